This is an optimization exercise on Yosys and OpenROAD, whose aim is small area, not a production implementation.
Where RTL was checked, it was by simulation tests only, not by an equivalence proof against the original.
Runs are listed by start time; runs that overlapped did not see each other's results, and the first one shown may already differ from the original design.
The series may have gaps, and a smaller design here may also do less where the tests do not look.
Function not checked in run 5: the RTL went through the layout flow alone.
Power and IR drop assume default switching activity.

==> design/flow/design.v <==
`default_nettype none
package khf_pkg;
    localparam int NUM_HOTKEYS = 4;
    localparam int CFG_IDX_W   = 3;
    localparam int CFG_DATA_W  = 20;
    localparam logic [1:0] KV_RELEASE = 2'd0;
    localparam logic [1:0] KV_PRESS   = 2'd1;
    localparam logic [1:0] KV_REPEAT  = 2'd2;
    localparam logic [7:0] K_BACKSPACE  = 8'd14;
    localparam logic [7:0] K_LEFTCTRL   = 8'd29;
    localparam logic [7:0] K_LEFTSHIFT  = 8'd42;
    localparam logic [7:0] K_RIGHTSHIFT = 8'd54;
    localparam logic [7:0] K_LEFTALT    = 8'd56;
    localparam logic [7:0] K_CAPSLOCK   = 8'd58;
    localparam logic [7:0] K_RIGHTCTRL  = 8'd97;
    localparam logic [7:0] K_RIGHTALT   = 8'd100;
    localparam logic [7:0] K_DELETE     = 8'd111;
    localparam logic [7:0] K_LEFTMETA   = 8'd125;
    localparam logic [7:0] K_RIGHTMETA  = 8'd126;
endpackage
`default_nettype wire
`default_nettype none
module khf_hotkey_match (
    input  logic [19:0] i_hotkey,    
    input  logic [7:0]  i_code,
    input  logic [3:0]  i_mods,
    output logic        o_hit
);
    logic [7:0] alt_key;
    logic [7:0] main_key;
    logic [3:0] mask;
    assign {alt_key, main_key, mask} = i_hotkey;
    assign o_hit = (main_key != 8'd0) &&
                   ((i_code == main_key) || ((alt_key != 8'd0) && (i_code == alt_key))) &&
                   (i_mods == mask);
endmodule
`default_nettype wire
`default_nettype none
module key_event_hotkey_filter (
    input  logic        i_clk,
    input  logic        i_rst_n,
    input  logic        i_cfg_we,
    input  logic [2:0]  i_cfg_index,
    input  logic [19:0] i_cfg_data,
    input  logic        i_valid,
    output logic        o_stall,
    input  logic        i_is_key_event,
    input  logic [9:0]  i_key_code,
    input  logic [1:0]  i_key_value,
    output logic        o_valid,
    input  logic        i_stall,
    output logic [1:0]  o_action,
    output logic [1:0]  o_hotkey_index,
    output logic        o_caps_lock_on,
    output logic        o_refresh_wait,
    output logic        o_text_candidate,
    output logic        o_word_reset
);
    localparam logic [63:0] MOD_CODE = {8'd126, 8'd125, 8'd97, 8'd29,
                                        8'd54, 8'd42, 8'd100, 8'd56};
    logic [79:0] r_hotkey;
    logic        r_s1_valid;
    logic        r_s1_ok;       
    logic [7:0]  r_s1_code;
    logic [1:0]  r_s1_val;
    logic [255:0] r_swal;
    logic [7:0]   r_held;       
    logic         r_caps;
    logic         r_oms;
    logic         r_rp;
    logic        r_out_valid;
    logic [1:0]  r_out_action;
    logic [1:0]  r_out_index;
    logic        r_out_refresh;
    logic        r_out_text;
    logic        r_out_wreset;
    logic        out_ready;
    logic        s1_advance;
    logic        active;
    logic        rel, press, prep;
    logic [7:0]  mod_sel;
    logic        is_mod;
    logic [7:0]  held_upd;
    logic [3:0]  mods;
    logic [3:0]  hit;
    logic        hit_any;
    logic [1:0]  hit_idx;
    logic        swal_rd;
    logic        drop;
    logic        hk;
    logic        fwd;
    logic        wr_code;
    assign out_ready  = !r_out_valid || !i_stall;
    assign s1_advance = r_s1_valid && out_ready;
    assign o_stall    = r_s1_valid && !out_ready;
    assign active     = s1_advance && r_s1_ok;
    assign rel   = (r_s1_val == 2'd0);
    assign press = (r_s1_val == 2'd1);
    assign prep  = (r_s1_val == 2'd1) || (r_s1_val == 2'd2);
    always_comb begin
        for (int m = 0; m < 8; m++) begin
            mod_sel[m]  = (r_s1_code == MOD_CODE[m*8 +: 8]);
            held_upd[m] = mod_sel[m] ? (r_s1_val == 2'd3 ? r_held[m] : !rel) : r_held[m];
        end
    end
    assign is_mod  = |mod_sel;
    assign mods[0] = held_upd[0] || held_upd[1];
    assign mods[1] = held_upd[2] || held_upd[3];
    assign mods[2] = held_upd[4] || held_upd[5];
    assign mods[3] = held_upd[6] || held_upd[7];
    genvar gi;
    generate
        for (gi = 0; gi < 4; gi++) begin : g_match
            khf_hotkey_match u_match (
                .i_hotkey (r_hotkey[gi*20 +: 20]),
                .i_code   (r_s1_code),
                .i_mods   (mods),
                .o_hit    (hit[gi])
            );
        end
    endgenerate
    assign hit_any = |hit;
    assign hit_idx = hit[0] ? 2'd0 : hit[1] ? 2'd1 : hit[2] ? 2'd2 : 2'd3;
    logic [15:0] row_dec, col_dec;
    logic [15:0] row_n, col_n, row_set_n;
    logic [15:0] row_rd;
    logic        swal_wr;
    logic [255:0] swal_nx;
    assign swal_wr = active && (rel || hk);
    always_comb begin
        for (int j = 0; j < 16; j++) begin
            row_dec[j]   = (r_s1_code[7:4] == 4'(j));
            col_dec[j]   = (r_s1_code[3:0] == 4'(j));
            row_n[j]     = !(!i_rst_n || (swal_wr && row_dec[j]));
            row_set_n[j] = !(i_rst_n && swal_wr && press && row_dec[j]);
            col_n[j]     = !(!i_rst_n || col_dec[j]);
        end
    end
    always_comb begin
        for (int j = 0; j < 16; j++) begin
            for (int k = 0; k < 16; k++) begin
                swal_nx[j*16+k] = !((row_set_n[j] || col_n[k]) &&
                                    !((row_n[j] || col_n[k]) && r_swal[j*16+k]));
            end
        end
    end
    always_ff @(posedge i_clk) begin
        r_swal <= swal_nx;
    end
    always_comb begin
        for (int j = 0; j < 16; j++) begin
            row_rd[j] = 1'b0;
            for (int k = 0; k < 16; k++) begin
                row_rd[j] = row_rd[j] || (col_dec[k] && r_swal[j*16+k]);
            end
        end
        swal_rd = 1'b0;
        for (int j = 0; j < 16; j++) begin
            swal_rd = swal_rd || (row_dec[j] && row_rd[j]);
        end
    end
    assign drop    = rel && swal_rd;
    assign hk      = press && hit_any;
    assign fwd     = !drop && !hk;
    assign wr_code = (r_s1_code == 8'd14) || (r_s1_code == 8'd111);
    always_ff @(posedge i_clk) begin
        if (!i_rst_n) begin
            r_hotkey    <= '0;
            r_s1_valid  <= 1'b0;
            r_out_valid <= 1'b0;
            r_held      <= '0;
            r_caps      <= 1'b0;
            r_oms       <= 1'b0;
            r_rp        <= 1'b0;
        end else begin
            if (i_cfg_we && !i_cfg_index[2]) begin
                r_hotkey[i_cfg_index[1:0]*20 +: 20] <= i_cfg_data;
            end
            if (!o_stall) begin
                r_s1_valid <= i_valid;
            end
            if (out_ready) begin
                r_out_valid <= r_s1_valid;
            end
            if (active) begin
                r_held <= held_upd;
                if (press && r_s1_code == 8'd58) begin
                    r_caps <= !r_caps;
                end
                if (fwd) begin
                    if (press && is_mod) begin
                        r_oms <= 1'b1;
                    end else if (rel && is_mod) begin
                        if (mods == 4'd0 && r_oms) begin
                            r_rp <= 1'b1;
                        end
                    end else if (press) begin
                        r_rp  <= 1'b0;
                        r_oms <= 1'b0;
                    end
                end
            end
        end
    end
    always_ff @(posedge i_clk) begin
        if (!o_stall) begin
            r_s1_ok   <= i_is_key_event && (i_key_code[9:8] == 2'b00);
            r_s1_code <= i_key_code[7:0];
            r_s1_val  <= i_key_value;
        end
        if (out_ready) begin
            r_out_action  <= !r_s1_ok ? 2'd0 : drop ? 2'd1 : hk ? 2'd2 : 2'd0;
            r_out_index   <= (r_s1_ok && hk) ? hit_idx : 2'd0;
            r_out_refresh <= r_s1_ok && fwd && press && !is_mod && r_rp;
            r_out_wreset  <= r_s1_ok && fwd && prep && wr_code;
            r_out_text    <= r_s1_ok && fwd && prep && !wr_code && !(mods[0] || mods[2] || mods[3]);
        end
    end
    assign o_valid          = r_out_valid;
    assign o_action         = r_out_action;
    assign o_hotkey_index   = r_out_index;
    assign o_caps_lock_on   = r_caps;
    assign o_refresh_wait   = r_out_refresh;
    assign o_text_candidate = r_out_text;
    assign o_word_reset     = r_out_wreset;
endmodule
`default_nettype wire
==> design/flow/run.sh <==
#!/bin/bash
# synth_recipe.tcl (not shown) runs the flow's synth.tcl, then flattens the netlist and writes it again
# the make line also repeats each setting of config.mk as NAME=value (left out here)
make -C /OpenROAD-flow-scripts/flow DESIGN_CONFIG=/design/flow/config.mk WORK_HOME=/design/flow/orfs CLKGATE_MAP_FILE= SYNTH_SCRIPT=/design/flow/synth_recipe.tcl finish
==> design/flow/config.mk <==
export PLATFORM = sky130hd
export DESIGN_NAME = key_event_hotkey_filter
export DESIGN_NICKNAME = key_event_hotkey_filter
export VERILOG_FILES = /design/flow/design.v
export SDC_FILE = /design/flow/constraint.sdc
export NUM_CORES = 4
export LEC_CHECK = 0
export ABC_AREA = 1
export CAP_MARGIN = 20
export CORE_MARGIN = 2
export CORE_UTILIZATION = 40
export SLEW_MARGIN = 20
==> design/flow/constraint.sdc <==
create_clock -name core_clock -period 10.0 [get_ports {i_clk}]
set_input_delay 2.0000 -clock core_clock [delete_from_list [all_inputs] [get_ports {i_clk}]]
set_output_delay 2.0000 -clock core_clock [all_outputs]
set_load 0.01 [all_outputs]
==> out/qor.yml, run 1 <==
run_status:
  status: "timing/DRC/antenna clean"
place:
  io_buffer_count: 50
  post-place-ws_ns: 4.028
  place_area_mm2: 0.02083
  place_congestion: 1.006
  dp_hpwl_um: 46080
logic_synthesis:
  syn_inst: 3142
  syn-num-nets: 3193
  yosys.cell_types.count: 48
  ys_async_sr_fraction_pct: 0
  syn_avg_cell_area_um2: 6.382
  synth_top_area_cell: "dfxtp_1"
  synth_top_area_share_pct: 34.84
  synth-main-ff-cell: "dfxtp_1"
  synth_top_cells_by_area: "dfxtp_1 (35%), nand2_1 (28%), nand3_1 (8.2%)"
  syn_area_mm2: 0.02005
  ys_seq_elements: 367
  ys_seq_area_share_pct: 37.54
  yosys_warnings: 1
  synth_enable_flop_cells: 18
sta:
  hold_viol_final: 0
  drv_slew: 0
  tightest_slew_ns: 1.079
  hold_slack_ns: 0.4427
  slew_headroom_pct: 28.09
  setup_ws_ns: 4.477
  finClkSkew_ns: 0.02939
  fin_tns_setup_ns: 0
  setup_violations: 0
  grt_setup_unrepaired: "no"
  fin_crit_ns: 5.523
  period_share_pct: 55.23
  fmax_mhz: 181.1
global_route:
  grt-ovfl-total: 0
  grt_max_degree: 198
  grt_pass1_vias: 19100
  grt_use_total_pct: 27.44
  grt_pass1_wl_um: 112000
  antenna_found_initial: 0
drt:
  wl_met1_um: 30800
  drt-total-wl_um: 72450
  dr.first_iter.drc_count: 2132
  post_drt_wl_per_cell_um: 19.05
  drtAntennaViolNets: 0
  wl_met3_um: 5082
  drc: 0
  top_layer: "met4"
  wl_met2_um: 33570
  avgViaCountPerCell: 5.360
  vias: 20390
  drtPass1Iterations: 6
setup_path:
  rr_startpoint: "r_s1_code[2]$_DFFE_PN_"
  worstReg2RegEnd: "r_swal[210]$_DFF_P_"
  startpoint_type: "flop"
  r2r_cells: 19
  critPathCaptureType: "flop"
  r2r_slack_ns: 4.48
  arrival_ns: 6.04
  required_ns: 10.52
  worst-path-max-fanout: 197
  crit_type: "flop to flop"
clock_tree:
  clock_latency_ns: 0.60
  cts_setup_buffers: 0
  cts_tree: "done"
  cts_buffer_depth: 3
  clkTransAtPathRegs_ns: 0.06
  cts_resized: 0
  cts_buffers: 44
  cts_root_buf: "clkbuf_16"
  cts.sinks: 367
  htreeDepth: 2
  hold_buffers: 0
power:
  cellPowerDensity_mw_per_mm2: 161.5
  peakVddDrop_uv: 113.0
  power_w: 0.003619
  p_leak_nw: 10.19
flow_run:
  cap_viol_max_count: 0
worst_hold_path:
  hold_depth: 2
  hold_end: "r_swal[138]$_DFF_P_"
  hp-class: "flop to flop"
  worstHoldStart: "r_swal[138]$_DFF_P_"
finish:
  area_delta_synth_final_pct: 11.76
  final_area_mm2: 0.02241
  drive_gt1_share_pct: 7.184
  num_antenna_cells: 0
  nets: 3152
floorplan:
  core_mm2: 0.04986
  die_width_um: 227.9
  die_area_mm2: 0.05194
  die_h_um: 227.9
  start_util_pct: 40.22
  fp-row-count: 82
  io_pins: 51
-- power breakdown --
part	internal (W)	switching (W)
sequential	0.00149	0.0000185
clock	0.00105	0.000685
combinational	0.0000985	0.000284
-- cell usage in the layout, fill, tap and decap left out, drive strengths merged, types with 9 or more instances in the layout --
cell type,n
a21oi,84
nand4,50
clkdlybuf4s50,49
nand3,339
buf,52
dfxtp,349
edfxtp,18
xnor2,31
ha,10
xor2,15
inv,153
a22oi,9
nor3,13
nor4,12
clkinv,18
nor2,205
nand2,1525
clkbuf,58
o22ai,23
o21ai,73
-- critical path: stages, from the launching register on --
cell,delay [ns]
edfxtp_1,0.90
nand2_4,0.28
nor2_4,0.85
nand2_1,0.17
nand2_1,0.10
nand2_1,0.10
inv_1,0.08
nand2_2,0.10
nand2_1,0.10
nand2_1,0.06
nor2_1,0.13
nand3_1,0.11
nand2_1,0.16
o21ai_4,0.10
nand2_4,0.32
nand2_4,0.11
nor2_8,0.64
buf_12,0.61
nand3_1,0.16
nand2_1,0.11
-- registers in the layout, indices dropped and copies added, names as in the netlist, 2 cells and up --
| name | flops |
|---|---|
| r_held | 8 |
| r_hotkey | 80 |
| r_out_action | 2 |
| r_out_index | 2 |
| r_s1_code | 8 |
| r_s1_val | 2 |
| r_swal | 256 |
-- stage by stage --
stage               instances  util [%]
detailed placement       3726     41.77
floorplan                3142         -
global route             3804     44.95
CTS                      3803     44.89
global placement         3726     41.76
finish                   3804     44.95
-- kinds of logic (layout without fill, tap and decap cells) --
family / after synthesis / in the layout / synth area share [%]
and+or+nand+nor: 2155 / 2155 / 45.41
DFF: 367 / 367 / 37.54
buffers and inverters: 347 / 337 / 8.242
AOI/OAI and AO/OA: 210 / 210 / 5.828
xor gates and xnor gates: 46 / 46 / 2.009
adders and majority gates: 10 / 10 / 0.6239
muxes: 7 / 7 / 0.3494
-- layout make-up --
class | instances | area (um2)
clock buffer | 58 | 1224
clock inverter | 19 | 330.3
fill | 5219 | 27450
inverter | 159 | 604.3
multi-input combinational | 2428 | 10970
sequential | 367 | 7527
tap | 672 | 840.8
timing repair buffer | 101 | 910.9
-- worst max-delay path by stage --
stage | slack [ns] | to | from
3_3_place_gp | 3.91 | r_hotkey[10]$_SDFFE_PN0P_ | i_cfg_index[0]
6_report | 4.48 | r_swal[210]$_DFF_P_ | r_s1_code[2]$_DFFE_PN_
3_5_place_dp | 4.03 | r_hotkey[0]$_SDFFE_PN0P_ | i_cfg_index[0]
2_1_floorplan | 5.54 | o_stall | i_stall
4_1_cts | 4.48 | o_stall | i_stall
5_1_grt | 4.11 | r_swal[214]$_DFF_P_ | r_s1_code[0]$_DFFE_PN_
-- Yosys cell counts (10+ instances only) --
master	instances
nand2_2	14
nand3_2	11
nand2_1	1491
nand4_1	50
ha_1	10
xnor2_1	31
buf_6	37
o22ai_1	23
nor3_1	13
buf_1	18
buf_2	10
nor2_1	189
nand3_1	328
clkbuf_1	109
o21ai_0	58
edfxtp_1	18
nor4_1	12
o21ai_1	14
xor2_1	15
a21oi_1	84
buf_4	14
inv_1	143
nand2_4	19
dfxtp_1	349
-- routing by layer --
layer  global-route usage [%]  vias to the layer above
li1                         -                     9865
met1                    36.07                     9523
met2                    45.27                      816
met3                    3.625                      186
met4                    11.64                        0
met5                        0                        -
==> inputs of run 2 (changes only) <==
==> design/flow/flow/run.sh (new file) <==
#!/bin/bash
# Layout flow: the standard synthesis, then the combinational logic is
# re-mapped for area with an area-oriented ABC script (registers untouched),
# then the standard layout from floorplan to finish.
set -euo pipefail
W=$(pwd)
P=${FLOW_PLATFORM:-sky130hd}
R=$W/orfs/results/$P/key_event_hotkey_filter/base
LIB=$FLOW_HOME/platforms/$P/lib/sky130_fd_sc_hd__tt_025C_1v80.lib

bash standard.sh synth > $W/flow_1_std_synth.log 2>&1

cp $R/1_2_yosys.v $W/std_1_2_yosys.v
export REMAP_LIB=$LIB REMAP_TOP=$FLOW_TOP
export REMAP_IN=$W/std_1_2_yosys.v REMAP_OUT=$W/remap_1_2_yosys.v
export REMAP_ABC=$W/flow/abc_area.script REMAP_STAT=$W/remap_stat.txt
export REMAP_SEQ="$(awk '/^ *cell *\(/{match($0,/"[^"]*"/); c=substr($0,RSTART+1,RLENGTH-2)} /^ *(ff|latch|statetable) *\(/{print c}' $LIB | sort -u | tr '\n' ' ')"
export REMAP_DONTUSE="$(sed -n '/DONT_USE_CELLS += /,/^#/p' $FLOW_HOME/platforms/$P/config.mk | grep -o 'sky130_fd_sc_hd__[a-z0-9_]*' | tr '\n' ' ')"
${YOSYS_EXE:-yosys} -c $W/flow/remap.tcl > $W/flow_2_remap.log 2>&1

sleep 1
cp $W/remap_1_2_yosys.v $R/1_2_yosys.v
touch $R/1_2_yosys.v

bash standard.sh > $W/flow_3_std_layout.log 2>&1
==> design/flow/flow/abc_area.script (new file) <==
&get -n
&st
&dch -f
&nf -a -R 1000
&put
==> design/flow/flow/remap.tcl (new file) <==
# Re-map the combinational logic of the standard synthesis netlist for area.
# The registers (their instances, names and cell types) are kept as they are.
yosys -import
set lib $::env(REMAP_LIB)
set in  $::env(REMAP_IN)
set out $::env(REMAP_OUT)
set script $::env(REMAP_ABC)
set seqcells $::env(REMAP_SEQ)
set dontuse $::env(REMAP_DONTUSE)

read_liberty -ignore_miss_func $lib
foreach c $seqcells { blackbox $c }
read_verilog -defer $in
hierarchy -top $::env(REMAP_TOP)
flatten
hierarchy -top $::env(REMAP_TOP)
opt_clean -purge
read_liberty -lib -overwrite $lib
stat
set du {}
foreach c $dontuse { lappend du -dont_use $c }
abc -script $script -liberty $lib {*}$du
opt_clean -purge
setundef -zero
splitnets
opt_clean -purge
hilomap -singleton -hicell sky130_fd_sc_hd__conb_1 HI -locell sky130_fd_sc_hd__conb_1 LO
insbuf -buf sky130_fd_sc_hd__buf_4 A X
check -assert -mapped
tee -o $::env(REMAP_STAT) stat -liberty $lib
write_verilog -noattr -nohex -nodec $out
==> design/flow/standard.sh (new file) <==
#!/bin/bash
# synth_recipe.tcl (not shown) runs the flow's synth.tcl, then flattens the netlist and writes it again
# the make line also repeats each setting of config.mk as NAME=value (left out here)
make -C /OpenROAD-flow-scripts/flow DESIGN_CONFIG=/design/flow/config.mk WORK_HOME=/design/flow/orfs CLKGATE_MAP_FILE= SYNTH_SCRIPT=/design/flow/synth_recipe.tcl "${@:-finish}"
removed: design/flow/run.sh
==> run 2 against run 1 <==
- still clean
- worst hold slack better by 0.016 ns
- via count is 31% lower
- first-iteration DRC count is 39% lower
- register-to-register slack worse by 0.37 ns
- critical path depth is 2 lower
- clock power is 18% lower
==> out/qor.yml, run 2 <==
run_status:
  status: "timing/DRC/antenna clean"  # unchanged
clock_tree:
  cts_tree: "done"  # unchanged
  clock_latency_ns: 0.57  # was 0.60 ns
  cts_root_buf: "clkbuf_16"  # unchanged
  cts.sinks: 367  # unchanged
  cts_buffer_depth: 3  # unchanged
  hold_buffers: 0  # unchanged
  cts_buffers: 40  # was 44
  htreeDepth: 2  # unchanged
  cts_setup_buffers: 0  # unchanged
  clkTransAtPathRegs_ns: 0.06  # about the same
  cts_resized: 0  # unchanged
floorplan:
  die_width_um: 195.4  # was 227.9 um
  io_pins: 51  # unchanged
  fp-row-count: 70  # was 82
  die_h_um: 195.4  # was 227.9 um
  die_area_mm2: 0.03817  # was 0.05194 mm2
  core_mm2: 0.03635  # was 0.04986 mm2
  start_util_pct: 40.31  # was 40.22%
finish:
  drive_gt1_share_pct: 7.684  # was 7.184%
  num_antenna_cells: 0  # unchanged
  final_core_util_pct: 48.13  # was 44.95%
  nets: 1833  # was 3,152
  layout_commonest_cell: "o21ai_0"  # was nand2_1
  largest_register_ffs: 256  # unchanged
  largest_register: "r_swal"  # unchanged
  final_cells: 2290  # was 3,804
  reg_top3: "r_swal: 256 flops, r_hotkey: 80 flops"  # unchanged
  most-common-layout-cells: "o21ai_0 (587), dfxtp_1 (349), nand2_1 (111)"  # was nand2_1 (1,491), dfxtp_1 (349), nand3_1 (328)
  area_delta_synth_final_pct: 19.41  # was 11.76%
drt:
  drc: 0  # unchanged
  vias: 14120  # was 20,390
  drtPass1Iterations: 7  # was 6
  drt-total-wl_um: 52190  # was 72,450 um
  dr.first_iter.drc_count: 1301  # was 2,132
  drtAntennaViolNets: 0  # unchanged
  post_drt_wl_per_cell_um: 22.79  # was 19.05 um
  avgViaCountPerCell: 6.168  # was 5.360
sta:
  drv_slew: 0  # unchanged
  hold_viol_final: 0  # unchanged
  finClkSkew_ns: 0.02077  # was 0.02939 ns
  setup_violations: 0  # unchanged
  hold_slack_ns: 0.4586  # was 0.4427 ns
  grt_setup_unrepaired: "no"  # unchanged
  setup_ws_ns: 4.109  # was 4.477 ns
  fmax_mhz: 169.8  # was 181.1 MHz
  fin_tns_setup_ns: 0  # unchanged
  fin_crit_ns: 5.891  # was 5.523 ns
  period_share_pct: 58.91  # was 55.23%
  slew_headroom_pct: 23.35  # was 28.09%
  tightest_slew_ns: 1.141  # was 1.079 ns
setup_path:
  crit_type: "flop to flop"  # unchanged
  required_ns: 10.43  # was 10.52 ns
  startpoint_type: "flop"  # unchanged
  r2r_slack_ns: 4.11  # was 4.48 ns
  arrival_ns: 6.32  # was 6.04 ns
  worst-path-max-fanout: 17  # was 197
  startpoint: "r_s1_code[4]$_DFFE_PN_"  # was r_s1_code[2]$_DFFE_PN_
  rr_startpoint: "r_s1_code[4]$_DFFE_PN_"  # was r_s1_code[2]$_DFFE_PN_
  critPathCaptureType: "flop"  # unchanged
logic_synthesis:
  syn_area_mm2: 0.01465  # was 0.02005 mm2
  syn-num-nets: 1691  # was 3,193
  syn_avg_cell_area_um2: 8.879  # was 6.382 um2
  syn_inst: 1650  # was 3,142
  yosys_warnings: 1  # unchanged
global_route:
  grt-ovfl-total: 0  # unchanged
  grt_pass1_wl_um: 79250  # was 112,000 um
  grt_use_total_pct: 26.98  # was 27.44%
  antenna_found_initial: 0  # unchanged
  grt_max_degree: 90  # was 198
  grt_pass1_vias: 13000  # was 19,100
power:
  cellPowerDensity_mw_per_mm2: 180.9  # was 161.5 mW/mm2
  peakVddDrop_uv: 119.3  # was 113.0 uV
  p_leak_nw: 6.042  # was 10.19 nW
worst_hold_path:
  hp-class: "flop to flop"  # unchanged
  worstHoldStart: "r_swal[0]$_DFF_P_"  # was r_swal[138]$_DFF_P_
place:
  io_buffer_count: 50  # unchanged
  place_congestion: 0.8628  # was 1.006
  dp_hpwl_um: 31000  # was 46,080 um
  dp.cells: 2218  # was 3,726
  post-place-ws_ns: 4.331  # was 4.028 ns
flow_run:
  cap_viol_max_count: 0  # unchanged
## run 2: per-stage QoR
step	area [um2]	power, W
2_1_floorplan	14650	0.001641
3_3_place_gp	16250	0.001768
3_5_place_dp	16250	0.001770
4_1_cts	17490	0.003178
5_1_grt	17490	0.003266
6_report	17490	0.003165
## run 2: report_power, final
group / internal, W / total, W / switching (W)
Clock: 0.000819 / 0.00142 / 0.000603
Sequential: 0.00149 / 0.00150 / 0.0000159
Combinational: 0.0000669 / 0.000239 / 0.000172
Total: 0.00237 / 0.00316 / 0.000790
## run 2: final timing paths
check	endpoint	depth (start not counted)
setup / recovery	r_swal[76]$_DFF_P_	17
hold / removal	r_swal[0]$_DFF_P_	1
setup reg to reg	r_swal[76]$_DFF_P_	17
hold reg to reg	r_swal[0]$_DFF_P_	1
## run 2: final cells by class
type	instances	area [um2]
Clock buffer	67	1204
Multi-Input combinational cell	1274	7238
Clock inverter	5	35.03
Sequential cell	367	7527
Inverter	9	33.78
Tap cell	468	585.6
Timing Repair Buffer	100	870.8
Fill cell	3443	18850
## run 2: worst max-delay path: stages (launching register included)
cell and delay [ns]:
edfxtp_1 0.33, buf_4 0.32, nand2_1 0.24, nor3_1 0.92, nand2_1 0.20, o21ai_0 0.20
o21ai_0 0.12, nor2_1 0.56, o22ai_1 0.17, a2111oi_0 0.78, nor4_1 0.18, nand2b_1 0.31
a21oi_1 0.20, buf_4 0.30, a21boi_0 0.35, buf_4 0.28, o21ai_0 0.15, o21ai_0 0.11
## run 2: per-layer routing
layer / global-route usage, % / routed length [um] / up-vias
met5: 0 / 0 / -
met3: 4.715 / 4595 / 102
met4: 8.623 / 1438 / 0
met1: 37.86 / 23120 / 6833
li1: - / - / 6595
met2: 42.21 / 23040 / 594
==> inputs of run 3 (changes only) <==
--- a/design/flow/design.v
+++ b/design/flow/design.v
@@ -60,7 +60,6 @@
                                         8'd54, 8'd42, 8'd100, 8'd56};
     logic [79:0] r_hotkey;
     logic        r_s1_valid;
-    logic        r_s1_ok;       
     logic [7:0]  r_s1_code;
     logic [1:0]  r_s1_val;
     logic [255:0] r_swal;
@@ -69,11 +68,8 @@
     logic         r_oms;
     logic         r_rp;
     logic        r_out_valid;
-    logic [1:0]  r_out_action;
-    logic [1:0]  r_out_index;
-    logic        r_out_refresh;
-    logic        r_out_text;
-    logic        r_out_wreset;
+    logic [3:0]  r_out_res;
+    logic        out_fwd;
     logic        out_ready;
     logic        s1_advance;
     logic        active;
@@ -93,7 +89,7 @@
     assign out_ready  = !r_out_valid || !i_stall;
     assign s1_advance = r_s1_valid && out_ready;
     assign o_stall    = r_s1_valid && !out_ready;
-    assign active     = s1_advance && r_s1_ok;
+    assign active     = s1_advance;
     assign rel   = (r_s1_val == 2'd0);
     assign press = (r_s1_val == 2'd1);
     assign prep  = (r_s1_val == 2'd1) || (r_s1_val == 2'd2);
@@ -203,25 +199,36 @@
         end
     end
     always_ff @(posedge i_clk) begin
-        if (!o_stall) begin
-            r_s1_ok   <= i_is_key_event && (i_key_code[9:8] == 2'b00);
-            r_s1_code <= i_key_code[7:0];
-            r_s1_val  <= i_key_value;
-        end
-        if (out_ready) begin
-            r_out_action  <= !r_s1_ok ? 2'd0 : drop ? 2'd1 : hk ? 2'd2 : 2'd0;
-            r_out_index   <= (r_s1_ok && hk) ? hit_idx : 2'd0;
-            r_out_refresh <= r_s1_ok && fwd && press && !is_mod && r_rp;
-            r_out_wreset  <= r_s1_ok && fwd && prep && wr_code;
-            r_out_text    <= r_s1_ok && fwd && prep && !wr_code && !(mods[0] || mods[2] || mods[3]);
-        end
-    end
+        if (!i_rst_n) begin
+            r_s1_code <= '0;
+            r_s1_val  <= '0;
+            r_out_res <= '0;
+        end else begin
+            if (!o_stall) begin
+                r_s1_code <= i_key_code[7:0];
+                r_s1_val  <= (i_is_key_event && (i_key_code[9:8] == 2'b00)) ? i_key_value : 2'd3;
+            end
+            if (out_ready) begin
+                if (drop) begin
+                    r_out_res <= 4'b0001;
+                end else if (hk) begin
+                    r_out_res <= {hit_idx, 2'b10};
+                end else begin
+                    r_out_res <= {prep && wr_code,
+                                  prep && !wr_code && !(mods[0] || mods[2] || mods[3]),
+                                  press && !is_mod && r_rp,
+                                  press && !is_mod && r_rp};
+                end
+            end
+        end
+    end
+    assign out_fwd = (r_out_res[1] == r_out_res[0]);
     assign o_valid          = r_out_valid;
-    assign o_action         = r_out_action;
-    assign o_hotkey_index   = r_out_index;
+    assign o_action         = {r_out_res[1] && !r_out_res[0], r_out_res[0] && !r_out_res[1]};
+    assign o_hotkey_index   = (r_out_res[1] && !r_out_res[0]) ? r_out_res[3:2] : 2'd0;
     assign o_caps_lock_on   = r_caps;
-    assign o_refresh_wait   = r_out_refresh;
-    assign o_text_candidate = r_out_text;
-    assign o_word_reset     = r_out_wreset;
+    assign o_refresh_wait   = r_out_res[1] && r_out_res[0];
+    assign o_text_candidate = out_fwd && r_out_res[2];
+    assign o_word_reset     = out_fwd && r_out_res[3];
 endmodule
 `default_nettype wire
--- a/design/flow/flow/run.sh
+++ b/design/flow/flow/run.sh
@@ -22,4 +22,7 @@
 cp $W/remap_1_2_yosys.v $R/1_2_yosys.v
 touch $R/1_2_yosys.v
 
-bash standard.sh > $W/flow_3_std_layout.log 2>&1
+# layout: no dummy loads in the clock tree, small clock buffers, and the
+# smallest buffer on the ports
+CTS="-sink_clustering_enable -repair_clock_nets -dont_use_dummy_load -buf_list sky130_fd_sc_hd__clkbuf_8 -sink_clustering_size 16 -sink_clustering_max_diameter 60"
+bash standard.sh "CTS_ARGS=$CTS" "BUFFER_PORTS_ARGS=-buffer_cell sky130_fd_sc_hd__buf_1" finish > $W/flow_3_std_layout.log 2>&1
--- a/design/flow/config.mk
+++ b/design/flow/config.mk
@@ -6,7 +6,7 @@
 export NUM_CORES = 4
 export LEC_CHECK = 0
 export ABC_AREA = 1
-export CAP_MARGIN = 20
+export CAP_MARGIN = 10
 export CORE_MARGIN = 2
-export CORE_UTILIZATION = 40
-export SLEW_MARGIN = 20
+export CORE_UTILIZATION = 55
+export SLEW_MARGIN = 10
==> run 3 against run 2 <==
- total power down 21%
- fmax down 4.5%
- register-to-register slack worse by 0.28 ns
- design area down 7.0%
==> out/qor.yml, run 3 <==
clock_tree:
  cts.sinks: 363  # was 367
  cts_tree: "done"  # unchanged
  clkTransAtPathRegs_ns: 0.10  # was 0.06 ns
  cts_buffers: 34  # was 40
  clock_latency_ns: 0.58  # was 0.57 ns
  cts_setup_buffers: 0  # unchanged
  cts_root_buf: "clkbuf_8"  # was clkbuf_16
  cts_buffer_depth: 3  # unchanged
  hold_buffers: 0  # unchanged
  cts_resized: 0  # unchanged
  htreeDepth: 2  # unchanged
sta:
  fin_crit_ns: 6.168  # was 5.891 ns
  slew_headroom_pct: 20.81  # was 23.35%
  hold_viol_final: 0  # unchanged
  fin_tns_setup_ns: 0  # unchanged
  grt_setup_unrepaired: "no"  # unchanged
  setup_violations: 0  # unchanged
  fmax_mhz: 162.1  # was 169.8 MHz
  drv_slew: 0  # unchanged
  finClkSkew_ns: 0.08277  # was 0.02077 ns
  hold_slack_ns: 0.4491  # was 0.4586 ns
  tightest_slew_ns: 1.183  # was 1.141 ns
  period_share_pct: 61.68  # was 58.91%
finish:
  largest_register_ffs: 256  # unchanged
  final_cells: 2178  # was 2,290
  largest_register: "r_swal"  # unchanged
  area_delta_synth_final_pct: 10.34  # was 19.41%
  layout_commonest_cell: "o21ai_0"  # unchanged
  nets: 1886  # was 1,833
  num_antenna_cells: 0  # unchanged
  reg_top3: "r_swal: 256 flops, r_hotkey: 80 flops"  # unchanged
  final_area_mm2: 0.01628  # was 0.01749 mm2
  drive_gt1_share_pct: 6.131  # was 7.684%
  most-common-layout-cells: "o21ai_0 (609), dfxtp_1 (363), nor2_1 (142)"  # was o21ai_0 (587), dfxtp_1 (349), nand2_1 (111)
place:
  dp.cells: 2144  # was 2,218
  place_congestion: 0.9221  # was 0.8628
  io_buffer_count: 50  # unchanged
  place_area_mm2: 0.01581  # was 0.01625 mm2
  dp_hpwl_um: 33490  # was 31,000 um
global_route:
  grt-ovfl-total: 0  # unchanged
  antenna_found_initial: 0  # unchanged
  grt_pass1_vias: 13900  # was 13,000
  grt_use_total_pct: 37.66  # was 26.98%
  grt_pass1_wl_um: 82010  # was 79,250 um
  grt_max_degree: 78  # was 90
logic_synthesis:
  syn_avg_cell_area_um2: 8.621  # was 8.879 um2
  syn_area_mm2: 0.01475  # was 0.01465 mm2
  yosys_warnings: 1  # unchanged
  syn_inst: 1711  # was 1,650
  syn-num-nets: 1752  # was 1,691
power:
  peakVddDrop_uv: 126.6  # was 119.3 uV
  p_leak_nw: 5.514  # was 6.042 nW
  cellPowerDensity_mw_per_mm2: 154.5  # was 180.9 mW/mm2
floorplan:
  die_width_um: 167.8  # was 195.4 um
  io_pins: 51  # unchanged
  fp-row-count: 59  # was 70
  die_h_um: 167.8  # was 195.4 um
  start_util_pct: 56.29  # was 40.31%
  core_mm2: 0.02621  # was 0.03635 mm2
  die_area_mm2: 0.02815  # was 0.03817 mm2
setup_path:
  crit_slowest_cell: "dfxtp_1"  # was nor3_1
  critPathCaptureType: "flop"  # unchanged
  worst-path-max-fanout: 17  # unchanged
  required_ns: 10.48  # was 10.43 ns
  path_common_cell: "o21ai_0"  # unchanged
  cp_top_family: "simple AND/OR/NAND/NOR gates"  # unchanged
  max_stage_delay_ns: 0.86  # was 0.92 ns
  startpoint_type: "flop"  # unchanged
  arrival_ns: 6.65  # was 6.32 ns
  path_cells: "nor2b_1 > nor3b_1 > nand2_1 > o21ai_0 > o21ai_0 > nor2_1 > o21ai_0 > nor4_1 > a31oi_1 > o211ai_1 > and2_0 > or2_0 > and2_0 > nand4_1 > o21ai_0"  # was buf_4 > nand2_1 > nor3_1 > nand2_1 > o21ai_0 > o21ai_0 > nor2_1 > o22ai_1 > a2111oi_0 > nor4_1 > nand2b_1 > a21oi_1 > buf_4 > a21boi_0 > buf_4 > o21ai_0 > o21ai_0
  crit_type: "flop to flop"  # unchanged
  path_buf_inv: 0  # was 3
drt:
  post_drt_wl_per_cell_um: 24.56  # was 22.79 um
  drc: 0  # unchanged
  wl_met3_um: 5663  # was 4595 um
  avgViaCountPerCell: 6.742  # was 6.168
  wl_met2_um: 23880  # was 23,040 um
  drtPass1Iterations: 7  # unchanged
  dr.first_iter.drc_count: 2015  # was 1,301
  drt-total-wl_um: 53480  # was 52,190 um
  vias: 14690  # was 14,120
  wl_met1_um: 20950  # was 23,120 um
  top_layer: "met4"  # unchanged
  drtAntennaViolNets: 0  # unchanged
run_status:
  status: "timing/DRC/antenna clean"  # unchanged
flow_run:
  cap_viol_max_count: 0  # unchanged
worst_hold_path:
  hp-class: "flop to flop"  # unchanged
[run 3: worst reg2reg max path, stage by stage, from the launching register on]
cell,delay [ns]
dfxtp_1,0.86
nor2b_1,0.34
nor3b_1,0.60
nand2_1,0.20
o21ai_0,0.17
o21ai_0,0.15
nor2_1,0.48
o21ai_0,0.17
nor4_1,0.38
a31oi_1,0.11
o211ai_1,0.18
and2_0,0.32
or2_0,0.26
and2_0,0.76
nand4_1,0.73
o21ai_0,0.40
[run 3: per-layer routing]
layer	GRT usage, %	vias to the layer above
li1	-	6735
met4	20.11	0
met3	6.240	196
met1	49.29	6917
met2	59.86	837
met5	0	-
[run 3: report_power, final]
group	leakage, nW	switching [W]	internal [W]
Sequential	2.93	0.0000167	0.00146
Clock	0.244	0.000482	0.000306
Combinational	2.34	0.000182	0.0000670
Total	5.51	0.000680	0.00183
[run 3: layout make-up]
| class | instances | area [um2] |
|---|---|---|
| Multi-Input combinational cell | 1339 | 7521 |
| Clock buffer | 34 | 467.9 |
| Tap cell | 335 | 419.2 |
| Fill cell | 2460 | 9931 |
| Timing Repair Buffer | 102 | 581.8 |
| Sequential cell | 363 | 7267 |
| Inverter | 5 | 18.77 |
[run 3: path summary, 6_finish.rpt]
kind	from	cells past startpoint	slack, ns	end
max	r_s1_code[4]$_SDFFE_PN0N_	15	3.83	r_swal[252]$_DFF_P_
min	r_swal[0]$_DFF_P_	1	0.45	r_swal[0]$_DFF_P_
max reg2reg	r_s1_code[4]$_SDFFE_PN0N_	15	3.83	r_swal[252]$_DFF_P_
min reg2reg	r_swal[0]$_DFF_P_	1	0.45	r_swal[0]$_DFF_P_
[run 3: stage by stage]
step / worst slack, ns / util [%] / power, W
2_1_floorplan: 5.001 / - / 0.001637
3_3_place_gp: 4.254 / 60.32 / 0.001751
3_5_place_dp: 3.958 / 60.32 / 0.001753
4_1_cts: 3.946 / 62.11 / 0.002510
5_1_grt: 3.492 / 62.11 / 0.002590
6_report: 3.832 / 62.11 / 0.002515
==> inputs of run 4 (changes only) <==
--- a/design/flow/flow/run.sh
+++ b/design/flow/flow/run.sh
@@ -24,5 +24,5 @@
 
 # layout: no dummy loads in the clock tree, small clock buffers, and the
 # smallest buffer on the ports
-CTS="-sink_clustering_enable -repair_clock_nets -dont_use_dummy_load -buf_list sky130_fd_sc_hd__clkbuf_8 -sink_clustering_size 16 -sink_clustering_max_diameter 60"
+CTS="-sink_clustering_enable -repair_clock_nets -dont_use_dummy_load -buf_list sky130_fd_sc_hd__clkbuf_4 -sink_clustering_size 10 -sink_clustering_max_diameter 40"
 bash standard.sh "CTS_ARGS=$CTS" "BUFFER_PORTS_ARGS=-buffer_cell sky130_fd_sc_hd__buf_1" finish > $W/flow_3_std_layout.log 2>&1
==> run 4 against run 3 <==
- synthesized cell count is the same
- critical path depth is the same
- die area is the same
- critical path type unchanged
==> out/qor.yml, run 4 <==
run_status:
  status: "timing/DRC/antenna clean"  # unchanged
finish:
  final_core_util_pct: 61.76  # was 62.11%
  drive_gt1_share_pct: 6.939  # was 6.131%
  most-common-layout-cells: "o21ai_0 (609), dfxtp_1 (363), nor2_1 (142)"  # unchanged
  area_delta_synth_final_pct: 9.729  # was 10.34%
  largest_register: "r_swal"  # unchanged
  layout_commonest_cell: "o21ai_0"  # unchanged
  reg_top3: "r_swal: 256 flops, r_hotkey: 80 flops"  # unchanged
  largest_register_ffs: 256  # unchanged
  seq_area_mm2: 0.007267  # unchanged
  nets: 1902  # was 1,886
  num-fill-cells: 2467  # was 2,460
  multiInputGateArea_mm2: 0.007521  # unchanged
clock_tree:
  cts_buffer_depth: 3  # unchanged
  clkTransAtPathRegs_ns: 0.11  # was 0.10 ns
  hold_buffers: 0  # unchanged
  cts_tree: "done"  # unchanged
  clock_latency_ns: 0.73  # was 0.58 ns
  cts_resized: 0  # unchanged
  cts_setup_buffers: 0  # unchanged
  cts.sinks: 363  # unchanged
  htreeDepth: 2  # unchanged
  cts_root_buf: "clkbuf_4"  # was clkbuf_8
  cts_buffers: 50  # was 34
floorplan:
  die_area_mm2: 0.02815  # unchanged
  fp-row-count: 59  # unchanged
  core_mm2: 0.02621  # unchanged
  die_width_um: 167.8  # unchanged
  start_util_pct: 56.29  # unchanged
  io_pins: 51  # unchanged
  die_h_um: 167.8  # unchanged
setup_path:
  crit_type: "flop to flop"  # unchanged
  required_ns: 10.61  # was 10.48 ns
  cp_top_family: "simple AND/OR/NAND/NOR gates"  # unchanged
  path_buf_inv: 0  # unchanged
  max_stage_delay_ns: 0.87  # was 0.86 ns
  path_common_cell: "o21ai_0"  # unchanged
  crit_slowest_cell: "dfxtp_1"  # unchanged
  arrival_ns: 6.83  # was 6.65 ns
  startpoint_type: "flop"  # unchanged
  critPathCaptureType: "flop"  # unchanged
  r2r_slack_ns: 3.78  # was 3.83 ns
  path_cells: "nor2b_1 > nor3b_1 > nand2_1 > o21ai_0 > o21ai_0 > nor2_1 > o21ai_0 > nor4_1 > a31oi_1 > o211ai_1 > and2_0 > or2_0 > and2_0 > nand4_1 > o21ai_0"  # unchanged
  worst-path-max-fanout: 17  # unchanged
logic_synthesis:
  syn_avg_cell_area_um2: 8.621  # unchanged
  syn-num-nets: 1752  # unchanged
  syn_area_mm2: 0.01475  # unchanged
  syn_inst: 1711  # unchanged
  yosys_warnings: 1  # unchanged
power:
  p_leak_nw: 5.500  # was 5.514 nW
  peakVddDrop_uv: 103.9  # was 126.6 uV
  cellPowerDensity_mw_per_mm2: 151.0  # was 154.5 mW/mm2
  power_w: 0.002444  # was 0.002515 W
place:
  io_buffer_count: 50  # unchanged
  place_congestion: 0.9221  # unchanged
  dp_hpwl_um: 33490  # unchanged
flow_run:
  cap_viol_max_count: 0  # unchanged
sta:
  grt_setup_unrepaired: "no"  # unchanged
  drv_slew: 0  # unchanged
  tightest_slew_ns: 1.196  # was 1.183 ns
  period_share_pct: 62.18  # was 61.68%
  slew_headroom_pct: 19.88  # was 20.81%
  fin_tns_setup_ns: 0  # unchanged
  hold_slack_ns: 0.4536  # was 0.4491 ns
  finClkSkew_ns: 0.06182  # was 0.08277 ns
  hold_viol_final: 0  # unchanged
  fin_crit_ns: 6.218  # was 6.168 ns
  setup_violations: 0  # unchanged
  fmax_mhz: 160.8  # was 162.1 MHz
drt:
  drtPass1Iterations: 8  # was 7
  vias: 14870  # was 14,690
  drc: 0  # unchanged
  drt-total-wl_um: 53790  # was 53,480 um
  post_drt_wl_per_cell_um: 24.51  # was 24.56 um
  drtAntennaViolNets: 0  # unchanged
  dr.first_iter.drc_count: 2040  # was 2,015
  avgViaCountPerCell: 6.772  # was 6.742
global_route:
  grt_pass1_vias: 14070  # was 13,900
  grt_max_degree: 78  # unchanged
  antenna_found_initial: 2  # was 0
  grt_pass1_wl_um: 82450  # was 82,010 um
  grt_use_total_pct: 37.91  # was 37.66%
  grt-ovfl-total: 0  # unchanged
worst_hold_path:
  hp-class: "flop to flop"  # unchanged
## run 4: per-stage QoR
stage | setup WS (ns) | area [um2] | cells
final | 3.782 | 16190 | 2195
after global routing | 3.466 | 16190 | 2195
after CTS | 3.933 | 16180 | 2194
after detailed placement | 3.958 | 15810 | 2144
after global placement | 4.254 | 15810 | 2144
after floorplan | 5.001 | 14750 | 1711
## run 4: path summary, 6_finish.rpt
check,startpoint,endpoint,cells past startpoint
max,r_s1_code[4]$_SDFFE_PN0N_,r_swal[252]$_DFF_P_,15
min,r_swal[0]$_DFF_P_,r_swal[0]$_DFF_P_,1
max reg2reg,r_s1_code[4]$_SDFFE_PN0N_,r_swal[252]$_DFF_P_,15
min reg2reg,r_swal[0]$_DFF_P_,r_swal[0]$_DFF_P_,1
## run 4: power breakdown
part	internal, W	total, W	switching [W]
clock	0.000229	0.000716	0.000487
sequential	0.00146	0.00148	0.0000166
combinational	0.0000670	0.000249	0.000182
total	0.00176	0.00244	0.000686
## run 4: worst register-to-register path: stages, from the launching register on
cell,delay [ns]
dfxtp_1,0.87
nor2b_1,0.35
nor3b_1,0.60
nand2_1,0.20
o21ai_0,0.17
o21ai_0,0.15
nor2_1,0.49
o21ai_0,0.18
nor4_1,0.38
a31oi_1,0.11
o211ai_1,0.18
and2_0,0.32
or2_0,0.26
and2_0,0.75
nand4_1,0.74
o21ai_0,0.41
## run 4: area by class of cell
cell class              count  share of cell area, %
clock buffers              50                  2.319
well taps                 335                  2.590
flip-flops and latches    363                  44.90
repair buffers            102                  3.595
inverters                   5                 0.1160
multi-input cells        1339                  46.47
diodes                      1                0.01546
## run 4: metal layers
metal	vias up	wire length, um	GRT usage [%]
met1	7026	21020	49.04
met5	-	18	0
li1	6794	-	-
met2	838	24090	60.62
met3	205	5582	6.831
met4	2	3076	20.11
==> inputs of run 5 (changes only) <==
--- a/design/flow/design.v
+++ b/design/flow/design.v
@@ -118,24 +118,25 @@
     assign hit_any = |hit;
     assign hit_idx = hit[0] ? 2'd0 : hit[1] ? 2'd1 : hit[2] ? 2'd2 : 2'd3;
     logic [15:0] row_dec, col_dec;
-    logic [15:0] row_n, col_n, row_set_n;
+    logic [15:0] row_n, col_n, row_s_n, col_s_n;
     logic [15:0] row_rd;
     logic        swal_wr;
     logic [255:0] swal_nx;
     assign swal_wr = active && (rel || hk);
     always_comb begin
         for (int j = 0; j < 16; j++) begin
-            row_dec[j]   = (r_s1_code[7:4] == 4'(j));
-            col_dec[j]   = (r_s1_code[3:0] == 4'(j));
-            row_n[j]     = !(!i_rst_n || (swal_wr && row_dec[j]));
-            row_set_n[j] = !(i_rst_n && swal_wr && press && row_dec[j]);
-            col_n[j]     = !(!i_rst_n || col_dec[j]);
+            row_dec[j] = (r_s1_code[7:4] == 4'(j));
+            col_dec[j] = (r_s1_code[3:0] == 4'(j));
+            row_n[j]   = !(!i_rst_n || (swal_wr && row_dec[j]));
+            col_n[j]   = !(!i_rst_n || col_dec[j]);
+            row_s_n[j] = !(i_rst_n && swal_wr && row_dec[j]);
+            col_s_n[j] = !(press && col_dec[j]);
         end
     end
     always_comb begin
         for (int j = 0; j < 16; j++) begin
             for (int k = 0; k < 16; k++) begin
-                swal_nx[j*16+k] = !((row_set_n[j] || col_n[k]) &&
+                swal_nx[j*16+k] = !((row_s_n[j] || col_s_n[k]) &&
                                     !((row_n[j] || col_n[k]) && r_swal[j*16+k]));
             end
         end
--- a/design/flow/config.mk
+++ b/design/flow/config.mk
@@ -8,5 +8,5 @@
 export ABC_AREA = 1
 export CAP_MARGIN = 10
 export CORE_MARGIN = 2
-export CORE_UTILIZATION = 55
+export CORE_UTILIZATION = 65
 export SLEW_MARGIN = 10
==> run 5 against run 4 <==
- non-clock buffer count is 8 lower
- clock power is 3.8% lower
- clock skew is 0.038 ns higher
- setup slack worse by 0.86 ns
- critical path type unchanged
- largest cell class unchanged
==> out/qor.yml, run 5 <==
clock_tree:
  clock_latency_ns: 0.74  # was 0.73 ns
  hold_buffers: 0  # unchanged
  cts_root_buf: "clkbuf_4"  # unchanged
  cts_tree: "done"  # unchanged
  cts_buffers: 46  # was 50
  cts_resized: 0  # unchanged
  cts.sinks: 363  # unchanged
  cts_buffer_depth: 3  # unchanged
  htreeDepth: 2  # unchanged
  clkTransAtPathRegs_ns: 0.09  # was 0.11 ns
  cts_setup_buffers: 0  # unchanged
global_route:
  grt_pass1_vias: 14280  # was 14,070
  grt_pass1_wl_um: 80930  # was 82,450 um
  antenna_found_initial: 1  # was 2
  grt_max_degree: 75  # was 78
  grt-ovfl-total: 0  # unchanged
  grt_use_total_pct: 43.51  # was 37.91%
place:
  place_area_mm2: 0.01571  # was 0.01581 mm2
  place_congestion: 0.9262  # was 0.9221
  io_buffer_count: 50  # unchanged
  dp_hpwl_um: 32450  # was 33,490 um
setup_path:
  cp_top_family: "simple AND/OR/NAND/NOR gates"  # unchanged
  required_ns: 10.58  # was 10.61 ns
  worst-path-max-fanout: 20  # was 17
  crit_slowest_cell: "nor2_2"  # was dfxtp_1
  crit_type: "flop to flop"  # unchanged
  max_stage_delay_ns: 0.91  # was 0.87 ns
  startpoint_type: "flop"  # unchanged
  arrival_ns: 7.65  # was 6.83 ns
  path_buf_inv: 1  # was 0
  path_cells: "nand2_1 > nor2_2 > nand2_1 > o21ai_0 > o21ai_0 > nor2_1 > o22ai_1 > a21o_1 > or4_1 > a31oi_1 > nor2_1 > buf_4 > nor2_1 > and3_1 > nand2_1 > o21ai_0"  # was nor2b_1 > nor3b_1 > nand2_1 > o21ai_0 > o21ai_0 > nor2_1 > o21ai_0 > nor4_1 > a31oi_1 > o211ai_1 > and2_0 > or2_0 > and2_0 > nand4_1 > o21ai_0
  critPathCaptureType: "flop"  # unchanged
drt:
  drtAntennaViolNets: 0  # unchanged
  dr.first_iter.drc_count: 2170  # was 2,040
  drc: 0  # unchanged
  post_drt_wl_per_cell_um: 24.65  # was 24.51 um
  vias: 15270  # was 14,870
  drt-total-wl_um: 53170  # was 53,790 um
  avgViaCountPerCell: 7.078  # was 6.772
  drtPass1Iterations: 8  # unchanged
logic_synthesis:
  syn_inst: 1735  # was 1,711
  yosys_warnings: 1  # unchanged
  syn-num-nets: 1776  # was 1,752
  syn_avg_cell_area_um2: 8.529  # was 8.621 um2
  syn_area_mm2: 0.01480  # was 0.01475 mm2
sta:
  setup_violations: 0  # unchanged
  fmax_mhz: 141.3  # was 160.8 MHz
  fin_tns_setup_ns: 0  # unchanged
  hold_slack_ns: 0.4477  # was 0.4536 ns
  fin_crit_ns: 7.075  # was 6.218 ns
  tightest_slew_ns: 1.217  # was 1.196 ns
  slew_headroom_pct: 18.67  # was 19.88%
  finClkSkew_ns: 0.09980  # was 0.06182 ns
  hold_viol_final: 0  # unchanged
  grt_setup_unrepaired: "no"  # unchanged
  drv_slew: 0  # unchanged
  period_share_pct: 70.75  # was 62.18%
finish:
  largest_register: "r_swal"  # unchanged
  area_delta_synth_final_pct: 8.591  # was 9.729%
  most-common-layout-cells: "o21ai_0 (607), dfxtp_1 (363), nor2_1 (136)"  # was o21ai_0 (609), dfxtp_1 (363), nor2_1 (142)
  layout_commonest_cell: "o21ai_0"  # unchanged
  final_area_mm2: 0.01607  # was 0.01619 mm2
  reg_top3: "r_swal: 256 flops, r_hotkey: 80 flops"  # unchanged
  drive_gt1_share_pct: 5.933  # was 6.939%
  num-fill-cells: 1925  # was 2,467
  largest_register_ffs: 256  # unchanged
  nets: 1914  # was 1,902
power:
  p_leak_nw: 5.409  # was 5.500 nW
  cellPowerDensity_mw_per_mm2: 150.3  # was 151.0 mW/mm2
  peakVddDrop_uv: 118.5  # was 103.9 uV
  power_w: 0.002416  # was 0.002444 W
floorplan:
  fp-row-count: 55  # was 59
  die_h_um: 154.9  # was 167.8 um
  io_pins: 51  # unchanged
  die_width_um: 154.9  # was 167.8 um
  start_util_pct: 65.76  # was 56.29%
  die_area_mm2: 0.02399  # was 0.02815 mm2
  core_mm2: 0.02250  # was 0.02621 mm2
flow_run:
  cap_viol_max_count: 0  # unchanged
run_status:
  status: "timing/DRC/antenna clean"  # unchanged
worst_hold_path:
  hp-class: "flop to flop"  # unchanged
run 5: cell type report:
| class | count | area (um2) | share of cell area [%] |
|---|---|---|---|
| antenna | 1 | 2.502 | 0.01557 |
| multi-input combinational | 1362 | 7550 | 46.98 |
| sequential | 363 | 7267 | 45.22 |
| inverter | 6 | 22.52 | 0.1402 |
| timing repair buffer | 94 | 525.5 | 3.270 |
| clock buffer | 46 | 345.3 | 2.149 |
| tap | 285 | 356.6 | 2.219 |
run 5: report_power, final:
| part | switching (W) | total (W) | leakage (nW) | internal, W |
|---|---|---|---|---|
| clock network | 0.000478 | 0.000689 | 0.212 | 0.000211 |
| logic | 0.000183 | 0.000249 | 2.27 | 0.0000659 |
| registers | 0.0000160 | 0.00148 | 2.93 | 0.00146 |
run 5: per-stage QoR:
stage	cells	worst slack (ns)	util, %
4_1_cts	2155	3.177	71.35
3_3_place_gp	2109	3.612	69.81
6_report	2157	2.925	71.41
5_1_grt	2157	2.345	71.41
3_5_place_dp	2109	3.195	69.81
2_1_floorplan	1735	4.668	-
run 5: routing by layer:
| layer | vias up | global-route usage [%] | wire length [um] |
|---|---|---|---|
| li1 | 6831 | - | - |
| met1 | 7111 | 54.55 | 18840 |
| met2 | 1047 | 68.68 | 23280 |
| met3 | 279 | 9.387 | 7133 |
| met4 | 0 | 27.25 | 3912 |
| met5 | - | 0 | 0 |
run 5: path summary, 6_finish.rpt:
path / endpoint / start / cells past startpoint / slack (ns)
worst max-delay path: r_swal[98]$_DFF_P_ / r_s1_code[2]$_SDFFE_PN0N_ / 16 / 2.93
worst min-delay path: r_swal[0]$_DFF_P_ / r_swal[0]$_DFF_P_ / 1 / 0.45
worst max register to register: r_swal[98]$_DFF_P_ / r_s1_code[2]$_SDFFE_PN0N_ / 16 / 2.93
worst min register to register: r_swal[0]$_DFF_P_ / r_swal[0]$_DFF_P_ / 1 / 0.45
==> inputs of run 6 (changes only) <==
--- a/design/flow/design.v
+++ b/design/flow/design.v
@@ -23,6 +23,7 @@
 module khf_hotkey_match (
     input  logic [19:0] i_hotkey,    
     input  logic [7:0]  i_code,
+    input  logic        i_code_nz,   
     input  logic [3:0]  i_mods,
     output logic        o_hit
 );
@@ -30,8 +31,8 @@
     logic [7:0] main_key;
     logic [3:0] mask;
     assign {alt_key, main_key, mask} = i_hotkey;
-    assign o_hit = (main_key != 8'd0) &&
-                   ((i_code == main_key) || ((alt_key != 8'd0) && (i_code == alt_key))) &&
+    assign o_hit = i_code_nz &&
+                   ((i_code == main_key) || ((i_code == alt_key) && (main_key != 8'd0))) &&
                    (i_mods == mask);
 endmodule
 `default_nettype wire
@@ -110,6 +111,7 @@
             khf_hotkey_match u_match (
                 .i_hotkey (r_hotkey[gi*20 +: 20]),
                 .i_code   (r_s1_code),
+                .i_code_nz(r_s1_code != 8'd0),
                 .i_mods   (mods),
                 .o_hit    (hit[gi])
             );
--- a/design/flow/flow/run.sh
+++ b/design/flow/flow/run.sh
@@ -13,7 +13,7 @@
 cp $R/1_2_yosys.v $W/std_1_2_yosys.v
 export REMAP_LIB=$LIB REMAP_TOP=$FLOW_TOP
 export REMAP_IN=$W/std_1_2_yosys.v REMAP_OUT=$W/remap_1_2_yosys.v
-export REMAP_ABC=$W/flow/abc_area.script REMAP_STAT=$W/remap_stat.txt
+export REMAP_ABC="$(ls $W/flow/abc*.script | tr "\n" " ")" REMAP_STAT=$W/remap_stat.txt
 export REMAP_SEQ="$(awk '/^ *cell *\(/{match($0,/"[^"]*"/); c=substr($0,RSTART+1,RLENGTH-2)} /^ *(ff|latch|statetable) *\(/{print c}' $LIB | sort -u | tr '\n' ' ')"
 export REMAP_DONTUSE="$(sed -n '/DONT_USE_CELLS += /,/^#/p' $FLOW_HOME/platforms/$P/config.mk | grep -o 'sky130_fd_sc_hd__[a-z0-9_]*' | tr '\n' ' ')"
 ${YOSYS_EXE:-yosys} -c $W/flow/remap.tcl > $W/flow_2_remap.log 2>&1
==> design/flow/flow/abc1.script (new file) <==
&get -n
&st
&dch -f
&nf -a -R 1000
&put
==> design/flow/flow/abc2.script (new file) <==
&get -n
&st
&synch2
&nf -a -R 1000
&put
strash
dch -f
amap
strash
dch -f
amap
topo
==> design/flow/flow/abc3.script (new file) <==
&get -n
&st
&synch2
&nf -a -R 1000
&put
strash
dch -f
amap
strash
dch -f
amap
strash
dch -f
amap
topo
==> design/flow/flow/abc4.script (new file) <==
&get -n
&st
&syn2
&dch -f
&nf -a -R 1000
&put
strash
dch -f
amap
strash
dch -f
amap
topo
==> design/flow/flow/abc5.script (new file) <==
&get -n
&st
&syn2
&dch -f
&nf -a -R 1000
&put
strash
dch -f
amap
topo
==> design/flow/flow/abc6.script (new file) <==
&get -n
&st
&dch -f
&nf -a -R 1000
&put
strash
dch -f
amap
&get -n
&st
&dch -f
&nf -a -R 1000
&put
strash
dch -f
amap
topo
==> design/flow/flow/abc7.script (new file) <==
&get -n
&st
&synch2 -f
&nf -a -R 1000
&put
strash
dch -f
amap
strash
dch -f
amap
topo
--- a/design/flow/flow/remap.tcl
+++ b/design/flow/flow/remap.tcl
@@ -1,10 +1,12 @@
 # Re-map the combinational logic of the standard synthesis netlist for area.
 # The registers (their instances, names and cell types) are kept as they are.
+# Each ABC script in REMAP_ABC is tried on the same logic; the mapping with
+# the smallest cell area is kept.
 yosys -import
 set lib $::env(REMAP_LIB)
 set in  $::env(REMAP_IN)
 set out $::env(REMAP_OUT)
-set script $::env(REMAP_ABC)
+set scripts $::env(REMAP_ABC)
 set seqcells $::env(REMAP_SEQ)
 set dontuse $::env(REMAP_DONTUSE)
 
@@ -14,13 +16,35 @@
 hierarchy -top $::env(REMAP_TOP)
 flatten
 hierarchy -top $::env(REMAP_TOP)
+read_liberty -lib -overwrite $lib
 opt_clean -purge
-read_liberty -lib -overwrite $lib
-stat
+tee -o $::env(REMAP_STAT).in stat -liberty $lib
+design -save base
+
 set du {}
 foreach c $dontuse { lappend du -dont_use $c }
-abc -script $script -liberty $lib {*}$du
-opt_clean -purge
+set best_area 1e18
+set best_script ""
+foreach script $scripts {
+  design -load base
+  abc -script $script -liberty $lib {*}$du
+  opt_clean -purge
+  tee -q -o $::env(REMAP_STAT).try stat -liberty $lib
+  set fh [open $::env(REMAP_STAT).try r]
+  set txt [read $fh]
+  close $fh
+  if {[regexp {Chip area for module[^:]*:\s*([0-9.]+)} $txt -> area]} {
+    puts "REMAP $script area $area"
+    if {$area < $best_area} {
+      set best_area $area
+      set best_script $script
+      design -save best
+    }
+  }
+}
+puts "REMAP best $best_script area $best_area"
+design -load best
+
 setundef -zero
 splitnets
 opt_clean -purge
--- a/design/flow/config.mk
+++ b/design/flow/config.mk
@@ -8,5 +8,5 @@
 export ABC_AREA = 1
 export CAP_MARGIN = 10
 export CORE_MARGIN = 2
-export CORE_UTILIZATION = 65
+export CORE_UTILIZATION = 60
 export SLEW_MARGIN = 10
removed: design/flow/flow/abc_area.script
==> run 6 against run 5 <==
- largest cell class is now sequential cells
- still clean
- synthesized cell count fell by 3.8%
- critical endpoint is now r_swal[117]$_DFF_P_
- first-iteration DRC count fell by 13%
- via count down 3.3%
- critical path type unchanged
- largest power group unchanged
==> out/qor.yml, run 6 <==
sta:
  finClkSkew_ns: 0.1190  # was 0.09980 ns
  slew_headroom_pct: 9.403  # was 18.67%
  hold_viol_final: 0  # unchanged
  hold_slack_ns: 0.4484  # was 0.4477 ns
  drv_slew: 0  # unchanged
  fin_tns_setup_ns: 0  # unchanged
  setup_ws_ns: 2.736  # was 2.925 ns
  period_share_pct: 72.64  # was 70.75%
  tightest_slew_ns: 1.354  # was 1.217 ns
  fmax_mhz: 137.7  # was 141.3 MHz
  setup_violations: 0  # unchanged
  grt_setup_unrepaired: "no"  # unchanged
  fin_crit_ns: 7.264  # was 7.075 ns
power:
  switching_share_pct: 27.50  # was 28.04%
  p_int_w: 0.001723  # was 0.001738 W
  pwr-share-seq_pct: 62.1  # was 61.2%
  pwr-share-clk_pct: 29.1  # was 28.5%
  cellPowerDensity_mw_per_mm2: 152.9  # was 150.3 mW/mm2
  power.switching_w: 0.0006534  # was 0.0006772 W
  p_comb_share_pct: 8.8  # was 10.3%
  peakVddDrop_uv: 92.98  # was 118.5 uV
  p_leak_nw: 5.050  # was 5.409 nW
flow_run:
  cap_viol_max_count: 0  # unchanged
global_route:
  antenna_found_initial: 3  # was 1
  grt-ovfl-total: 0  # unchanged
  grt_max_degree: 92  # was 75
  grt_pass1_vias: 13890  # was 14,280
  grt_use_total_pct: 40.74  # was 43.51%
  grt_pass1_wl_um: 78080  # was 80,930 um
place:
  post-place-ws_ns: 2.983  # was 3.195 ns
  place_congestion: 0.8958  # was 0.9262
  io_buffer_count: 50  # unchanged
  dp_hpwl_um: 31280  # was 32,450 um
floorplan:
  fp-row-count: 56  # was 55
  die_h_um: 158.3  # was 154.9 um
  die_area_mm2: 0.02505  # was 0.02399 mm2
  start_util_pct: 61.03  # was 65.76%
  core_mm2: 0.02340  # was 0.02250 mm2
  die_width_um: 158.3  # was 154.9 um
  io_pins: 51  # unchanged
finish:
  reg_top3: "r_swal: 256 flops, r_hotkey: 80 flops"  # unchanged
  most-common-layout-cells: "o21ai_0 (554), dfxtp_1 (363), nor2_1 (179)"  # was o21ai_0 (607), dfxtp_1 (363), nor2_1 (136)
  num-fill-cells: 2128  # was 1,925
  largest_register: "r_swal"  # unchanged
  area_delta_synth_final_pct: 8.839  # was 8.591%
  drive_gt1_share_pct: 5.791  # was 5.933%
  final_core_util_pct: 66.42  # was 71.41%
  layout_commonest_cell: "o21ai_0"  # unchanged
  nets: 1839  # was 1,914
  largest_register_ffs: 256  # unchanged
clock_tree:
  cts_setup_buffers: 0  # unchanged
  cts_tree: "done"  # unchanged
  cts_buffers: 47  # was 46
  clkTransAtPathRegs_ns: 0.11  # was 0.09 ns
  cts_resized: 0  # unchanged
  cts_root_buf: "clkbuf_4"  # unchanged
  cts.sinks: 363  # unchanged
  htreeDepth: 2  # unchanged
  cts_buffer_depth: 3  # unchanged
  hold_buffers: 0  # unchanged
  clock_latency_ns: 0.75  # was 0.74 ns
setup_path:
  startpoint_type: "flop"  # unchanged
  required_ns: 10.61  # was 10.58 ns
  arrival_ns: 7.87  # was 7.65 ns
  critPathCaptureType: "flop"  # unchanged
  crit_type: "flop to flop"  # unchanged
  worst-path-max-fanout: 22  # was 20
run_status:
  status: "timing/DRC/antenna clean"  # unchanged
logic_synthesis:
  syn_area_mm2: 0.01428  # was 0.01480 mm2
  syn_avg_cell_area_um2: 8.557  # was 8.529 um2
  syn_inst: 1669  # was 1,735
  syn-num-nets: 1710  # was 1,776
  yosys_warnings: 1  # unchanged
drt:
  avgViaCountPerCell: 6.973  # was 7.078
  drc: 0  # unchanged
  post_drt_wl_per_cell_um: 24.14  # was 24.65 um
  dr.first_iter.drc_count: 1880  # was 2,170
  vias: 14770  # was 15,270
  drt-total-wl_um: 51120  # was 53,170 um
  drtAntennaViolNets: 0  # unchanged
  drtPass1Iterations: 8  # unchanged
worst_hold_path:
  hp-class: "flop to flop"  # unchanged
-- run 6: per-stage QoR --
step / instances / instance area (um2) / power [W]
after floorplan: 1669 / 14280 / 0.001615
after global placement: 2066 / 15150 / 0.001704
after detailed placement: 2066 / 15150 / 0.001707
after CTS: 2113 / 15500 / 0.002362
after global routing: 2117 / 15540 / 0.002443
final: 2118 / 15540 / 0.002377
-- run 6: layout make-up --
| cell class | count | area [um2] | share of cell area (%) |
|---|---|---|---|
| tap | 319 | 399.1 | 2.568 |
| sequential | 363 | 7267 | 46.75 |
| antenna | 3 | 7.507 | 0.04829 |
| multi-input combinational | 1235 | 6812 | 43.82 |
| clock buffer | 47 | 352.8 | 2.270 |
| inverter | 67 | 252.7 | 1.626 |
| timing repair buffer | 84 | 454.2 | 2.922 |
-- run 6: path summary, 6_finish.rpt --
kind,startpoint,to,slack [ns],cells after the start
min reg2reg,r_swal[0]$_DFF_P_,r_swal[0]$_DFF_P_,0.45,2
min,r_swal[0]$_DFF_P_,r_swal[0]$_DFF_P_,0.45,2
max,r_s1_code[6]$_SDFFE_PN0N_,r_swal[117]$_DFF_P_,2.74,16
max reg2reg,r_s1_code[6]$_SDFFE_PN0N_,r_swal[117]$_DFF_P_,2.74,16
-- run 6: power by group through the flow --
| stage | logic (W) | registers [W] | clock network (W) |
|---|---|---|---|
| 3_5_place_dp | 0.000199 | 0.00151 | 0 |
| 3_3_place_gp | 0.000196 | 0.00151 | 0 |
| 2_1_floorplan | 0.000112 | 0.00150 | 0 |
| 5_1_grt | 0.000223 | 0.00148 | 0.000743 |
| 6_report | 0.000210 | 0.00148 | 0.000691 |
| 4_1_cts | 0.000199 | 0.00147 | 0.000688 |
-- run 6: worst max-delay path, cell delays in order (launching register included) --
cell and delay, ns:
dfxtp_1 0.73, clkinv_1 0.78, nor3_1 0.45, clkinv_1 0.47, nor3_1 0.51, a21oi_1 0.16, nor2_1 0.48, nor2_1 0.08
a2111o_1 0.39, a2111oi_0 0.63, nor4b_1 0.19, nor2_1 0.37, o21ai_2 0.07, buf_4 0.25, or3_1 0.52, or2_0 0.67
o21ai_0 0.39
-- run 6: layer usage --
metal	track usage [%]	vias up	part of all wire (%)
met4	26.43	0	7.0
met5	0	-	0
met3	8.492	249	12
met1	51.08	6898	37
met2	63.91	957	43
li1	-	6664	-
==> inputs of run 7 (changes only) <==
--- a/design/flow/design.v
+++ b/design/flow/design.v
@@ -22,18 +22,20 @@
 `default_nettype none
 module khf_hotkey_match (
     input  logic [19:0] i_hotkey,    
-    input  logic [7:0]  i_code,
+    input  logic [7:0]  i_code_n,    
     input  logic        i_code_nz,   
-    input  logic [3:0]  i_mods,
+    input  logic [3:0]  i_mods_n,    
     output logic        o_hit
 );
     logic [7:0] alt_key;
     logic [7:0] main_key;
     logic [3:0] mask;
+    logic       eq_main, eq_alt, eq_mask;
     assign {alt_key, main_key, mask} = i_hotkey;
-    assign o_hit = i_code_nz &&
-                   ((i_code == main_key) || ((i_code == alt_key) && (main_key != 8'd0))) &&
-                   (i_mods == mask);
+    assign eq_main = !(|(main_key & i_code_n)) && !(|(~(main_key | i_code_n)));
+    assign eq_alt  = !(|(alt_key & i_code_n))  && !(|(~(alt_key | i_code_n)));
+    assign eq_mask = !(|(mask & i_mods_n))     && !(|(~(mask | i_mods_n)));
+    assign o_hit = i_code_nz && (eq_main || (eq_alt && (main_key != 8'd0))) && eq_mask;
 endmodule
 `default_nettype wire
 `default_nettype none
@@ -110,9 +112,9 @@
         for (gi = 0; gi < 4; gi++) begin : g_match
             khf_hotkey_match u_match (
                 .i_hotkey (r_hotkey[gi*20 +: 20]),
-                .i_code   (r_s1_code),
+                .i_code_n (~r_s1_code),
                 .i_code_nz(r_s1_code != 8'd0),
-                .i_mods   (mods),
+                .i_mods_n (~mods),
                 .o_hit    (hit[gi])
             );
         end
--- a/design/flow/flow/run.sh
+++ b/design/flow/flow/run.sh
@@ -13,13 +13,18 @@
 cp $R/1_2_yosys.v $W/std_1_2_yosys.v
 export REMAP_LIB=$LIB REMAP_TOP=$FLOW_TOP
 export REMAP_IN=$W/std_1_2_yosys.v REMAP_OUT=$W/remap_1_2_yosys.v
-export REMAP_ABC="$(ls $W/flow/abc*.script | tr "\n" " ")" REMAP_STAT=$W/remap_stat.txt
+# flow/abc_scripts.txt holds the ABC scripts to try, separated by "---" lines
+mkdir -p $W/abc
+awk -v d=$W/abc 'BEGIN{n=1} /^---$/{n++; next} {print > sprintf("%s/s%02d.script", d, n)}' $W/flow/abc_scripts.txt
+export REMAP_ABC="$(ls $W/abc/s*.script | tr "\n" " ")" REMAP_STAT=$W/remap_stat.txt
 export REMAP_SEQ="$(awk '/^ *cell *\(/{match($0,/"[^"]*"/); c=substr($0,RSTART+1,RLENGTH-2)} /^ *(ff|latch|statetable) *\(/{print c}' $LIB | sort -u | tr '\n' ' ')"
 export REMAP_DONTUSE="$(sed -n '/DONT_USE_CELLS += /,/^#/p' $FLOW_HOME/platforms/$P/config.mk | grep -o 'sky130_fd_sc_hd__[a-z0-9_]*' | tr '\n' ' ')"
 ${YOSYS_EXE:-yosys} -c $W/flow/remap.tcl > $W/flow_2_remap.log 2>&1
 
+python3 $W/flow/upsize.py $LIB $W/remap_1_2_yosys.v $W/upsized_1_2_yosys.v 14 $REMAP_DONTUSE > $W/flow_2b_upsize.log 2>&1
+
 sleep 1
-cp $W/remap_1_2_yosys.v $R/1_2_yosys.v
+cp $W/upsized_1_2_yosys.v $R/1_2_yosys.v
 touch $R/1_2_yosys.v
 
 # layout: no dummy loads in the clock tree, small clock buffers, and the
==> design/flow/flow/abc_scripts.txt (new file) <==
&get -n
&st
&dch -f
&nf -a -R 1000
&put

topo
---
&get -n
&st
&dch -f
&nf -a -R 1000
&put
strash
dch -f
amap
topo
---
&get -n
&st
&dch -f
&nf -a -R 1000
&put
strash
dch -f
amap
strash
dch -f
amap
topo
---
&get -n
&st
&dch -f
&nf -a -R 1000
&put
strash
dch -f
amap
strash
dch -f
amap
strash
dch -f
amap
topo
---
&get -n
&st
&synch2
&nf -a -R 1000
&put

topo
---
&get -n
&st
&synch2
&nf -a -R 1000
&put
strash
dch -f
amap
topo
---
&get -n
&st
&synch2
&nf -a -R 1000
&put
strash
dch -f
amap
strash
dch -f
amap
topo
---
&get -n
&st
&synch2
&nf -a -R 1000
&put
strash
dch -f
amap
strash
dch -f
amap
strash
dch -f
amap
topo
---
&get -n
&st
&syn2
&dch -f
&nf -a -R 1000
&put

topo
---
&get -n
&st
&syn2
&dch -f
&nf -a -R 1000
&put
strash
dch -f
amap
topo
---
&get -n
&st
&syn2
&dch -f
&nf -a -R 1000
&put
strash
dch -f
amap
strash
dch -f
amap
topo
---
&get -n
&st
&syn2
&dch -f
&nf -a -R 1000
&put
strash
dch -f
amap
strash
dch -f
amap
strash
dch -f
amap
topo
---
&get -n
&st
&synch2 -f
&nf -a -R 1000
&put

topo
---
&get -n
&st
&synch2 -f
&nf -a -R 1000
&put
strash
dch -f
amap
topo
---
&get -n
&st
&synch2 -f
&nf -a -R 1000
&put
strash
dch -f
amap
strash
dch -f
amap
topo
---
&get -n
&st
&synch2 -f
&nf -a -R 1000
&put
strash
dch -f
amap
strash
dch -f
amap
strash
dch -f
amap
topo
---
&get -n
&st
&dc2
&dch -f
&nf -a -R 1000
&put

topo
---
&get -n
&st
&dc2
&dch -f
&nf -a -R 1000
&put
strash
dch -f
amap
topo
---
&get -n
&st
&dc2
&dch -f
&nf -a -R 1000
&put
strash
dch -f
amap
strash
dch -f
amap
topo
---
&get -n
&st
&dc2
&dch -f
&nf -a -R 1000
&put
strash
dch -f
amap
strash
dch -f
amap
strash
dch -f
amap
topo
---
&get -n
&st
&syn3
&dch -f
&nf -a -R 1000
&put

topo
---
&get -n
&st
&syn3
&dch -f
&nf -a -R 1000
&put
strash
dch -f
amap
topo
---
&get -n
&st
&syn3
&dch -f
&nf -a -R 1000
&put
strash
dch -f
amap
strash
dch -f
amap
topo
---
&get -n
&st
&syn3
&dch -f
&nf -a -R 1000
&put
strash
dch -f
amap
strash
dch -f
amap
strash
dch -f
amap
topo
---
&get -n
&st
&dch
&nf -a -R 1000
&put

topo
---
&get -n
&st
&dch
&nf -a -R 1000
&put
strash
dch -f
amap
topo
---
&get -n
&st
&dch
&nf -a -R 1000
&put
strash
dch -f
amap
strash
dch -f
amap
topo
---
&get -n
&st
&dch
&nf -a -R 1000
&put
strash
dch -f
amap
strash
dch -f
amap
strash
dch -f
amap
topo
---
&get -n
&st
&b
&dch -f
&nf -a -R 1000
&put

topo
---
&get -n
&st
&b
&dch -f
&nf -a -R 1000
&put
strash
dch -f
amap
topo
---
&get -n
&st
&b
&dch -f
&nf -a -R 1000
&put
strash
dch -f
amap
strash
dch -f
amap
topo
---
&get -n
&st
&b
&dch -f
&nf -a -R 1000
&put
strash
dch -f
amap
strash
dch -f
amap
strash
dch -f
amap
topo
---
--- a/design/flow/flow/remap.tcl
+++ b/design/flow/flow/remap.tcl
@@ -49,7 +49,7 @@
 splitnets
 opt_clean -purge
 hilomap -singleton -hicell sky130_fd_sc_hd__conb_1 HI -locell sky130_fd_sc_hd__conb_1 LO
-insbuf -buf sky130_fd_sc_hd__buf_4 A X
+insbuf -buf sky130_fd_sc_hd__buf_1 A X
 check -assert -mapped
 tee -o $::env(REMAP_STAT) stat -liberty $lib
 write_verilog -noattr -nohex -nodec $out
==> design/flow/flow/upsize.py (new file) <==
#!/usr/bin/env python3
"""Give a stronger drive to each gate whose output net has many loads.

usage: upsize.py LIB IN.v OUT.v MIN_FANOUT DONT_USE...
A gate whose output drives MIN_FANOUT or more input pins is swapped for the
next drive strength of the same cell (same function and pins), so that the
layout's repair needs fewer buffers. Registers, inverters and buffers are not touched.
"""
import re
import sys

lib, src, dst, min_fanout = sys.argv[1], sys.argv[2], sys.argv[3], int(sys.argv[4])
dont_use = set(sys.argv[5:])

# cell -> (area, {pin: direction}, is_sequential)
cells = {}
cur = None
depth = 0
pin = None
for line in open(lib):
    m = re.match(r'\s*cell\s*\(\s*"?([^")]+)"?\s*\)', line)
    if m:
        cur = m.group(1)
        cells[cur] = [0.0, {}, False]
        continue
    if cur is None:
        continue
    m = re.match(r'\s*area\s*:\s*([0-9.]+)', line)
    if m:
        cells[cur][0] = float(m.group(1))
    m = re.match(r'\s*pin\s*\(\s*"?(\w+)"?\s*\)', line)
    if m:
        pin = m.group(1)
    m = re.match(r'\s*direction\s*:\s*"?(\w+)"?', line)
    if m and pin:
        cells[cur][1][pin] = m.group(1)
        pin = None
    if re.match(r'\s*(ff|latch|statetable)\s*\(', line):
        cells[cur][2] = True

text = open(src).read()
inst_re = re.compile(r'(\s)(sky130_fd_sc_hd__\w+)(\s+)(\S+)(\s*\()(.*?)\);', re.S)
insts = []
loads = {}
for m in inst_re.finditer(text):
    ctype, body = m.group(2), m.group(6)
    pins = re.findall(r'\.(\w+)\s*\(\s*([^()]*?)\s*\)', body)
    insts.append((m, ctype, pins))
    info = cells.get(ctype)
    if not info:
        continue
    for p, net in pins:
        if info[1].get(p) == 'input':
            loads[net] = loads.get(net, 0) + 1


def stronger(ctype):
    m = re.match(r'(sky130_fd_sc_hd__\w+?)_(\d+)$', ctype)
    if not m:
        return None
    base, size = m.group(1), int(m.group(2))
    options = []
    for c in cells:
        mm = re.match(re.escape(base) + r'_(\d+)$', c)
        if mm and int(mm.group(1)) > size and c not in dont_use:
            if cells[c][1] == cells[ctype][1]:
                options.append((int(mm.group(1)), c))
    return min(options)[1] if options else None


swaps = {}
for m, ctype, pins in insts:
    info = cells.get(ctype)
    if not info or info[2]:
        continue
    outs = [net for p, net in pins if info[1].get(p) == 'output']
    if re.search(r'__(clk)?(inv|buf)', ctype):
        continue
    if any(loads.get(n, 0) >= min_fanout for n in outs):
        s = stronger(ctype)
        if s:
            swaps[m.start()] = (m, s)

out = []
last = 0
for start in sorted(swaps):
    m, s = swaps[start]
    out.append(text[last:m.start(2)])
    out.append(s)
    last = m.end(2)
out.append(text[last:])
open(dst, 'w').write(''.join(out))
print(f'upsize: {len(swaps)} gates given a stronger drive (fanout >= {min_fanout})')
for start in sorted(swaps):
    m, s = swaps[start]
    print(f'  {m.group(4)}: {m.group(2)} -> {s}')
removed: design/flow/flow/abc1.script
removed: design/flow/flow/abc2.script
removed: design/flow/flow/abc3.script
removed: design/flow/flow/abc4.script
removed: design/flow/flow/abc5.script
removed: design/flow/flow/abc6.script
removed: design/flow/flow/abc7.script
==> run 7 against run 6 <==
- critical endpoint is now r_swal[65]$_DFF_P_
- largest cell class unchanged
- die area increased by 1.1%
- core utilization decreased by 0.43 points
- via count about the same
- non-clock buffer count decreased by 13
- sequential cell count unchanged
- routed wire length increased by 1.2%
- synthesized area increased by 1.2%
- total power increased by 0.22%
- setup slack improved by 0.67 ns
- first-iteration DRC count increased by 5.8%
==> out/qor.yml, run 7 <==
run_status:
  status: "timing/DRC/antenna clean"  # unchanged
global_route:
  antenna_found_initial: 2  # was 3
  grt_max_degree: 79  # was 92
  grt-ovfl-total: 0  # unchanged
  grt_use_total_pct: 39.72  # was 40.74%
  grt_pass1_vias: 13720  # was 13,890
  grt_pass1_wl_um: 79170  # was 78,080 um
drt:
  post_drt_wl_per_cell_um: 24.80  # was 24.14 um
  dr.first_iter.drc_count: 1989  # was 1,880
  drc: 0  # unchanged
  drtAntennaViolNets: 0  # unchanged
  drt-total-wl_um: 51740  # was 51,120 um
  vias: 14760  # was 14,770
  drtPass1Iterations: 8  # unchanged
  avgViaCountPerCell: 7.077  # was 6.973
finish:
  most-common-layout-cells: "o21ai_0 (557), dfxtp_1 (363), nor2_1 (157)"  # was o21ai_0 (554), dfxtp_1 (363), nor2_1 (179)
  num-fill-cells: 2134  # was 2,128
  final_cells: 2086  # was 2,118
  nets: 1809  # was 1,839
  drive_gt1_share_pct: 7.984  # was 5.791%
  final_core_util_pct: 66.00  # was 66.42%
  area_delta_synth_final_pct: 7.534  # was 8.839%
  largest_register: "r_swal"  # unchanged
  reg_top3: "r_swal: 256 flops, r_hotkey: 80 flops"  # unchanged
  layout_commonest_cell: "o21ai_0"  # unchanged
  largest_register_ffs: 256  # unchanged
floorplan:
  core_mm2: 0.02354  # was 0.02340 mm2
  fp-row-count: 56  # unchanged
  die_area_mm2: 0.02534  # was 0.02505 mm2
  die_h_um: 159.2  # was 158.3 um
  die_width_um: 159.2  # was 158.3 um
  io_pins: 51  # unchanged
  start_util_pct: 61.37  # was 61.03%
sta:
  period_share_pct: 65.91  # was 72.64%
  finClkSkew_ns: 0.08321  # was 0.1190 ns
  drv_slew: 0  # unchanged
  fin_tns_setup_ns: 0  # unchanged
  slew_headroom_pct: 21.52  # was 9.403%
  hold_viol_final: 0  # unchanged
  tightest_slew_ns: 1.176  # was 1.354 ns
  grt_setup_unrepaired: "no"  # unchanged
  setup_ws_ns: 3.409  # was 2.736 ns
  fmax_mhz: 151.7  # was 137.7 MHz
  setup_violations: 0  # unchanged
  fin_crit_ns: 6.591  # was 7.264 ns
clock_tree:
  cts_resized: 0  # unchanged
  cts_buffer_depth: 3  # unchanged
  clkTransAtPathRegs_ns: 0.11  # about the same
  htreeDepth: 2  # unchanged
  cts_tree: "done"  # unchanged
  clock_latency_ns: 0.74  # was 0.75 ns
  cts_root_buf: "clkbuf_4"  # unchanged
  cts.sinks: 363  # unchanged
  cts_setup_buffers: 0  # unchanged
  hold_buffers: 0  # unchanged
  cts_buffers: 47  # unchanged
power:
  switching_share_pct: 27.64  # was 27.50%
  pwr-share-seq_pct: 61.9  # was 62.1%
  power.switching_w: 0.0006583  # was 0.0006534 W
  peakVddDrop_uv: 96.34  # was 92.98 uV
  pwr-share-clk_pct: 29.1  # about the same
  p_int_w: 0.001723  # about the same
  p_leak_nw: 4.940  # was 5.050 nW
  cellPowerDensity_mw_per_mm2: 153.3  # was 152.9 mW/mm2
  p_comb_share_pct: 9.0  # was 8.8%
setup_path:
  startpoint_type: "flop"  # unchanged
  required_ns: 10.53  # was 10.61 ns
  crit_type: "flop to flop"  # unchanged
  critPathCaptureType: "flop"  # unchanged
  worst-path-max-fanout: 22  # unchanged
  arrival_ns: 7.12  # was 7.87 ns
logic_synthesis:
  syn_area_mm2: 0.01445  # was 0.01428 mm2
  yosys_warnings: 1  # unchanged
  syn-num-nets: 1693  # was 1,710
  syn_avg_cell_area_um2: 8.746  # was 8.557 um2
  syn_inst: 1652  # was 1,669
worst_hold_path:
  hp-class: "flop to flop"  # unchanged
flow_run:
  cap_viol_max_count: 0  # unchanged
place:
  dp.cells: 2038  # was 2,066
  dp_hpwl_um: 30750  # was 31,280 um
  io_buffer_count: 50  # unchanged
  post-place-ws_ns: 3.636  # was 2.983 ns
  place_congestion: 0.8986  # was 0.8958
run 7: path summary, 6_finish.rpt:
kind	from	endpoint	slack (ns)	depth (start not counted)
setup reg to reg	r_s1_code[7]$_SDFFE_PN0N_	r_swal[65]$_DFF_P_	3.41	16
hold / removal	r_swal[0]$_DFF_P_	r_swal[0]$_DFF_P_	0.46	1
setup / recovery	r_s1_code[7]$_SDFFE_PN0N_	r_swal[65]$_DFF_P_	3.41	16
hold reg to reg	r_swal[0]$_DFF_P_	r_swal[0]$_DFF_P_	0.46	1
run 7: final cells by class:
| class | instances | area (um2) | share of cell area [%] |
|---|---|---|---|
| Clock buffer | 47 | 352.8 | 2.271 |
| Multi-Input combinational cell | 1210 | 6887 | 44.32 |
| Inverter | 75 | 284.0 | 1.828 |
| Timing Repair Buffer | 71 | 345.3 | 2.223 |
| Sequential cell | 363 | 7267 | 46.77 |
| Antenna cell | 1 | 2.502 | 0.01611 |
| Tap cell | 319 | 399.1 | 2.569 |
run 7: power by group through the flow:
stage                     sequential (W)  combinational, W  clock, W
final                            0.00147          0.000215  0.000692
after global routing             0.00148          0.000228  0.000745
after CTS                        0.00147          0.000206  0.000690
after detailed placement         0.00151          0.000206         0
after global placement           0.00151          0.000204         0
after floorplan                  0.00150          0.000121         0
run 7: per-layer routing:
metal	vias to the layer above	global-route usage, %	part of all wire, %
met2	1037	61.86	44
li1	6563	-	-
met1	6920	51.11	38
met5	-	0	0.025
met3	241	7.684	12
met4	2	24.67	6.6
run 7: critical path: stages (launching register included):
cell and delay [ns]:
dfxtp_1 0.69, clkinv_1 0.78, nand4_2 0.67, nor2_1 0.13, clkinv_1 0.07, o21ai_0 0.09, nor2_1 0.37, clkinv_1 0.21
a21oi_1 0.16, or4_1 0.12, a211oi_1 0.05, nor4_1 0.49, clkinv_1 0.22, o211ai_2 0.88, or3_2 0.40, or2_1 0.87
o21ai_0 0.22
run 7: through the flow:
| step | power (W) | instance area (um2) | hold WS (ns) |
|---|---|---|---|
| after global placement | 0.001712 | 15180 | 0.4349 |
| after CTS | 0.002370 | 15530 | 0.4556 |
| after detailed placement | 0.001713 | 15180 | 0.4376 |
| after floorplan | 0.001625 | 14450 | 0.4202 |
| after global routing | 0.002450 | 15540 | 0.4648 |
| final | 0.002382 | 15540 | 0.4591 |
==> inputs of run 8 (changes only) <==
--- a/design/flow/flow/run.sh
+++ b/design/flow/flow/run.sh
@@ -1,7 +1,8 @@
 #!/bin/bash
 # Layout flow: the standard synthesis, then the combinational logic is
-# re-mapped for area with an area-oriented ABC script (registers untouched),
-# then the standard layout from floorplan to finish.
+# restructured and re-mapped for area with ABC (registers untouched; several
+# mapping scripts are tried and the smallest result kept), then the standard flow's
+# standard layout from floorplan to finish.
 set -euo pipefail
 W=$(pwd)
 P=${FLOW_PLATFORM:-sky130hd}
@@ -17,14 +18,14 @@
 mkdir -p $W/abc
 awk -v d=$W/abc 'BEGIN{n=1} /^---$/{n++; next} {print > sprintf("%s/s%02d.script", d, n)}' $W/flow/abc_scripts.txt
 export REMAP_ABC="$(ls $W/abc/s*.script | tr "\n" " ")" REMAP_STAT=$W/remap_stat.txt
+# restructuring before the mapping: ABC's deep synthesis, bounded in time
+export REMAP_PRE=$W/flow/abc_pre.script
 export REMAP_SEQ="$(awk '/^ *cell *\(/{match($0,/"[^"]*"/); c=substr($0,RSTART+1,RLENGTH-2)} /^ *(ff|latch|statetable) *\(/{print c}' $LIB | sort -u | tr '\n' ' ')"
 export REMAP_DONTUSE="$(sed -n '/DONT_USE_CELLS += /,/^#/p' $FLOW_HOME/platforms/$P/config.mk | grep -o 'sky130_fd_sc_hd__[a-z0-9_]*' | tr '\n' ' ')"
 ${YOSYS_EXE:-yosys} -c $W/flow/remap.tcl > $W/flow_2_remap.log 2>&1
 
-python3 $W/flow/upsize.py $LIB $W/remap_1_2_yosys.v $W/upsized_1_2_yosys.v 14 $REMAP_DONTUSE > $W/flow_2b_upsize.log 2>&1
-
 sleep 1
-cp $W/upsized_1_2_yosys.v $R/1_2_yosys.v
+cp $W/remap_1_2_yosys.v $R/1_2_yosys.v
 touch $R/1_2_yosys.v
 
 # layout: no dummy loads in the clock tree, small clock buffers, and the
==> design/flow/flow/abc_pre.script (new file) <==
&get -n
&st
&deepsyn -T 150
&put
--- a/design/flow/flow/remap.tcl
+++ b/design/flow/flow/remap.tcl
@@ -19,6 +19,14 @@
 read_liberty -lib -overwrite $lib
 opt_clean -purge
 tee -o $::env(REMAP_STAT).in stat -liberty $lib
+# optional restructuring of the logic before mapping (its result is read back
+# as generic gates)
+if {[info exists ::env(REMAP_PRE)] && $::env(REMAP_PRE) ne ""} {
+  abc -script $::env(REMAP_PRE)
+  techmap
+  opt -fast
+  opt_clean -purge
+}
 design -save base
 
 set du {}
removed: design/flow/flow/upsize.py
==> run 8 against run 7 <==
- sequential power about the same
- worst hold slack got worse by 0.0046 ns
- critical path type unchanged
- final cell count decreased by 1.6%
==> out/qor.yml, run 8 <==
finish:
  final_area_mm2: 0.01515  # was 0.01554 mm2
  layout_commonest_cell: "o21ai_0"  # unchanged
  largest_register: "r_swal"  # unchanged
  nets: 1781  # was 1,809
  area_delta_synth_final_pct: 8.462  # was 7.534%
  reg_top3: "r_swal: 256 flops, r_hotkey: 80 flops"  # unchanged
  largest_register_ffs: 256  # unchanged
  most-common-layout-cells: "o21ai_0 (530), dfxtp_1 (363), clkinv_1 (158)"  # was o21ai_0 (557), dfxtp_1 (363), nor2_1 (157)
  drive_gt1_share_pct: 5.236  # was 7.984%
  final_core_util_pct: 66.53  # was 66.00%
floorplan:
  io_pins: 51  # unchanged
  die_h_um: 156.6  # was 159.2 um
  core_mm2: 0.02278  # was 0.02354 mm2
  die_area_mm2: 0.02452  # was 0.02534 mm2
  start_util_pct: 61.34  # was 61.37%
  fp-row-count: 55  # was 56
  die_width_um: 156.6  # was 159.2 um
sta:
  period_share_pct: 70.10  # was 65.91%
  slew_headroom_pct: 11.72  # was 21.52%
  fin_crit_ns: 7.010  # was 6.591 ns
  fmax_mhz: 142.7  # was 151.7 MHz
  tightest_slew_ns: 1.323  # was 1.176 ns
  grt_setup_unrepaired: "no"  # unchanged
  setup_ws_ns: 2.990  # was 3.409 ns
  drv_slew: 0  # unchanged
  fin_tns_setup_ns: 0  # unchanged
  hold_viol_final: 0  # unchanged
  finClkSkew_ns: 0.07933  # was 0.08321 ns
  setup_violations: 0  # unchanged
clock_tree:
  cts_buffer_depth: 3  # unchanged
  cts_buffers: 47  # unchanged
  clock_latency_ns: 0.73  # was 0.74 ns
  cts_setup_buffers: 0  # unchanged
  hold_buffers: 0  # unchanged
  clkTransAtPathRegs_ns: 0.10  # was 0.11 ns
  cts_tree: "done"  # unchanged
  cts.sinks: 363  # unchanged
  cts_resized: 0  # unchanged
  htreeDepth: 2  # unchanged
  cts_root_buf: "clkbuf_4"  # unchanged
drt:
  avgViaCountPerCell: 7.198  # was 7.077
  vias: 14780  # was 14,760
  dr.first_iter.drc_count: 2170  # was 1,989
  drc: 0  # unchanged
  drt-total-wl_um: 53610  # was 51,740 um
  drtPass1Iterations: 8  # unchanged
  post_drt_wl_per_cell_um: 26.11  # was 24.80 um
  drtAntennaViolNets: 0  # unchanged
logic_synthesis:
  syn-num-nets: 1656  # was 1,693
  yosys_warnings: 1  # unchanged
  syn_inst: 1615  # was 1,652
  syn_area_mm2: 0.01397  # was 0.01445 mm2
  syn_avg_cell_area_um2: 8.651  # was 8.746 um2
setup_path:
  startpoint_type: "flop"  # unchanged
  required_ns: 10.57  # was 10.53 ns
  arrival_ns: 7.58  # was 7.12 ns
  crit_type: "flop to flop"  # unchanged
  critPathCaptureType: "flop"  # unchanged
  worst-path-max-fanout: 20  # was 22
global_route:
  grt_pass1_wl_um: 79950  # was 79,170 um
  grt_pass1_vias: 13570  # was 13,720
  antenna_found_initial: 1  # was 2
  grt-ovfl-total: 0  # unchanged
  grt_max_degree: 45  # was 79
  grt_use_total_pct: 43.14  # was 39.72%
power:
  peakVddDrop_uv: 97.96  # was 96.34 uV
  cellPowerDensity_mw_per_mm2: 156.6  # was 153.3 mW/mm2
  power_w: 0.002373  # was 0.002382 W
  p_leak_nw: 4.896  # was 4.940 nW
place:
  place_area_mm2: 0.01480  # was 0.01518 mm2
  post-place-ws_ns: 3.472  # was 3.636 ns
  dp_hpwl_um: 30540  # was 30,750 um
  place_congestion: 0.9076  # was 0.8986
  io_buffer_count: 50  # unchanged
worst_hold_path:
  hp-class: "flop to flop"  # unchanged
flow_run:
  cap_viol_max_count: 0  # unchanged
run_status:
  status: "timing/DRC/antenna clean"  # unchanged
[run 8: worst paths after layout]
path	start	end	slack (ns)	cells after the start
max	r_s1_code[7]$_SDFFE_PN0N_	r_swal[148]$_DFF_P_	2.99	18
min	r_swal[0]$_DFF_P_	r_swal[0]$_DFF_P_	0.45	1
max reg2reg	r_s1_code[7]$_SDFFE_PN0N_	r_swal[148]$_DFF_P_	2.99	18
min reg2reg	r_swal[0]$_DFF_P_	r_swal[0]$_DFF_P_	0.45	1
[run 8: power breakdown]
group,switching [W],total [W],leakage (nW),internal [W]
logic,0.000165,0.000210,1.75,0.0000454
clock network,0.000476,0.000692,0.216,0.000216
registers,0.0000134,0.00147,2.93,0.00146
total,0.000654,0.00237,4.90,0.00172
[run 8: metal layers]
| layer | GRT usage [%] | wire [um] | vias up |
|---|---|---|---|
| li1 | - | - | 6444 |
| met1 | 55.96 | 19350 | 6887 |
| met2 | 65.79 | 22870 | 1163 |
| met3 | 9.970 | 7684 | 284 |
| met4 | 25.64 | 3708 | 0 |
| met5 | 0 | 0 | - |
[run 8: area by class of cell]
type	instances	area, um2
diodes	2	5.005
clock buffers	47	352.8
fillers	1957	7624
inverters	158	593.1
multi-input cells	1090	6132
flip-flops and latches	363	7267
well taps	313	391.6
repair buffers	80	412.9
[run 8: per-stage QoR]
stage                     hold WS [ns]  instances
after floorplan                 0.4238       1615
after global routing            0.4612       2052
final                           0.4545       2053
after global placement          0.4314       2004
after detailed placement        0.4370       2004
after CTS                       0.4527       2051
[run 8: worst max-delay path, stage by stage (launching register included)]
cell and delay [ns]:
dfxtp_1 0.67, clkinv_1 0.78, nand4_1 0.63, or2_0 0.28
nand2_1 0.13, a222oi_1 0.79, clkinv_1 0.29, a22oi_1 0.24
nor3_1 0.07, o221ai_1 0.10, nor3_1 0.09, or4_1 0.58
nor2_1 0.20, or2_0 0.70, or3_1 0.29, nor2_1 0.08
nor2_1 0.68, o21ai_0 0.15, o21ai_0 0.13
==> inputs of run 9 (changes only) <==
--- a/design/flow/flow/run.sh
+++ b/design/flow/flow/run.sh
@@ -18,11 +18,32 @@
 mkdir -p $W/abc
 awk -v d=$W/abc 'BEGIN{n=1} /^---$/{n++; next} {print > sprintf("%s/s%02d.script", d, n)}' $W/flow/abc_scripts.txt
 export REMAP_ABC="$(ls $W/abc/s*.script | tr "\n" " ")" REMAP_STAT=$W/remap_stat.txt
-# restructuring before the mapping: ABC's deep synthesis, bounded in time
-export REMAP_PRE=$W/flow/abc_pre.script
 export REMAP_SEQ="$(awk '/^ *cell *\(/{match($0,/"[^"]*"/); c=substr($0,RSTART+1,RLENGTH-2)} /^ *(ff|latch|statetable) *\(/{print c}' $LIB | sort -u | tr '\n' ' ')"
 export REMAP_DONTUSE="$(sed -n '/DONT_USE_CELLS += /,/^#/p' $FLOW_HOME/platforms/$P/config.mk | grep -o 'sky130_fd_sc_hd__[a-z0-9_]*' | tr '\n' ' ')"
-${YOSYS_EXE:-yosys} -c $W/flow/remap.tcl > $W/flow_2_remap.log 2>&1
+
+# Restructuring before the mapping: ABC's deep synthesis, bounded in time,
+# from four random seeds at once (one per core); the smallest result is kept.
+for seed in 1 2 3 4; do
+  printf '&get -n\n&st\n&deepsyn -T 240 -S %d\n&put\n' $seed > $W/abc/pre_$seed.script
+  REMAP_PRE=$W/abc/pre_$seed.script REMAP_OUT=$W/remap_$seed.v REMAP_STAT=$W/remap_stat_$seed.txt \
+    ${YOSYS_EXE:-yosys} -c $W/flow/remap.tcl > $W/flow_2_remap_$seed.log 2>&1 &
+done
+wait
+best=""
+best_area=""
+for seed in 1 2 3 4; do
+  a=$(sed -n 's/.*Chip area for module[^:]*: *\([0-9.]*\).*/\1/p' $W/remap_stat_$seed.txt 2>/dev/null || true)
+  echo "seed $seed: area $a" >> $W/flow_2_remap.log
+  [[ -n "$a" ]] || continue
+  if [[ -z "$best" ]] || awk -v a="$a" -v b="$best_area" 'BEGIN{exit !(a < b)}'; then
+    best=$seed
+    best_area=$a
+  fi
+done
+[[ -n "$best" ]]
+echo "kept seed $best: area $best_area" >> $W/flow_2_remap.log
+cp $W/remap_$best.v $W/remap_1_2_yosys.v
+cp $W/remap_stat_$best.txt $W/remap_stat.txt
 
 sleep 1
 cp $W/remap_1_2_yosys.v $R/1_2_yosys.v
removed: design/flow/flow/abc_pre.script
==> run 9 against run 8 <==
- synthesized cell count decreased by 8.2%
- sequential power is essentially flat
- die area decreased by 0.73%
- final cell count decreased by 7.5%
- still clean on timing, DRC and antenna
- routed wire length is 11% lower
- first-iteration DRC count shrank 5.2%
- core utilization rose by 0.74 points
- sequential cell count is the same
- synthesized area down 0.75%
- worst hold slack improved by 0.00066 ns
==> out/qor.yml, run 9 <==
sta:
  fin_crit_ns: 5.986  # was 7.010 ns
  tightest_slew_ns: 1.265  # was 1.323 ns
  hold_viol_final: 0  # unchanged
  fin_tns_setup_ns: 0  # unchanged
  fmax_mhz: 167.1  # was 142.7 MHz
  period_share_pct: 59.86  # was 70.10%
  hold_slack_ns: 0.4551  # was 0.4545 ns
  grt_setup_unrepaired: "no"  # unchanged
  drv_slew: 0  # unchanged
  finClkSkew_ns: 0.1037  # was 0.07933 ns
  slew_headroom_pct: 15.69  # was 11.72%
  setup_violations: 0  # unchanged
finish:
  drive_gt1_share_pct: 7.435  # was 5.236%
  largest_register_ffs: 256  # unchanged
  area_delta_synth_final_pct: 9.835  # was 8.462%
  nets: 1657  # was 1,781
  final_cells: 1900  # was 2,053
  reg_top3: "r_swal: 256 flops, r_hotkey: 80 flops"  # unchanged
  final_core_util_pct: 67.27  # was 66.53%
  num-fill-cells: 1895  # was 1,957
  largest_register: "r_swal"  # unchanged
  layout_commonest_cell: "o21ai_0"  # unchanged
  most-common-layout-cells: "o21ai_0 (529), dfxtp_1 (363), a22o_1 (109)"  # was o21ai_0 (530), dfxtp_1 (363), clkinv_1 (158)
place:
  place_congestion: 0.9080  # was 0.9076
  dp_hpwl_um: 29140  # was 30,540 um
  io_buffer_count: 50  # unchanged
  dp.cells: 1853  # was 2,004
setup_path:
  startpoint_type: "flop"  # unchanged
  arrival_ns: 6.56  # was 7.58 ns
  critPathCaptureType: "flop"  # unchanged
  r2r_cells: 17  # was 18
  required_ns: 10.58  # was 10.57 ns
  crit_type: "flop to flop"  # unchanged
  worst-path-max-fanout: 21  # was 20
drt:
  post_drt_wl_per_cell_um: 25.20  # was 26.11 um
  drc: 0  # unchanged
  dr.first_iter.drc_count: 2058  # was 2,170
  vias: 13470  # was 14,780
  drtAntennaViolNets: 0  # unchanged
  avgViaCountPerCell: 7.087  # was 7.198
  drtPass1Iterations: 9  # was 8
  drt-total-wl_um: 47880  # was 53,610 um
global_route:
  grt_pass1_wl_um: 72550  # was 79,950 um
  use_met2_pct: 59.92  # was 65.79%
  grt-ovfl-total: 0  # unchanged
  antenna_found_initial: 1  # unchanged
  grtUsageMet3_pct: 7.667  # was 9.970%
  grt_max_degree: 33  # was 45
  grt_use_total_pct: 39.07  # was 43.14%
  grt-busiest-layer: "met2"  # unchanged
  grtUsageMet1_pct: 51.97  # was 55.96%
  grt_pass1_vias: 12180  # was 13,570
logic_synthesis:
  syn_inst: 1482  # was 1,615
  syn_avg_cell_area_um2: 9.357  # was 8.651 um2
  yosys_warnings: 1  # unchanged
  syn-num-nets: 1523  # was 1,656
  syn_area_mm2: 0.01387  # was 0.01397 mm2
floorplan:
  fp-row-count: 55  # unchanged
  io_pins: 51  # unchanged
  core_mm2: 0.02264  # was 0.02278 mm2
  die_area_mm2: 0.02434  # was 0.02452 mm2
  start_util_pct: 61.25  # was 61.34%
  die_width_um: 156.0  # was 156.6 um
  die_h_um: 156.0  # was 156.6 um
power:
  power_w: 0.002356  # was 0.002373 W
  peakVddDrop_uv: 92.70  # was 97.96 uV
  p_leak_nw: 5.350  # was 4.896 nW
  cellPowerDensity_mw_per_mm2: 154.7  # was 156.6 mW/mm2
clock_tree:
  clkTransAtPathRegs_ns: 0.10  # about the same
  cts_buffers: 46  # was 47
  hold_buffers: 0  # unchanged
  htreeDepth: 2  # unchanged
  cts_root_buf: "clkbuf_4"  # unchanged
  clock_latency_ns: 0.74  # was 0.73 ns
  cts_setup_buffers: 0  # unchanged
  cts.sinks: 363  # unchanged
  cts_tree: "done"  # unchanged
  cts_resized: 0  # unchanged
  cts_buffer_depth: 3  # unchanged
worst_hold_path:
  hold_depth: 1  # unchanged
  hp-class: "flop to flop"  # unchanged
flow_run:
  cap_viol_max_count: 0  # unchanged
run_status:
  status: "timing/DRC/antenna clean"  # unchanged
## run 9: through the flow
| stage | instance area, um2 | worst slack, ns |
|---|---|---|
| after CTS | 15190 | 4.200 |
| after global placement | 14830 | 4.377 |
| after floorplan | 13870 | 4.852 |
| final | 15230 | 4.014 |
| after detailed placement | 14840 | 4.199 |
| after global routing | 15230 | 3.556 |
## run 9: where the power goes
group          total [W]  switching, W  leakage, nW  internal [W]
logic           0.000193      0.000143         2.21     0.0000496
registers        0.00148     0.0000204         2.93       0.00146
clock network   0.000683      0.000472        0.212      0.000211
## run 9: worst max-delay path, stage by stage, from the launching register on
cell       delay, ns
dfxtp_1         0.83
clkinv_1        0.48
nand2_1         0.29
nor3_2          0.06
buf_4           0.30
a31oi_1         0.21
a31oi_1         0.08
nor2_1          0.46
xnor2_1         0.11
a2111oi_0       0.44
nand2b_1        0.19
nor3_1          0.07
nand2b_1        0.22
a21o_1          0.28
clkinv_1        0.26
and3_1          0.51
nand2_1         0.68
o21ai_0         0.40
## run 9: area by class of cell
| class | count | area, um2 | area share (%) |
|---|---|---|---|
| Inverter | 18 | 67.56 | 0.4436 |
| Timing Repair Buffer | 90 | 491.7 | 3.228 |
| Sequential cell | 363 | 7267 | 47.71 |
| Tap cell | 285 | 356.6 | 2.341 |
| Clock buffer | 46 | 345.3 | 2.267 |
| Antenna cell | 1 | 2.502 | 0.01643 |
| Multi-Input combinational cell | 1097 | 6700 | 43.99 |
## run 9: layer usage
metal	part of all wire, %	vias to the layer above	wire (um)
li1	-	6086	-
met1	39	6324	18610
met2	44	878	20920
met3	12	177	5732
met4	5.5	0	2615
met5	0	-	0
## run 9: final timing paths
| path | start | to | slack, ns |
|---|---|---|---|
| setup / recovery | r_s1_code[2]$_SDFFE_PN0N_ | r_swal[138]$_DFF_P_ | 4.01 |
| hold / removal | r_swal[0]$_DFF_P_ | r_swal[0]$_DFF_P_ | 0.46 |
| setup reg to reg | r_s1_code[2]$_SDFFE_PN0N_ | r_swal[138]$_DFF_P_ | 4.01 |
| hold reg to reg | r_swal[0]$_DFF_P_ | r_swal[0]$_DFF_P_ | 0.46 |
==> inputs of run 10 (changes only) <==
--- a/design/flow/design.v
+++ b/design/flow/design.v
@@ -96,9 +96,20 @@
     assign rel   = (r_s1_val == 2'd0);
     assign press = (r_s1_val == 2'd1);
     assign prep  = (r_s1_val == 2'd1) || (r_s1_val == 2'd2);
+    logic [15:0] row_dec, col_dec;
+    always_comb begin
+        for (int j = 0; j < 16; j++) begin
+            row_dec[j] = (r_s1_code[7:4] == 4'(j));
+            col_dec[j] = (r_s1_code[3:0] == 4'(j));
+        end
+    end
+    function automatic logic is_code(input logic [15:0] rd, input logic [15:0] cd,
+                                     input logic [7:0] c);
+        is_code = rd[c[7:4]] && cd[c[3:0]];
+    endfunction
     always_comb begin
         for (int m = 0; m < 8; m++) begin
-            mod_sel[m]  = (r_s1_code == MOD_CODE[m*8 +: 8]);
+            mod_sel[m]  = is_code(row_dec, col_dec, MOD_CODE[m*8 +: 8]);
             held_upd[m] = mod_sel[m] ? (r_s1_val == 2'd3 ? r_held[m] : !rel) : r_held[m];
         end
     end
@@ -121,7 +132,6 @@
     endgenerate
     assign hit_any = |hit;
     assign hit_idx = hit[0] ? 2'd0 : hit[1] ? 2'd1 : hit[2] ? 2'd2 : 2'd3;
-    logic [15:0] row_dec, col_dec;
     logic [15:0] row_n, col_n, row_s_n, col_s_n;
     logic [15:0] row_rd;
     logic        swal_wr;
@@ -129,8 +139,6 @@
     assign swal_wr = active && (rel || hk);
     always_comb begin
         for (int j = 0; j < 16; j++) begin
-            row_dec[j] = (r_s1_code[7:4] == 4'(j));
-            col_dec[j] = (r_s1_code[3:0] == 4'(j));
             row_n[j]   = !(!i_rst_n || (swal_wr && row_dec[j]));
             col_n[j]   = !(!i_rst_n || col_dec[j]);
             row_s_n[j] = !(i_rst_n && swal_wr && row_dec[j]);
@@ -163,7 +171,7 @@
     assign drop    = rel && swal_rd;
     assign hk      = press && hit_any;
     assign fwd     = !drop && !hk;
-    assign wr_code = (r_s1_code == 8'd14) || (r_s1_code == 8'd111);
+    assign wr_code = is_code(row_dec, col_dec, 8'd14) || is_code(row_dec, col_dec, 8'd111);
     always_ff @(posedge i_clk) begin
         if (!i_rst_n) begin
             r_hotkey    <= '0;
@@ -185,7 +193,7 @@
             end
             if (active) begin
                 r_held <= held_upd;
-                if (press && r_s1_code == 8'd58) begin
+                if (press && is_code(row_dec, col_dec, 8'd58)) begin
                     r_caps <= !r_caps;
                 end
                 if (fwd) begin
==> run 10 against run 9 <==
- still clean
- sequential power hardly changed
- die area is 0.55% higher
- register-to-register slack worse by 0.50 ns
- synthesized area is 0.56% higher
- final cell count is 6.6% higher
- via count is 9.6% higher
- global-route usage is 4.4 points higher
- non-clock buffer count is 14 lower
- count of clock-buffer cells in the layout stayed put
- core utilization is 0.93 points lower
- total power is 1.0% higher
==> out/qor.yml, run 10 <==
run_status:
  status: "timing/DRC/antenna clean"  # unchanged
sta:
  grt_setup_unrepaired: "no"  # unchanged
  tightest_slew_ns: 1.288  # was 1.265 ns
  fin_crit_ns: 6.481  # was 5.986 ns
  fin_tns_setup_ns: 0  # unchanged
  finClkSkew_ns: 0.07054  # was 0.1037 ns
  drv_slew: 0  # unchanged
  hold_viol_final: 0  # unchanged
  period_share_pct: 64.81  # was 59.86%
  slew_headroom_pct: 14.05  # was 15.69%
  fmax_mhz: 154.3  # was 167.1 MHz
  hold_slack_ns: 0.4706  # was 0.4551 ns
  setup_violations: 0  # unchanged
worst_hold_path:
  hp-class: "flop to flop"  # unchanged
finish:
  seq_area_mm2: 0.007267  # unchanged
  nets: 1782  # was 1,657
  reg_top3: "r_swal: 256 flops, r_hotkey: 80 flops"  # unchanged
  largest_register_ffs: 256  # unchanged
  final_core_util_pct: 66.35  # was 67.27%
  multiInputGateArea_mm2: 0.006110  # was 0.006700 mm2
  num-fill-cells: 1980  # was 1,895
  layout_commonest_cell: "o21ai_0"  # unchanged
  most-common-layout-cells: "o21ai_0 (521), dfxtp_1 (363), clkinv_1 (160)"  # was o21ai_0 (529), dfxtp_1 (363), a22o_1 (109)
  area_delta_synth_final_pct: 8.049  # was 9.835%
  final_cells: 2026  # was 1,900
  largest_register: "r_swal"  # unchanged
  drive_gt1_share_pct: 5.118  # was 7.435%
clock_tree:
  clock_latency_ns: 0.74  # about the same
  clkTransAtPathRegs_ns: 0.11  # was 0.10 ns
  cts_resized: 0  # unchanged
  cts_tree: "done"  # unchanged
  hold_buffers: 0  # unchanged
  cts_buffers: 46  # unchanged
  cts.sinks: 363  # unchanged
  cts_setup_buffers: 0  # unchanged
  cts_buffer_depth: 3  # unchanged
  cts_root_buf: "clkbuf_4"  # unchanged
  htreeDepth: 2  # unchanged
setup_path:
  crit_path_end: "r_swal[72]$_DFF_P_"  # was r_swal[138]$_DFF_P_
  required_ns: 10.56  # was 10.58 ns
  critPathCaptureType: "flop"  # unchanged
  worstReg2RegEnd: "r_swal[72]$_DFF_P_"  # was r_swal[138]$_DFF_P_
  r2r_cells: 19  # was 17
  arrival_ns: 7.04  # was 6.56 ns
  startpoint_type: "flop"  # unchanged
  startpoint: "r_s1_code[4]$_SDFFE_PN0N_"  # was r_s1_code[2]$_SDFFE_PN0N_
  r2r_slack_ns: 3.52  # was 4.01 ns
  crit_type: "flop to flop"  # unchanged
  worst-path-max-fanout: 17  # was 21
  rr_startpoint: "r_s1_code[4]$_SDFFE_PN0N_"  # was r_s1_code[2]$_SDFFE_PN0N_
global_route:
  grt-ovfl-total: 0  # unchanged
  grt_use_total_pct: 43.43  # was 39.07%
  antenna_found_initial: 2  # was 1
  grt_pass1_vias: 13430  # was 12,180
  grt_max_degree: 45  # was 33
  grt_pass1_wl_um: 80040  # was 72,550 um
power:
  peakVddDrop_uv: 117.6  # was 92.70 uV
  p_leak_nw: 4.915  # was 5.350 nW
  power_w: 0.002379  # was 0.002356 W
  cellPowerDensity_mw_per_mm2: 157.9  # was 154.7 mW/mm2
logic_synthesis:
  syn_inst: 1621  # was 1,482
  syn_area_mm2: 0.01394  # was 0.01387 mm2
  syn-num-nets: 1662  # was 1,523
  syn_avg_cell_area_um2: 8.602  # was 9.357 um2
  yosys_warnings: 1  # unchanged
floorplan:
  start_util_pct: 61.40  # was 61.25%
  die_h_um: 156.5  # was 156.0 um
  fp-row-count: 55  # unchanged
  die_width_um: 156.5  # was 156.0 um
  core_mm2: 0.02271  # was 0.02264 mm2
  die_area_mm2: 0.02448  # was 0.02434 mm2
  io_pins: 51  # unchanged
drt:
  avgViaCountPerCell: 7.281  # was 7.087
  drtAntennaViolNets: 0  # unchanged
  drc: 0  # unchanged
  vias: 14750  # was 13,470
  dr.first_iter.drc_count: 2299  # was 2,058
  drtPass1Iterations: 8  # was 9
  drt-total-wl_um: 54240  # was 47,880 um
  post_drt_wl_per_cell_um: 26.77  # was 25.20 um
place:
  dp.cells: 1978  # was 1,853
  place_congestion: 0.9360  # was 0.9080
  dp_hpwl_um: 31190  # was 29,140 um
  io_buffer_count: 50  # unchanged
flow_run:
  cap_viol_max_count: 0  # unchanged
## run 10: cell types whose count changed in the layout (fill, tap and decap cells not counted), moves of 20 or more
cell,delta
a22o_1,-104
nor2_1,+30
xor2_1,-24
clkinv_1,+142
xnor2_1,-20
o22ai_1,+143
## run 10: stage by stage
stage / setup slack, ns / cell area [um2]
3_5_place_dp: 3.918 / 14710
2_1_floorplan: 5.581 / 13940
5_1_grt: 3.347 / 15060
4_1_cts: 3.902 / 15060
3_3_place_gp: 3.986 / 14710
6_report: 3.519 / 15070
## run 10: cell type report
cell class / instances / area share (%)
repair buffers: 76 / 2.541
inverters: 160 / 3.986
clock buffers: 46 / 2.292
well taps: 285 / 2.367
diodes: 2 / 0.03322
flip-flops and latches: 363 / 48.23
multi-input cells: 1094 / 40.55
## run 10: metal layers
metal,vias up,wire length (um),global-route usage (%)
li1,6430,-,-
met1,6877,20680,58.81
met2,1146,22210,62.30
met3,296,8037,13.68
met4,2,3277,22.19
met5,-,41,0
## run 10: how the worst min path moves through the flow
stage	startpoint	endpoint	slack, ns	cells after the start
3_5_place_dp	r_held[7]$_SDFFE_PN0P_	r_held[7]$_SDFFE_PN0P_	0.45	2
6_report	r_held[7]$_SDFFE_PN0P_	r_held[7]$_SDFFE_PN0P_	0.47	2
2_1_floorplan	r_swal[0]$_DFF_P_	r_swal[0]$_DFF_P_	0.42	2
4_1_cts	r_swal[42]$_DFF_P_	r_swal[42]$_DFF_P_	0.47	2
5_1_grt	r_caps$_SDFFE_PN0P_	r_caps$_SDFFE_PN0P_	0.49	1
3_3_place_gp	r_caps$_SDFFE_PN0P_	r_caps$_SDFFE_PN0P_	0.45	1
## run 10: report_power, final
part	leakage (nW)	total (W)	switching [W]	internal, W
Clock	0.212	0.000693	0.000481	0.000211
Sequential	2.93	0.00147	0.0000121	0.00146
Combinational	1.77	0.000217	0.000171	0.0000466
Total	4.91	0.00238	0.000664	0.00172
## run 10: critical path, stage by stage (launching register included)
cell and delay (ns):
dfxtp_1 0.78, clkinv_1 0.81, nand2_1 0.69, nor2_1 0.10, nand2_1 0.15, nand2_1 0.09
nor3_1 0.53, clkinv_1 0.31, o22ai_1 0.21, o21ai_0 0.12, nor4_1 0.38, nor2_1 0.12
a31oi_1 0.24, nor2_1 0.09, clkinv_1 0.06, nand3_1 0.17, or3_1 0.46, nor2_1 0.19
clkinv_1 0.40, o21ai_0 0.40
==> inputs of run 11 (changes only) <==
--- a/design/flow/config.mk
+++ b/design/flow/config.mk
@@ -9,4 +9,5 @@
 export CAP_MARGIN = 10
 export CORE_MARGIN = 2
 export CORE_UTILIZATION = 60
+export PLACE_DENSITY = 0.8
 export SLEW_MARGIN = 10
==> run 11 against run 10 <==
- first-iteration DRC count shrank 2.9%
- highest routed layer is now met4
- sequential power is essentially flat
- design area is essentially flat
- sequential share of layout area is essentially flat
- combinational power shrank 4%
- synthesized cell count is the same
- global-route usage shrank 1.8 points
- routed wire length shrank 4.6%
- still clean on timing, DRC and antenna
- critical path depth is the same
- synthesized area is the same
- total power shrank 0.81%
- setup slack lost 0.15 ns
==> out/qor.yml, run 11 <==
run_status:
  status: "timing/DRC/antenna clean"  # unchanged
place:
  io_buffer_count: 50  # unchanged
  dp_hpwl_um: 30630  # was 31,190 um
  place_congestion: 0.9373  # was 0.9360
  place_area_mm2: 0.01472  # was 0.01471 mm2
  dp.cells: 1980  # was 1,978
floorplan:
  die_area_mm2: 0.02448  # unchanged
  fp-row-count: 55  # unchanged
  die_h_um: 156.5  # unchanged
  start_util_pct: 61.40  # unchanged
  io_pins: 51  # unchanged
  core_mm2: 0.02271  # unchanged
  die_width_um: 156.5  # unchanged
flow_run:
  cap_viol_max_count: 0  # unchanged
setup_path:
  path_cells: "clkinv_1 > nand2_1 > nor2_1 > nand2_1 > nand2_1 > nor3_1 > clkinv_1 > o22ai_1 > o21ai_0 > nor4_1 > nor2_1 > a31oi_1 > nor2_1 > clkinv_1 > nand3_1 > or3_1 > nor2_1 > clkinv_1 > o21ai_0"  # unchanged
  startpoint_type: "flop"  # unchanged
  arrival_ns: 7.20  # was 7.04 ns
  worst-path-max-fanout: 17  # unchanged
  crit_slowest_cell: "dfxtp_1"  # was clkinv_1
  startpoint: "r_s1_code[4]$_SDFFE_PN0N_"  # unchanged
  max_stage_delay_ns: 0.84  # was 0.81 ns
  crit_type: "flop to flop"  # unchanged
  required_ns: 10.57  # was 10.56 ns
  critPathCaptureType: "flop"  # unchanged
  rr_startpoint: "r_s1_code[4]$_SDFFE_PN0N_"  # unchanged
global_route:
  grt_use_total_pct: 41.59  # was 43.43%
  grt-ovfl-total: 0  # unchanged
  grt_pass1_wl_um: 77870  # was 80,040 um
  antenna_found_initial: 2  # unchanged
  grt_max_degree: 46  # was 45
  grt_pass1_vias: 13670  # was 13,430
sta:
  fin_crit_ns: 6.631  # was 6.481 ns
  drv_slew: 0  # unchanged
  tightest_slew_ns: 1.286  # was 1.288 ns
  period_share_pct: 66.31  # was 64.81%
  fin_tns_setup_ns: 0  # unchanged
  finClkSkew_ns: 0.07821  # was 0.07054 ns
  grt_setup_unrepaired: "no"  # unchanged
  setup_violations: 0  # unchanged
  fmax_mhz: 150.8  # was 154.3 MHz
  hold_viol_final: 0  # unchanged
  slew_headroom_pct: 14.16  # was 14.05%
drt:
  post_drt_wl_per_cell_um: 25.51  # was 26.77 um
  vias: 14680  # was 14,750
  drt-total-wl_um: 51760  # was 54,240 um
  drc: 0  # unchanged
  dr.first_iter.drc_count: 2233  # was 2,299
  drtAntennaViolNets: 0  # unchanged
  drtPass1Iterations: 9  # was 8
  avgViaCountPerCell: 7.233  # was 7.281
logic_synthesis:
  syn_avg_cell_area_um2: 8.602  # unchanged
  syn_inst: 1621  # unchanged
  syn-num-nets: 1662  # unchanged
  syn_area_mm2: 0.01394  # unchanged
  yosys_warnings: 1  # unchanged
finish:
  final_cells: 2029  # was 2,026
  nets: 1784  # was 1,782
  final_area_mm2: 0.01507  # about the same
  largest_register_ffs: 256  # unchanged
  reg_top3: "r_swal: 256 flops, r_hotkey: 80 flops"  # unchanged
  area_delta_synth_final_pct: 8.067  # was 8.049%
  largest_register: "r_swal"  # unchanged
  drive_gt1_share_pct: 4.997  # was 5.118%
  most-common-layout-cells: "o21ai_0 (521), dfxtp_1 (363), clkinv_1 (160)"  # unchanged
  layout_commonest_cell: "o21ai_0"  # unchanged
power:
  power_w: 0.002360  # was 0.002379 W
  peakVddDrop_uv: 98.51  # was 117.6 uV
  p_leak_nw: 4.923  # was 4.915 nW
  cellPowerDensity_mw_per_mm2: 156.6  # was 157.9 mW/mm2
clock_tree:
  cts_setup_buffers: 0  # unchanged
  clkTransAtPathRegs_ns: 0.10  # was 0.11 ns
  cts.sinks: 363  # unchanged
  cts_tree: "done"  # unchanged
  hold_buffers: 0  # unchanged
  cts_buffer_depth: 3  # unchanged
  cts_buffers: 46  # unchanged
  htreeDepth: 2  # unchanged
  clock_latency_ns: 0.74  # about the same
  cts_root_buf: "clkbuf_4"  # unchanged
  cts_resized: 0  # unchanged
worst_hold_path:
  hp-class: "flop to flop"  # unchanged
  worstHoldStart: "r_s1_valid$_SDFFE_PN0N_"  # was r_held[7]$_SDFFE_PN0P_
## run 11: path summary, 6_finish.rpt
check,to,slack (ns),depth (start not counted)
max,r_swal[53]$_DFF_P_,3.37,19
min reg2reg,r_out_valid$_SDFFE_PN0N_,0.46,2
min,r_out_valid$_SDFFE_PN0N_,0.46,2
max reg2reg,r_swal[53]$_DFF_P_,3.37,19
## run 11: through the flow
step | util [%] | hold WS [ns] | setup WS [ns]
after CTS | 66.33 | 0.4629 | 3.868
after global placement | 64.80 | 0.4468 | 4.022
after global routing | 66.35 | 0.4837 | 3.107
final | 66.36 | 0.4611 | 3.369
after detailed placement | 64.80 | 0.4495 | 3.932
after floorplan | - | 0.4190 | 5.581
## run 11: report_power, final
group          total (W)  switching, W  internal (W)
Sequential       0.00147     0.0000136       0.00146
Clock           0.000680      0.000469      0.000211
Combinational   0.000209      0.000162     0.0000473
## run 11: layout make-up
type,instances,area [um2]
clock buffer,46,345.3
multi-input combinational,1094,6095
sequential,363,7267
inverter,160,600.6
fill,1959,7640
timing repair buffer,78,397.9
tap,285,356.6
antenna,3,7.507
## run 11: metal layers
metal / GRT usage (%) / up-vias / wire length (um)
met5: 0 / - / 0
met4: 25.86 / 0 / 3763
met3: 10.66 / 300 / 7551
met2: 63.83 / 1226 / 22000
met1: 52.52 / 6726 / 18450
li1: - / 6423 / -
## run 11: worst max-delay path, delay by kind of cell (launching register included)
family | cells | cell delay (ns)
DFF | 1 | 0.84
AOI/OAI and AO/OA | 4 | 0.83
buffers and inverters | 4 | 1.63
and+or+nand+nor | 11 | 3.21
==> inputs of run 12 (changes only) <==
--- a/design/flow/flow/run.sh
+++ b/design/flow/flow/run.sh
@@ -24,7 +24,7 @@
 # Restructuring before the mapping: ABC's deep synthesis, bounded in time,
 # from four random seeds at once (one per core); the smallest result is kept.
 for seed in 1 2 3 4; do
-  printf '&get -n\n&st\n&deepsyn -T 240 -S %d\n&put\n' $seed > $W/abc/pre_$seed.script
+  printf '&get -n\n&st\n&deepsyn -T 360 -S %d\n&put\n' $seed > $W/abc/pre_$seed.script
   REMAP_PRE=$W/abc/pre_$seed.script REMAP_OUT=$W/remap_$seed.v REMAP_STAT=$W/remap_stat_$seed.txt \
     ${YOSYS_EXE:-yosys} -c $W/flow/remap.tcl > $W/flow_2_remap_$seed.log 2>&1 &
 done
@@ -51,5 +51,5 @@
 
 # layout: no dummy loads in the clock tree, small clock buffers, and the
 # smallest buffer on the ports
-CTS="-sink_clustering_enable -repair_clock_nets -dont_use_dummy_load -buf_list sky130_fd_sc_hd__clkbuf_4 -sink_clustering_size 10 -sink_clustering_max_diameter 40"
+CTS="-sink_clustering_enable -repair_clock_nets -dont_use_dummy_load -buf_list sky130_fd_sc_hd__clkbuf_4 -sink_clustering_size 11 -sink_clustering_max_diameter 35"
 bash standard.sh "CTS_ARGS=$CTS" "BUFFER_PORTS_ARGS=-buffer_cell sky130_fd_sc_hd__buf_1" finish > $W/flow_3_std_layout.log 2>&1
--- a/design/flow/config.mk
+++ b/design/flow/config.mk
@@ -9,5 +9,4 @@
 export CAP_MARGIN = 10
 export CORE_MARGIN = 2
 export CORE_UTILIZATION = 60
-export PLACE_DENSITY = 0.8
 export SLEW_MARGIN = 10
==> run 12 against run 11 <==
- still clean on timing, DRC and antenna
- synthesized cell count shrank 0.86%
- total power grew 1.7%
- critical path depth grew 2
- core utilization grew 0.52 points
- global-route usage grew 1.3 points
- worst hold slack lost 0.0023 ns
- clock skew grew 0.039 ns
- first-iteration DRC count grew 9.1%
- setup slack lost 0.60 ns
- synthesized area shrank 0.11%
- largest power group unchanged
==> out/qor.yml, run 12 <==
run_status:
  status: "timing/DRC/antenna clean"  # unchanged
clock_tree:
  cts_root_buf: "clkbuf_4"  # unchanged
  cts_tree: "done"  # unchanged
  hold_buffers: 0  # unchanged
  cts_setup_buffers: 0  # unchanged
  clkTransAtPathRegs_ns: 0.09  # was 0.10 ns
  cts_buffer_depth: 3  # unchanged
  htreeDepth: 2  # unchanged
  cts_buffers: 49  # was 46
  clock_latency_ns: 0.76  # was 0.74 ns
  cts.sinks: 363  # unchanged
  cts_resized: 0  # unchanged
logic_synthesis:
  syn_avg_cell_area_um2: 8.668  # was 8.602 um2
  syn_area_mm2: 0.01393  # was 0.01394 mm2
  syn-num-nets: 1648  # was 1,662
  yosys_warnings: 1  # unchanged
  syn_inst: 1607  # was 1,621
place:
  io_buffer_count: 50  # unchanged
  place_congestion: 0.9667  # was 0.9373
  dp_hpwl_um: 31560  # was 30,630 um
setup_path:
  worst-path-max-fanout: 18  # was 17
  startpoint_type: "flop"  # unchanged
  required_ns: 10.61  # was 10.57 ns
  arrival_ns: 7.84  # was 7.20 ns
  critPathCaptureType: "flop"  # unchanged
  crit_type: "flop to flop"  # unchanged
global_route:
  grt-ovfl-total: 0  # unchanged
  grt_use_total_pct: 42.85  # was 41.59%
  antenna_found_initial: 2  # unchanged
  grt_pass1_wl_um: 79220  # was 77,870 um
  grt_max_degree: 48  # was 46
  grt_pass1_vias: 13240  # was 13,670
drt:
  post_drt_wl_per_cell_um: 26.21  # was 25.51 um
  vias: 14760  # was 14,680
  drtAntennaViolNets: 0  # unchanged
  drc: 0  # unchanged
  drt-total-wl_um: 53350  # was 51,760 um
  avgViaCountPerCell: 7.253  # was 7.233
  drtPass1Iterations: 9  # unchanged
  dr.first_iter.drc_count: 2437  # was 2,233
finish:
  layout_commonest_cell: "o21ai_0"  # unchanged
  drive_gt1_share_pct: 5.724  # was 4.997%
  area_delta_synth_final_pct: 9.027  # was 8.067%
  reg_top3: "r_swal: 256 flops, r_hotkey: 80 flops"  # unchanged
  largest_register_ffs: 256  # unchanged
  most-common-layout-cells: "o21ai_0 (527), dfxtp_1 (363), clkinv_1 (152)"  # was o21ai_0 (521), dfxtp_1 (363), clkinv_1 (160)
  nets: 1790  # was 1,784
  largest_register: "r_swal"  # unchanged
worst_hold_path:
  hp-class: "flop to flop"  # unchanged
sta:
  fmax_mhz: 138.2  # was 150.8 MHz
  finClkSkew_ns: 0.1168  # was 0.07821 ns
  hold_viol_final: 0  # unchanged
  grt_setup_unrepaired: "no"  # unchanged
  tightest_slew_ns: 1.270  # was 1.286 ns
  period_share_pct: 72.34  # was 66.31%
  slew_headroom_pct: 15.25  # was 14.16%
  fin_crit_ns: 7.234  # was 6.631 ns
  drv_slew: 0  # unchanged
  setup_violations: 0  # unchanged
  hold_slack_ns: 0.4588  # was 0.4611 ns
  fin_tns_setup_ns: 0  # unchanged
floorplan:
  io_pins: 51  # unchanged
  die_h_um: 156.4  # was 156.5 um
  die_area_mm2: 0.02445  # was 0.02448 mm2
  die_width_um: 156.4  # was 156.5 um
  fp-row-count: 55  # unchanged
  core_mm2: 0.02271  # unchanged
  start_util_pct: 61.34  # was 61.40%
power:
  peakVddDrop_uv: 132.1  # was 98.51 uV
  p_leak_nw: 5.002  # was 4.923 nW
  cellPowerDensity_mw_per_mm2: 158.0  # was 156.6 mW/mm2
flow_run:
  cap_viol_max_count: 0  # unchanged
## run 12: layout make-up
cell class,instances,area [um2]
multi-input cells,1088,6092
repair buffers,95,525.5
well taps,285,356.6
flip-flops and latches,363,7267
inverters,152,570.5
clock buffers,49,367.9
diodes,3,7.507
fillers,2010,7522
## run 12: power breakdown
group / switching (W) / leakage, nW / internal [W]
logic: 0.000178 / 1.85 / 0.0000502
registers: 0.0000138 / 2.93 / 0.00146
clock network: 0.000477 / 0.225 / 0.000224
## run 12: per-layer routing
metal	up-vias	track usage [%]	wire length [um]
met1	6869	60.28	20120
met4	0	19.00	3015
met3	266	12.05	8572
met5	-	0	0
met2	1184	61.30	21630
li1	6441	-	-
## run 12: worst paths after layout
check	start	end	slack (ns)	depth (start not counted)
min reg2reg	r_swal[0]$_DFF_P_	r_swal[0]$_DFF_P_	0.46	1
min	r_swal[0]$_DFF_P_	r_swal[0]$_DFF_P_	0.46	1
max	r_s1_code[0]$_SDFFE_PN0N_	r_swal[181]$_DFF_P_	2.77	21
max reg2reg	r_s1_code[0]$_SDFFE_PN0N_	r_swal[181]$_DFF_P_	2.77	21
## run 12: worst max-delay path: stages (launching register included)
cell and delay [ns]:
dfxtp_1 0.51, clkinv_1 0.35, nand2_1 0.20, nor2_1 0.14
buf_4 0.30, clkinv_1 0.61, or3_1 0.60, a222oi_1 0.79
clkinv_1 0.38, a21oi_1 0.23, o221ai_1 0.12, a2111oi_0 0.57
nor2_1 0.11, nand2_1 0.09, o21ai_0 0.15, nand2_1 0.13
nand4_1 0.43, or3_1 0.55, nor2_1 0.25, nor2_1 0.26
o21ai_0 0.27, o21ai_0 0.11
## run 12: through the flow
step / area (um2) / worst slack [ns] / utilization [%] / power (W) / instances
2_1_floorplan: 13930 / 4.661 / - / 0.001608 / 1607
3_3_place_gp: 14810 / 3.035 / 65.22 / 0.001716 / 1983
3_5_place_dp: 14810 / 3.035 / 65.22 / 0.001717 / 1983
4_1_cts: 15180 / 3.059 / 66.84 / 0.002383 / 2032
5_1_grt: 15180 / 2.266 / 66.87 / 0.002456 / 2034
6_report: 15190 / 2.766 / 66.88 / 0.002400 / 2035
==> inputs of run 13 (changes only) <==
--- a/design/flow/flow/run.sh
+++ b/design/flow/flow/run.sh
@@ -24,7 +24,7 @@
 # Restructuring before the mapping: ABC's deep synthesis, bounded in time,
 # from four random seeds at once (one per core); the smallest result is kept.
 for seed in 1 2 3 4; do
-  printf '&get -n\n&st\n&deepsyn -T 360 -S %d\n&put\n' $seed > $W/abc/pre_$seed.script
+  printf '&get -n\n&st\n&deepsyn -T 240 -S %d\n&put\n' $seed > $W/abc/pre_$seed.script
   REMAP_PRE=$W/abc/pre_$seed.script REMAP_OUT=$W/remap_$seed.v REMAP_STAT=$W/remap_stat_$seed.txt \
     ${YOSYS_EXE:-yosys} -c $W/flow/remap.tcl > $W/flow_2_remap_$seed.log 2>&1 &
 done
@@ -51,5 +51,5 @@
 
 # layout: no dummy loads in the clock tree, small clock buffers, and the
 # smallest buffer on the ports
-CTS="-sink_clustering_enable -repair_clock_nets -dont_use_dummy_load -buf_list sky130_fd_sc_hd__clkbuf_4 -sink_clustering_size 11 -sink_clustering_max_diameter 35"
+CTS="-sink_clustering_enable -repair_clock_nets -dont_use_dummy_load -buf_list sky130_fd_sc_hd__clkbuf_4 -sink_clustering_size 10 -sink_clustering_max_diameter 40"
 bash standard.sh "CTS_ARGS=$CTS" "BUFFER_PORTS_ARGS=-buffer_cell sky130_fd_sc_hd__buf_1" finish > $W/flow_3_std_layout.log 2>&1
--- a/design/flow/config.mk
+++ b/design/flow/config.mk
@@ -6,7 +6,7 @@
 export NUM_CORES = 4
 export LEC_CHECK = 0
 export ABC_AREA = 1
-export CAP_MARGIN = 10
+export CAP_MARGIN = 5
 export CORE_MARGIN = 2
 export CORE_UTILIZATION = 60
-export SLEW_MARGIN = 10
+export SLEW_MARGIN = 5
==> run 13 against run 12 <==
- final cell count shrank 7.1%
- critical path type unchanged
- synthesized cell count is 8.7% lower
- worst hold slack lost 0.0018 ns
- clock skew fell by 0.074 ns
- clock power decreased by 3.1%
- setup slack gained 1.4 ns
- core utilization rose by 0.11 points
- critical path depth is 6 lower
- highest routed layer unchanged
- global-route usage fell by 2.6 points
- fmax up 25%
- total power decreased by 2.6%
==> out/qor.yml, run 13 <==
run_status:
  status: "timing/DRC/antenna clean"  # unchanged
setup_path:
  startpoint_type: "flop"  # unchanged
  r2r_slack_ns: 4.21  # was 2.77 ns
  critPathCaptureType: "flop"  # unchanged
  rr_startpoint: "r_s1_code[3]$_SDFFE_PN0N_"  # was r_s1_code[0]$_SDFFE_PN0N_
  required_ns: 10.61  # about the same
  arrival_ns: 6.41  # was 7.84 ns
  worst-path-max-fanout: 20  # was 18
  worstReg2RegEnd: "r_swal[50]$_DFF_P_"  # was r_swal[181]$_DFF_P_
  crit_type: "flop to flop"  # unchanged
  r2r_cells: 15  # was 21
sta:
  fin_crit_ns: 5.792  # was 7.234 ns
  hold_slack_ns: 0.4569  # was 0.4588 ns
  slew_headroom_pct: 29.23  # was 15.25%
  hold_viol_final: 0  # unchanged
  setup_violations: 0  # unchanged
  tightest_slew_ns: 1.059  # was 1.270 ns
  drv_slew: 0  # unchanged
  finClkSkew_ns: 0.04308  # was 0.1168 ns
  period_share_pct: 57.92  # was 72.34%
  fmax_mhz: 172.6  # was 138.2 MHz
  grt_setup_unrepaired: "no"  # unchanged
  fin_tns_setup_ns: 0  # unchanged
finish:
  nets: 1647  # was 1,790
  drive_gt1_share_pct: 6.546  # was 5.724%
  most-common-layout-cells: "o21ai_0 (534), dfxtp_1 (363), a22o_1 (94)"  # was o21ai_0 (527), dfxtp_1 (363), clkinv_1 (152)
  largest_register: "r_swal"  # unchanged
  area_delta_synth_final_pct: 9.138  # was 9.027%
  reg_top3: "r_swal: 256 flops, r_hotkey: 80 flops"  # unchanged
  largest_register_ffs: 256  # unchanged
  final_cells: 1890  # was 2,035
  layout_commonest_cell: "o21ai_0"  # unchanged
place:
  place_congestion: 0.9212  # was 0.9667
  io_buffer_count: 50  # unchanged
  dp.cells: 1844  # was 1,983
  dp_hpwl_um: 30160  # was 31,560 um
floorplan:
  fp-row-count: 55  # unchanged
  start_util_pct: 61.38  # was 61.34%
  die_h_um: 156.4  # about the same
  die_area_mm2: 0.02447  # was 0.02445 mm2
  core_mm2: 0.02271  # unchanged
  io_pins: 51  # unchanged
  die_width_um: 156.4  # about the same
power:
  p_leak_nw: 5.235  # was 5.002 nW
  pwr-share-clk_pct: 29.0  # was 29.2%
  pwr-share-seq_pct: 63.0  # was 61.3%
  switching_share_pct: 26.73  # was 27.85%
  p_int_w: 0.001713  # was 0.001732 W
  power.switching_w: 0.0006247  # was 0.0006686 W
  peakVddDrop_uv: 113.9  # was 132.1 uV
  cellPowerDensity_mw_per_mm2: 153.7  # was 158.0 mW/mm2
  power_w: 0.002338  # was 0.002400 W
  p_comb_share_pct: 8.0  # was 9.5%
worst_hold_path:
  hold_depth: 1  # unchanged
  hp-class: "flop to flop"  # unchanged
  hold_end: "r_swal[0]$_DFF_P_"  # unchanged
  worstHoldStart: "r_swal[0]$_DFF_P_"  # unchanged
global_route:
  grt_use_total_pct: 40.27  # was 42.85%
  grt_pass1_wl_um: 75400  # was 79,220 um
  grt_max_degree: 56  # was 48
  grt_pass1_vias: 12820  # was 13,240
  grt-ovfl-total: 0  # unchanged
  antenna_found_initial: 1  # was 2
clock_tree:
  hold_buffers: 0  # unchanged
  cts_buffers: 45  # was 49
  cts.sinks: 363  # unchanged
  clkTransAtPathRegs_ns: 0.12  # was 0.09 ns
  cts_buffer_depth: 3  # unchanged
  cts_root_buf: "clkbuf_4"  # unchanged
  cts_resized: 0  # unchanged
  htreeDepth: 2  # unchanged
  cts_setup_buffers: 0  # unchanged
  clock_latency_ns: 0.72  # was 0.76 ns
  cts_tree: "done"  # unchanged
logic_synthesis:
  syn_area_mm2: 0.01394  # was 0.01393 mm2
  yosys_warnings: 1  # unchanged
  syn_inst: 1467  # was 1,607
  syn-num-nets: 1508  # was 1,648
  syn_avg_cell_area_um2: 9.501  # was 8.668 um2
drt:
  post_drt_wl_per_cell_um: 26.29  # was 26.21 um
  drt-total-wl_um: 49680  # was 53,350 um
  drtPass1Iterations: 9  # unchanged
  vias: 13660  # was 14,760
  avgViaCountPerCell: 7.229  # was 7.253
  drtAntennaViolNets: 0  # unchanged
  dr.first_iter.drc_count: 1926  # was 2,437
  drc: 0  # unchanged
flow_run:
  cap_viol_max_count: 0  # unchanged
run 13: worst max-delay path by stage:
stage                           to                 startpoint  slack (ns)  cells after the start
2_1_floorplan  r_swal[112]$_DFF_P_  r_s1_code[3]$_SDFFE_PN0N_        5.34                     14
3_3_place_gp   r_swal[114]$_DFF_P_  r_s1_code[3]$_SDFFE_PN0N_        4.53                     15
3_5_place_dp    r_swal[50]$_DFF_P_  r_s1_code[3]$_SDFFE_PN0N_        4.42                     15
4_1_cts         r_swal[50]$_DFF_P_  r_s1_code[3]$_SDFFE_PN0N_        4.40                     15
5_1_grt         r_swal[34]$_DFF_P_  r_s1_code[3]$_SDFFE_PN0N_        3.79                     15
6_report        r_swal[50]$_DFF_P_  r_s1_code[3]$_SDFFE_PN0N_        4.21                     15
run 13: power by group through the flow:
| stage | registers (W) | clock network (W) | logic (W) |
|---|---|---|---|
| 6_report | 0.00147 | 0.000679 | 0.000187 |
| 4_1_cts | 0.00147 | 0.000677 | 0.000178 |
| 3_3_place_gp | 0.00150 | 0 | 0.000177 |
| 2_1_floorplan | 0.00150 | 0 | 0.0000884 |
| 5_1_grt | 0.00147 | 0.000733 | 0.000194 |
| 3_5_place_dp | 0.00150 | 0 | 0.000178 |
run 13: area by class of cell:
type | count | area [um2]
fill | 1956 | 7497
sequential | 363 | 7267
multi-input combinational | 1087 | 6665
timing repair buffer | 96 | 534.3
tap | 285 | 356.6
clock buffer | 45 | 337.8
inverter | 13 | 48.80
antenna | 1 | 2.502
run 13: stage by stage:
stage / setup slack, ns / cell area [um2] / util [%]
CTS: 4.397 / 15210 / 66.96
finish: 4.208 / 15210 / 66.99
global route: 3.791 / 15210 / 66.99
floorplan: 5.344 / 13940 / -
global placement: 4.532 / 14870 / 65.47
detailed placement: 4.420 / 14870 / 65.47
run 13: critical path: stages, from the launching register on:
cell and delay (ns):
dfxtp_1 0.88, nand2_1 0.30, nor2_2 0.17, buf_4 0.33
nand3_1 0.20, nand2_1 0.14, nor2_1 0.04, o21ai_0 0.69
xor2_1 0.14, nor4_1 0.32, o21ai_0 0.19, o211ai_1 0.18
and2_0 0.32, and3_1 0.59, nand2_1 0.80, o21ai_0 0.43
run 13: metal layers:
metal / global-route usage [%] / wire, um / up-vias
met5: 0 / 0 / -
met4: 22.02 / 3209 / 0
met3: 9.000 / 6100 / 243
met2: 62.70 / 21750 / 934
met1: 52.14 / 18620 / 6471
li1: - / - / 6014

port drivers added, routing unchanged:
In the flow no input, the clock included, has a driving cell. The finished layouts below were timed again as built, in two steps. Step 1, drivers: a clkbuf_16 drives i_clk and a buf_2 each remaining input, both assumed. Step 2 also shifts input and output timing later by t, the mid clock arrival at the registers, as if the neighbouring blocks saw the same clock. a / b / c = ideal / step 1 / step 2; a / b = the first two.
run	shift t [ns]	setup WS [ns]	worst setup path at the end
run 1	0.645	4.477 / 4.477 / 4.182	input to register
run 2	0.612	4.109 / 4.109 / 4.109	register to register
run 3	0.583	3.832 / 3.832 / 3.832	register to register
run 4	0.747	3.782 / 3.782 / 3.782	register to register
run 5	0.739	2.925 / 2.925 / 2.925	register to register
run 6	0.740	2.736 / 2.736 / 2.736	register to register
run 7	0.752	3.409 / 3.409 / 3.409	register to register
run 8	0.738	2.990 / 2.990 / 2.990	register to register
run 9	0.726	4.014 / 4.014 / 4.014	register to register
run 10	0.758	3.519 / 3.519 / 3.519	register to register
run 11	0.740	3.369 / 3.369 / 3.369	register to register
run 12	0.744	2.766 / 2.766 / 2.766	register to register
run 13	0.744	4.208 / 4.208 / 4.208	register to register
After both steps every run listed still meets setup and hold. The setup slack of run 1, which loses most, moves by 0.000 ns with the drivers and by -0.295 ns with both steps.
